This is an optimization exercise on Yosys and OpenROAD, whose aim is small area, not a production implementation.
The RTL was checked by simulation tests, not by an equivalence proof against the original design.
Order is by start time. A run may have started before the one above it ended, and the first run may already hold edits.
Some runs may be left out. An edit can pass the tests and still lose a function that they never use.
Power is estimated from default activity; no workload was simulated.

**design/flow/design.v**
```verilog
package regfile_pkg;
    localparam int XLEN_DEF  = 32;
    localparam int NREGS_DEF = 32;
    localparam int NRD_DEF   = 2;
    localparam int ZERO_REG  = 0;
endpackage
import regfile_pkg::*;
module regfile_scoreboard
#(
    parameter int NR = NREGS_DEF - 1
)(
    input  logic          live,
    input  logic [NR-1:0] pend_n,
    output logic          any_pending
);
    assign any_pending = live & ~(&pend_n);
endmodule
import regfile_pkg::*;
module regfile_mp
#(
    parameter int XLEN  = XLEN_DEF,
    parameter int NREGS = NREGS_DEF,
    parameter int NRD   = NRD_DEF,
    localparam int AW   = ((NREGS > 1) ? $clog2(NREGS) : 1)
)(
    input  logic                clk,
    input  logic                rst_n,
    input  logic [NRD*AW-1:0]   rd_addr,
    output logic [NRD*XLEN-1:0] rd_data,
    output logic [NRD-1:0]      rd_pending,
    input  logic                wa_en,
    input  logic [AW-1:0]       wa_addr,
    input  logic [XLEN-1:0]     wa_data,
    input  logic                wb_en,
    input  logic [AW-1:0]       wb_addr,
    input  logic [XLEN-1:0]     wb_data,
    input  logic                issue_en,
    input  logic [AW-1:0]       issue_addr,
    input  logic                flush,
    output logic                any_pending
);
    localparam int NR = NREGS - 1;    
    logic            live, live_nf;
    logic [3:0]      pa_lo, pb_lo, pi_lo;
    logic [7:0]      pa_hi, pb_hi, pi_hi;
    logic [3:0]      pr_lo [NRD];
    logic [7:0]      pr_hi [NRD];
    logic [NR-1:0]   sel_a, sel_b, hold;
    logic [NR-1:0]   pend_n, pend_n_next;
    logic [NR-1:0]   rsel_n [NRD];
    logic [NR*XLEN-1:0] regs_n;
    always_ff @(posedge clk or negedge rst_n) begin
        if (!rst_n) live <= 1'b0;
        else        live <= 1'b1;
    end
    assign live_nf = live & ~flush;
    regfile_predec u_pa (.en(wa_en),    .addr(wa_addr),    .lo(pa_lo), .hi(pa_hi));
    regfile_predec u_pb (.en(wb_en),    .addr(wb_addr),    .lo(pb_lo), .hi(pb_hi));
    regfile_predec u_pi (.en(issue_en), .addr(issue_addr), .lo(pi_lo), .hi(pi_hi));
    for (genvar k = 0; k < NRD; k++) begin : g_prd
        regfile_predec u_pr (.en(live), .addr(rd_addr[k*AW +: AW]), .lo(pr_lo[k]), .hi(pr_hi[k]));
    end
    for (genvar i = 0; i < NR; i++) begin : g_row
        localparam int R = i + 1;
        regfile_rowctl u_ctl (
            .a_lo        (pa_lo[R % 4]), .a_hi (pa_hi[R / 4]),
            .b_lo        (pb_lo[R % 4]), .b_hi (pb_hi[R / 4]),
            .i_lo        (pi_lo[R % 4]), .i_hi (pi_hi[R / 4]),
            .live        (live),
            .live_nf     (live_nf),
            .pend_n      (pend_n[i]),
            .sel_a       (sel_a[i]),
            .sel_b       (sel_b[i]),
            .hold        (hold[i]),
            .pend_n_next (pend_n_next[i])
        );
        for (genvar k = 0; k < NRD; k++) begin : g_rs
            regfile_nand2 u_rs (.a(pr_lo[k][R % 4]), .b(pr_hi[k][R / 4]), .y(rsel_n[k][i]));
        end
    end
    always_ff @(posedge clk)
        pend_n <= pend_n_next;
    for (genvar i = 0; i < NR; i++) begin : g_reg
        logic [XLEN-1:0] q_n, d_n;
        for (genvar j = 0; j < XLEN; j++) begin : g_bit
            regfile_wcell u_cell (
                .a    (sel_a[i]),
                .b    (sel_b[i]),
                .h    (hold[i]),
                .wa   (wa_data[j]),
                .wb   (wb_data[j]),
                .q_n  (q_n[j]),
                .d_n  (d_n[j])
            );
        end
        always_ff @(posedge clk)
            q_n <= d_n;
        assign regs_n[i*XLEN +: XLEN] = q_n;
    end
    for (genvar k = 0; k < NRD; k++) begin : g_rd
        for (genvar j = 0; j < XLEN; j++) begin : g_bit
            logic [NR-1:0] col_n;
            for (genvar i = 0; i < NR; i++) begin : g_col
                assign col_n[i] = regs_n[i*XLEN + j];
            end
            regfile_rdbit #(.N(NR)) u_bit (
                .sel_n (rsel_n[k]),
                .dat_n (col_n),
                .y     (rd_data[k*XLEN + j])
            );
        end
        regfile_rdbit #(.N(NR)) u_pend (
            .sel_n (rsel_n[k]),
            .dat_n (pend_n),
            .y     (rd_pending[k])
        );
    end
    regfile_scoreboard #(.NR(NR)) u_scoreboard (
        .live        (live),
        .pend_n      (pend_n),
        .any_pending (any_pending)
    );
endmodule
module regfile_predec (
    input  logic       en,
    input  logic [4:0] addr,
    output logic [3:0] lo,
    output logic [7:0] hi
);
    for (genvar m = 0; m < 4; m++) begin : g_lo
        assign lo[m] = en & (addr[1:0] == 2'(m));
    end
    for (genvar m = 0; m < 8; m++) begin : g_hi
        assign hi[m] = (addr[4:2] == 3'(m));
    end
endmodule
module regfile_rowctl (
    input  logic a_lo, a_hi,
    input  logic b_lo, b_hi,
    input  logic i_lo, i_hi,
    input  logic live,
    input  logic live_nf,
    input  logic pend_n,
    output logic sel_a,
    output logic sel_b,
    output logic hold,
    output logic pend_n_next
);
    logic ha_n, hb_n, hi_n, keep_n;
    regfile_nand2 u_ha (.a(a_lo), .b(a_hi), .y(ha_n));
    regfile_nand2 u_hb (.a(b_lo), .b(b_hi), .y(hb_n));
    regfile_nand2 u_hi (.a(i_lo), .b(i_hi), .y(hi_n));
    assign sel_b       = ~hb_n;
    assign sel_a       = ~ha_n & hb_n;
    assign hold        = live & ha_n & hb_n;
    assign keep_n      = ~(live_nf & ha_n & hb_n);
    assign pend_n_next = (pend_n | keep_n) & hi_n;
endmodule
module regfile_wcell (
    input  logic a,
    input  logic b,
    input  logic h,
    input  logic wa,
    input  logic wb,
    input  logic q_n,
    output logic d_n
);
    assign d_n = ~((a & wa) | (b & wb) | (h & ~q_n));
endmodule
module regfile_rdbit
#(
    parameter int N = 31
)(
    input  logic [N-1:0] sel_n,
    input  logic [N-1:0] dat_n,
    output logic         y
);
    localparam int NP = (N + 1) / 2;       
    localparam int NG = (NP + 3) / 4;      
    logic [4*NG-1:0] t;
    logic [NG-1:0]   g;
    for (genvar p = 0; p < N / 2; p++) begin : g_pair
        regfile_o22ai u_pair (
            .a1 (sel_n[2*p]),   .a2 (dat_n[2*p]),
            .b1 (sel_n[2*p+1]), .b2 (dat_n[2*p+1]),
            .y  (t[p])
        );
    end
    if (N % 2) begin : g_odd
        regfile_nor2 u_last (.a(sel_n[N-1]), .b(dat_n[N-1]), .y(t[NP-1]));
    end
    if (4*NG > NP) begin : g_pad
        assign t[4*NG-1:NP] = '0;
    end
    for (genvar q = 0; q < NG; q++) begin : g_grp
        regfile_or4 u_or (.a(t[4*q]), .b(t[4*q+1]), .c(t[4*q+2]), .d(t[4*q+3]), .y(g[q]));
    end
    assign y = |g;
endmodule
module regfile_o22ai (
    input  logic a1, a2, b1, b2,
    output logic y
);
    assign y = ~((a1 | a2) & (b1 | b2));
endmodule
module regfile_nor2 (
    input  logic a, b,
    output logic y
);
    assign y = ~(a | b);
endmodule
module regfile_nand2 (
    input  logic a, b,
    output logic y
);
    assign y = ~(a & b);
endmodule
module regfile_or4 (
    input  logic a, b, c, d,
    output logic y
);
    assign y = a | b | c | d;
endmodule
```
**design/flow/run.sh**
```bash
#!/bin/bash
# synth_recipe.tcl (not shown) runs the flow's synth.tcl, then flattens the netlist and writes it again
# the make line also repeats each setting of config.mk as NAME=value (left out here)
make -C /OpenROAD-flow-scripts/flow DESIGN_CONFIG=/design/flow/config.mk WORK_HOME=/design/flow/orfs CLKGATE_MAP_FILE= SYNTH_SCRIPT=/design/flow/synth_recipe.tcl finish
```
**design/flow/config.mk**
```make
export PLATFORM = sky130hd
export DESIGN_NAME = regfile_mp
export DESIGN_NICKNAME = regfile_mp
export VERILOG_FILES = /design/flow/design.v
export SDC_FILE = /design/flow/constraint.sdc
export NUM_CORES = 4
export LEC_CHECK = 0
export CAP_MARGIN = 20
export CELL_PAD_IN_SITES_DETAIL_PLACEMENT = 2
export CELL_PAD_IN_SITES_GLOBAL_PLACEMENT = 2
export CORE_MARGIN = 2
export CORE_UTILIZATION = 30
export CTS_BUF_LIST = sky130_fd_sc_hd__clkbuf_16
export CTS_CLUSTER_DIAMETER = 80
export CTS_CLUSTER_SIZE = 20
export SLEW_MARGIN = 20
export SYNTH_HIERARCHICAL = 1
export SYNTH_MINIMUM_KEEP_SIZE = 0
```
**design/flow/constraint.sdc**
```tcl
create_clock -name core_clock -period 8.0 [get_ports {clk}]
set_input_delay 1.6000 -clock core_clock [delete_from_list [all_inputs] [get_ports {clk}]]
set_output_delay 1.6000 -clock core_clock [all_outputs]
set_load 0.01 [all_outputs]
```
==> run notes, run 1 <==
# TYPE chip_impl_metric gauge
chip_impl_metric{name="design.die.area",unit="µm²"} 153600
chip_impl_info{name="whs_endpoint",value="g_reg[6].q_n[3]"} 1
chip_impl_metric{name="ant_nets",unit=""} 0
chip_impl_metric{name="route.detailed.wl_per_inst",unit="µm"} 46.74
chip_impl_metric{name="die_y",unit="µm"} 392.0
chip_impl_metric{name="aggregate_negative_setup_slack",unit="ns"} 0
chip_impl_info{name="end_kind",value="output port"} 1
chip_impl_metric{name="area.sequential",unit="µm²"} 20500
chip_impl_metric{name="dp.final_hpwl",unit="µm"} 198800
chip_impl_metric{name="seq_area_frac_synth",unit="%"} 45.41
chip_impl_metric{name="timing_max_transition_violations_final",unit=""} 0
chip_impl_metric{name="finalCriticalPeriod",unit="ns"} 7.429
chip_impl_metric{name="dpl_cell_area",unit="µm²"} 52090
chip_impl_metric{name="worst_skew_pair.late_latency",unit="ns"} 0.74
chip_impl_info{name="rr_endpoint",value="g_reg[18].q_n[31]"} 1
chip_impl_metric{name="htree_levels",unit=""} 3
chip_impl_metric{name="drv_cap",unit=""} 0
chip_impl_info{name="criticalPathCategory",value="in -> out"} 1
chip_impl_metric{name="slew_headroom",unit="%"} 14.65
chip_impl_metric{name="portBuffers",unit=""} 161
chip_impl_metric{name="setup_viol_count_final",unit=""} 0
chip_impl_metric{name="synthToLayoutAreaGrowth",unit="%"} 21.74
chip_impl_metric{name="report.final.hold_viol_count",unit=""} 0
chip_impl_metric{name="filler_cell_count",unit=""} 16520
chip_impl_metric{name="netlist-cell-type-count",unit=""} 22
chip_impl_metric{name="finalClockSkew",unit="ns"} 0.02353
chip_impl_metric{name="clkTransAtPathRegs",unit="ns"} 0.08
chip_impl_metric{name="critical_path.max_fanout",unit=""} 19
chip_impl_metric{name="design_area",unit="µm²"} 54970
chip_impl_metric{name="mappedNetlistArea",unit="µm²"} 45160
chip_impl_metric{name="synth_nets",unit=""} 4872
chip_impl_metric{name="floorplan.io_pins",unit=""} 162
chip_impl_metric{name="drive_gt1_share",unit="%"} 10.73
chip_impl_info{name="min_path_type",value="reg -> reg"} 1
chip_impl_metric{name="grt_max_degree",unit=""} 42
chip_impl_metric{name="gpl.final_weighted_congestion",unit=""} 0.9243
chip_impl_info{name="timing.rr.start",value="live"} 1
chip_impl_metric{name="syn_area_per_cell",unit="µm²"} 9.453
chip_impl_metric{name="cts.sinks",unit=""} 1024
chip_impl_metric{name="cts.repair.resized",unit=""} 0
chip_impl_metric{name="power_per_cell_area",unit="nW/µm²"} 198.9
chip_impl_metric{name="vdd_drop_max",unit="V"} 0.0001380
chip_impl_metric{name="initial_utilization",unit="%"} 30.19
chip_impl_info{name="rsz0062_at_grt",value="false"} 1
chip_impl_metric{name="detail_route.drc_violations",unit=""} 0
chip_impl_metric{name="synth_cells",unit=""} 4777
chip_impl_metric{name="grt_first_pass_wirelength",unit="µm"} 460900
chip_impl_metric{name="cts_hold_repair.buffers",unit=""} 0
chip_impl_metric{name="grt.overflow.total",unit=""} 0
chip_impl_metric{name="worst_r2r_path_depth",unit=""} 4
chip_impl_info{name="clockRootBuffer",value="sky130_fd_sc_hd__clkbuf_16"} 1
chip_impl_metric{name="core_area",unit="µm²"} 149600
chip_impl_metric{name="synth_seq_cells",unit=""} 1024
chip_impl_metric{name="track_usage",unit="%"} 43.16
chip_impl_metric{name="postRouteWirelength",unit="µm"} 344700
chip_impl_metric{name="timing_worst_slew_pin_value",unit="ns"} 1.280
chip_impl_info{name="cts_tree",value="done"} 1
chip_impl_metric{name="dr_total_vias",unit=""} 55733
chip_impl_info{name="outcome",value="timing/DRC/antenna clean"} 1
chip_impl_metric{name="multiInputGateArea",unit="µm²"} 21230
chip_impl_info{name="worstHoldStart",value="g_reg[6].q_n[3]"} 1
chip_impl_metric{name="cts_max_path_buffers",unit=""} 3
chip_impl_metric{name="yosys_warnings",unit=""} 10
chip_impl_metric{name="min_delay_path_depth",unit=""} 2
chip_impl_metric{name="detail_route.first_pass.iterations",unit=""} 14
chip_impl_metric{name="leakage",unit="µW"} 0.02672
chip_impl_metric{name="cts-buffers-inserted",unit=""} 83
chip_impl_metric{name="r2r_setup_slack",unit="ns"} 5.25
chip_impl_metric{name="layout_worst_path_cycle_share",unit="%"} 92.86
chip_impl_metric{name="route.detailed.vias_per_inst",unit=""} 7.558
chip_impl_metric{name="critPathRequiredTime",unit="ns"} 6.40
chip_impl_metric{name="first_iter_violations",unit=""} 13390
chip_impl_metric{name="number_of_cell_rows",unit=""} 142
chip_impl_metric{name="cts_setup_buffers",unit=""} 0
chip_impl_metric{name="grt_antenna_before_repair",unit=""} 37
chip_impl_info{name="start_kind",value="primary input"} 1
chip_impl_metric{name="final_net_count",unit=""} 5370
chip_impl_metric{name="first_global_vias",unit=""} 54943
chip_impl_metric{name="timing.fmax",unit="MHz"} 134.6
chip_impl_metric{name="crit_arrival",unit="ns"} 5.83
chip_impl_metric{name="die_width",unit="µm"} 392.0
state kept, by name, indices dropped and copies added (netlist names):
signal,count
g.q_n,992
pend_n,31
live,1
Yosys stat by module, one instance, submodules excluded, excerpt:
module	flip-flops and latches	area (µm²)
regfile_predec	0	96.34
regfile_mp	1024	20520
regfile_wcell	0	13.76
regfile_rowctl	0	30.03
regfile_or4	0	7.507
regfile_o22ai	0	6.256
regfile_nand2	0	3.754
regfile_nor2	0	3.754
worst max path at each step:
stage / startpoint / to / slack, ns / depth (start not counted)
after detailed placement: rd_addr[0] / rd_data[15] / 0.82 / 8
after global routing: rd_addr[1] / rd_data[1] / 0.67 / 8
final: rd_addr[1] / rd_data[21] / 0.57 / 8
after global placement: rd_addr[0] / rd_data[21] / 0.85 / 8
after floorplan: rd_addr[0] / rd_data[0] / 2.79 / 5
after CTS: rd_addr[0] / rd_data[15] / 0.83 / 8
area by class of cell:
class | count | share of cell area, %
clock buffer | 87 | 3.960
tap | 2016 | 4.588
clock inverter | 62 | 1.099
inverter | 1023 | 7.003
multi-input combinational | 2730 | 38.62
sequential | 1024 | 37.30
timing repair buffer | 413 | 7.342
antenna | 19 | 0.08649
per-stage QoR:
stage	hold WS [ns]	power, µW	util, %	cells	setup slack, ns
4_1_cts	0.5014	10900	36.68	7353	0.8277
6_report	0.5012	10940	36.75	7374	0.5714
2_1_floorplan	0.4676	5721	-	4777	2.792
5_1_grt	0.5172	11180	36.72	7360	0.6734
3_3_place_gp	0.4783	6386	34.81	7204	0.8517
3_5_place_dp	0.4895	6409	34.82	7204	0.8230
synthesized netlist by cell type:
cell                          n  share of area, %
sky130_fd_sc_hd__nand2_1    155               1.3
sky130_fd_sc_hd__nor4_1       2             0.028
sky130_fd_sc_hd__and3_1       5             0.069
sky130_fd_sc_hd__nand4b_1    31              0.60
sky130_fd_sc_hd__and3_2      36              0.60
sky130_fd_sc_hd__and3b_2     15              0.33
sky130_fd_sc_hd__or4_1      330               5.5
sky130_fd_sc_hd__inv_1     1023               8.5
sky130_fd_sc_hd__nand3_1      1             0.011
sky130_fd_sc_hd__a21boi_1     1             0.017
sky130_fd_sc_hd__dfxtp_1   1023                45
sky130_fd_sc_hd__dfrtp_1      1             0.055
sky130_fd_sc_hd__nor2b_4      1             0.030
sky130_fd_sc_hd__and2_1      31              0.43
sky130_fd_sc_hd__a222oi_1   992                22
sky130_fd_sc_hd__nor3_1       5             0.055
sky130_fd_sc_hd__nand4_1      7             0.097
sky130_fd_sc_hd__o22ai_1    990                14
sky130_fd_sc_hd__conb_1       1            0.0083
sky130_fd_sc_hd__nor2_1      97              0.81
sky130_fd_sc_hd__and3b_1     10              0.19
sky130_fd_sc_hd__nor3b_1     20              0.33
logic make-up (layout without fill, tap and decap cells):
group / after synthesis / count (layout) / share of synthesized area (%)
and+or+nand+nor: 746 / 746 / 10.36
buffers and inverters: 1023 / 1585 / 8.503
DFF: 1024 / 1024 / 45.41
other: 1 / 20 / 0.008304
AOI/OAI and AO/OA: 1983 / 1983 / 35.72
report_power, final:
part / total (µW) / leakage, µW / internal [µW] / switching [µW]
logic: 1030 / 0.0170 / 250 / 775
clock network: 4580 / 0.00134 / 2140 / 2440
registers: 5330 / 0.00833 / 5220 / 110
layer usage:
metal  GRT usage (%)  wire (µm)
met1           55.30     129800
met2           62.36     144100
met3           14.45      48860
met4           25.99      21820
met5               0        110
worst max-delay path, stage by stage:
cell,delay (ns)
sky130_fd_sc_hd__clkdlybuf4s50_1,0.67
sky130_fd_sc_hd__and3b_1,0.48
sky130_fd_sc_hd__nand2_2,0.63
sky130_fd_sc_hd__buf_4,0.49
sky130_fd_sc_hd__o22ai_1,0.12
sky130_fd_sc_hd__or4_1,0.60
sky130_fd_sc_hd__or4_1,0.67
sky130_fd_sc_hd__clkdlybuf4s50_1,0.53
cells in the final DEF (no fill, tap or decap), drive strengths merged, types with 25 or more instances in the layout:
master,Yosys,layout
and2,31,31
inv,1023,1045
dfxtp,1023,1023
nand2,155,155
and3,41,41
or4,330,330
and3b,25,25
nor2,97,97
nand4b,31,31
clkdlybuf4s50,0,157
buf,0,256
o22ai,990,990
a222oi,992,992
clkinv,0,30
clkbuf,0,87
==> run 2, diff against run 1 <==
==> design/flow/flow/run.sh (new file) <==
#!/bin/bash
# The standard layout, with each input and output port buffered by a buf_1 instead of
# the cell buffer_ports picks by default. All of ORFS's output goes to standard.log here;
# ORFS's own per-step logs stay under orfs/logs/.
set -euo pipefail
export BUFFER_PORTS_ARGS="-buffer_cell sky130_fd_sc_hd__buf_1"
bash standard.sh > standard.log 2>&1
==> design/flow/standard.sh (new file) <==
#!/bin/bash
# synth_recipe.tcl (not shown) runs the flow's synth.tcl, then flattens the netlist and writes it again
# the make line also repeats each setting of config.mk as NAME=value (left out here)
make -C /OpenROAD-flow-scripts/flow DESIGN_CONFIG=/design/flow/config.mk WORK_HOME=/design/flow/orfs CLKGATE_MAP_FILE= SYNTH_SCRIPT=/design/flow/synth_recipe.tcl "${@:-finish}"
removed: design/flow/run.sh
==> run notes, run 2 <==
# TYPE chip_impl_metric gauge
chip_impl_metric{name="grt_antenna_before_repair",unit=""} 34
chip_impl_metric{name="detail_route.drc_violations",unit=""} 0
chip_impl_metric{name="clkTransAtPathRegs",unit="ns"} 0.08
chip_impl_metric{name="power_per_cell_area",unit="nW/µm²"} 202.1
chip_impl_metric{name="crit_arrival",unit="ns"} 5.14
chip_impl_metric{name="number_of_enable_flip_flop_cells_after_synthesis",unit=""} 0
chip_impl_info{name="clockRootBuffer",value="sky130_fd_sc_hd__clkbuf_16"} 1
chip_impl_metric{name="timing_max_transition_violations_final",unit=""} 0
chip_impl_metric{name="number_of_cell_rows",unit=""} 142
chip_impl_metric{name="finalCriticalPeriod",unit="ns"} 6.738
chip_impl_metric{name="portBuffers",unit=""} 161
chip_impl_info{name="critPathLaunch",value="live"} 1
chip_impl_metric{name="cp_slowest_stage_delay",unit="ns"} 0.95
chip_impl_metric{name="synthToLayoutAreaGrowth",unit="%"} 18.31
chip_impl_info{name="rsz0062_at_grt",value="false"} 1
chip_impl_metric{name="groute.layer.met2.usage",unit="%"} 59.27
chip_impl_metric{name="first_global_vias",unit=""} 54868
chip_impl_metric{name="die_y",unit="µm"} 392.0
chip_impl_metric{name="vdd_drop_max",unit="V"} 0.0001371
chip_impl_metric{name="synth_top_area_share",unit="%"} 45.35
chip_impl_metric{name="grt_max_degree",unit=""} 34
chip_impl_metric{name="dpl_cell_area",unit="µm²"} 50530
chip_impl_metric{name="dr_total_vias",unit=""} 55767
chip_impl_metric{name="groute.layer.met3.usage",unit="%"} 14.67
chip_impl_metric{name="synth_async_sr_flop_share",unit="%"} 0.09766
chip_impl_metric{name="r2r_setup_slack",unit="ns"} 4.66
chip_impl_metric{name="netlist-cell-type-count",unit=""} 22
chip_impl_info{name="rr_endpoint",value="g_reg[30].q_n[31]"} 1
chip_impl_metric{name="drv_cap",unit=""} 0
chip_impl_info{name="busiest_layer",value="met2"} 1
chip_impl_metric{name="finalClockSkew",unit="ns"} 0.03434
chip_impl_metric{name="design_area",unit="µm²"} 53420
chip_impl_metric{name="floorplan.io_pins",unit=""} 162
chip_impl_metric{name="initial_utilization",unit="%"} 30.19
chip_impl_metric{name="worst_r2r_path_depth",unit=""} 4
chip_impl_metric{name="gpl.final_weighted_congestion",unit=""} 0.9306
chip_impl_metric{name="path_depth",unit=""} 7
chip_impl_metric{name="first_iter_violations",unit=""} 13708
chip_impl_info{name="timing.rr.start",value="live"} 1
chip_impl_metric{name="synth_seq_cells",unit=""} 1024
chip_impl_metric{name="cts-buffers-inserted",unit=""} 82
chip_impl_metric{name="finish.cell_count_without_fillers",unit=""} 7358
chip_impl_metric{name="layout_worst_path_cycle_share",unit="%"} 84.23
chip_impl_metric{name="setup_viol_count_final",unit=""} 0
chip_impl_metric{name="seq_area_frac_synth",unit="%"} 45.41
chip_impl_info{name="crit_end",value="rd_data[16]"} 1
chip_impl_metric{name="worstPathBufferInverterCount",unit=""} 2
chip_impl_metric{name="grt_first_pass_wirelength",unit="µm"} 452000
chip_impl_metric{name="cts_setup_buffers",unit=""} 0
chip_impl_metric{name="multiInputGateArea",unit="µm²"} 21270
chip_impl_metric{name="worst_skew_pair.late_latency",unit="ns"} 0.74
chip_impl_metric{name="design.die.area",unit="µm²"} 153600
chip_impl_info{name="end_kind",value="output port"} 1
chip_impl_metric{name="aggregate_negative_setup_slack",unit="ns"} 0
chip_impl_metric{name="syn_area_per_cell",unit="µm²"} 9.453
chip_impl_info{name="criticalPathCategory",value="reg -> out"} 1
chip_impl_metric{name="track_usage",unit="%"} 42.02
chip_impl_info{name="start_kind",value="flop"} 1
chip_impl_info{name="synth.area.top_cells",value="sky130_fd_sc_hd__dfxtp_1 (45%), sky130_fd_sc_hd__a222oi_1 (22%), sky130_fd_sc_hd__o22ai_1 (14%), sky130_fd_sc_hd__inv_1 (8.5%), sky130_fd_sc_hd__or4_1 (5.5%)"} 1
chip_impl_metric{name="core_area",unit="µm²"} 149600
chip_impl_info{name="cts_tree",value="done"} 1
chip_impl_info{name="largest_register",value="g.q_n"} 1
chip_impl_metric{name="die_width",unit="µm"} 392.0
chip_impl_metric{name="timing.fmax",unit="MHz"} 148.4
chip_impl_metric{name="filler_cell_count",unit=""} 16635
chip_impl_metric{name="timing_worst_slew_pin_value",unit="ns"} 1.300
chip_impl_metric{name="route.detailed.vias_per_inst",unit=""} 7.579
chip_impl_info{name="cp_common_cell",value="sky130_fd_sc_hd__or4_1"} 1
chip_impl_metric{name="final_critical_path_setup_slack",unit="ns"} 1.262
chip_impl_metric{name="leakage",unit="µW"} 0.02616
chip_impl_metric{name="synth_cells",unit=""} 4777
chip_impl_metric{name="place.detailed.instances",unit=""} 7183
chip_impl_metric{name="dp.final_hpwl",unit="µm"} 198400
chip_impl_metric{name="mappedNetlistArea",unit="µm²"} 45160
chip_impl_info{name="crit_family",value="simple AND/OR/NAND/NOR gates"} 1
chip_impl_metric{name="detail_route.first_pass.iterations",unit=""} 14
chip_impl_metric{name="route.detailed.wl_per_inst",unit="µm"} 45.59
chip_impl_metric{name="yosys_warnings",unit=""} 10
chip_impl_metric{name="cts_hold_repair.buffers",unit=""} 0
chip_impl_metric{name="gr-usage-met1",unit="%"} 55.28
chip_impl_metric{name="cts.sinks",unit=""} 1024
chip_impl_metric{name="drive_gt1_share",unit="%"} 10.46
chip_impl_info{name="synth.cells.most_frequent",value="sky130_fd_sc_hd__dfxtp_1 (1023), sky130_fd_sc_hd__inv_1 (1023), sky130_fd_sc_hd__a222oi_1 (992)"} 1
chip_impl_metric{name="critPathRequiredTime",unit="ns"} 6.40
chip_impl_info{name="critPathSlowestCell",value="sky130_fd_sc_hd__nand2_2"} 1
chip_impl_info{name="outcome",value="timing/DRC/antenna clean"} 1
chip_impl_info{name="min_path_type",value="reg -> reg"} 1
chip_impl_metric{name="hold_ws",unit="ns"} 0.5014
chip_impl_metric{name="synth_nets",unit=""} 4872
chip_impl_metric{name="largest_reg_flops",unit=""} 992
chip_impl_metric{name="cts_max_path_buffers",unit=""} 3
chip_impl_metric{name="htree_levels",unit=""} 3
chip_impl_metric{name="dp_worst_slack",unit="ns"} 1.388
chip_impl_info{name="post-synth-top-area-cell",value="sky130_fd_sc_hd__dfxtp_1"} 1
chip_impl_metric{name="postRouteWirelength",unit="µm"} 335500
chip_impl_info{name="largestRegisters",value="g.q_n (992), pend_n (31), live (1)"} 1
chip_impl_metric{name="final_net_count",unit=""} 5349
chip_impl_info{name="mostFrequentLayoutCell",value="sky130_fd_sc_hd__dfxtp_1"} 1
chip_impl_metric{name="slew_headroom",unit="%"} 13.32
chip_impl_info{name="mostFrequentLayoutCells",value="sky130_fd_sc_hd__dfxtp_1 (1023), sky130_fd_sc_hd__inv_1 (999), sky130_fd_sc_hd__a222oi_1 (992), sky130_fd_sc_hd__o22ai_1 (990), sky130_fd_sc_hd__or4_1 (330)"} 1
chip_impl_metric{name="grt.overflow.total",unit=""} 0
chip_impl_metric{name="ant_nets",unit=""} 0
chip_impl_metric{name="cts.repair.resized",unit=""} 0
chip_impl_metric{name="report.final.hold_viol_count",unit=""} 0
chip_impl_metric{name="area.sequential",unit="µm²"} 20500
chip_impl_info{name="crit_chain",value="and3_1 > nand2_2 > buf_4 > o22ai_1 > or4_1 > or4_1 > buf_1"} 1
chip_impl_metric{name="critical_path.max_fanout",unit=""} 23
chip_impl_info{name="synth_ff_type",value="sky130_fd_sc_hd__dfxtp_1"} 1
-- run 2: changes by cell type in the layout (fill, tap and decap cells not counted), sizes merged --
cell and delta:
clkdlybuf4s50 -157, buf +127, clkbuf +7, diode +5
clkinv -3, inv +3, clkinvlp +2
-- run 2: logic make-up after synthesis --
logic type             after synthesis  share of synthesized area [%]
and+or+nand+nor                    746                          10.36
DFF                               1024                          45.41
AOI/OAI and AO/OA                 1983                          35.72
other                                1                       0.008304
buffers and inverters             1023                          8.503
-- run 2: final cells by class --
cell class              instances  area share (%)
well taps                    2016           4.722
inverters                    1023           7.190
multi-input cells            2730           39.81
clock inverters                64           1.180
clock buffers                  84           3.935
diodes                         24          0.1124
flip-flops and latches       1024           38.38
repair buffers                393           4.672
-- run 2: through the flow --
stage          util, %  total power, µW
2_1_floorplan        -             5721
4_1_cts          35.60            10750
3_5_place_dp     33.77             6350
3_3_place_gp     33.75             6324
5_1_grt          35.68            11020
6_report         35.71            10800
-- run 2: worst min path at each step --
| stage | to | cells past startpoint | slack, ns | startpoint |
|---|---|---|---|---|
| after floorplan | g_reg[0].q_n[0] | 2 | 0.47 | g_reg[0].q_n[0] |
| after global routing | g_reg[23].q_n[20] | 2 | 0.52 | g_reg[23].q_n[20] |
| after detailed placement | g_reg[0].q_n[5] | 2 | 0.49 | g_reg[0].q_n[5] |
| after CTS | g_reg[4].q_n[30] | 2 | 0.50 | g_reg[4].q_n[30] |
| final | g_reg[23].q_n[28] | 2 | 0.50 | g_reg[23].q_n[28] |
| after global placement | g_reg[21].q_n[25] | 2 | 0.48 | g_reg[21].q_n[25] |
-- run 2: per-module statistics from Yosys, one instance, submodules excluded, excerpt --
| module | cells inside | cell area [µm²] |
|---|---|---|
| regfile_predec | 12 | 96.34 |
| regfile_nor2 | 1 | 3.754 |
| regfile_nand2 | 1 | 3.754 |
| regfile_wcell | 2 | 13.76 |
| regfile_rowctl | 5 | 30.03 |
| regfile_o22ai | 1 | 6.256 |
| regfile_or4 | 1 | 7.507 |
| regfile_mp | 1026 | 20520 |
-- run 2: power breakdown --
| group | switching (µW) | leakage (µW) | total, µW | internal [µW] |
|---|---|---|---|---|
| registers | 114 | 0.00833 | 5340 | 5220 |
| logic | 753 | 0.0165 | 960 | 207 |
| clock network | 2430 | 0.00133 | 4500 | 2070 |
| total | 3290 | 0.0262 | 10800 | 7500 |
-- run 2: worst reg2reg max path, stage by stage (launching register included) --
cell and delay, ns:
sky130_fd_sc_hd__dfrtp_1 1.07, sky130_fd_sc_hd__buf_4 0.45, sky130_fd_sc_hd__and3_2 0.83, sky130_fd_sc_hd__buf_4 0.59
sky130_fd_sc_hd__a222oi_1 0.24
-- run 2: per-layer routing --
layer	wire (µm)	vias to the layer above
met1	130700	28730
met5	317	-
met3	47470	1069
met2	136700	4627
met4	20300	20
li1	-	21321
==> run 3, diff against run 2 <==
--- a/design/flow/design.v
+++ b/design/flow/design.v
@@ -40,7 +40,10 @@
     output logic                any_pending
 );
     localparam int NR = NREGS - 1;    
-    logic            live, live_nf;
+    logic            live, live_nf, phase;
+    logic [XLEN-1:0] wa_enc, wb_enc;
+    logic [NRD-1:0]  rd_flip;
+    logic [NRD*XLEN-1:0] rd_raw;
     logic [3:0]      pa_lo, pb_lo, pi_lo;
     logic [7:0]      pa_hi, pb_hi, pi_hi;
     logic [3:0]      pr_lo [NRD];
@@ -48,12 +51,20 @@
     logic [NR-1:0]   sel_a, sel_b, hold;
     logic [NR-1:0]   pend_n, pend_n_next;
     logic [NR-1:0]   rsel_n [NRD];
-    logic [NR*XLEN-1:0] regs_n;
+    logic [NR*XLEN-1:0] regs_s;
     always_ff @(posedge clk or negedge rst_n) begin
         if (!rst_n) live <= 1'b0;
         else        live <= 1'b1;
     end
+    always_ff @(posedge clk or negedge rst_n) begin
+        if (!rst_n) phase <= 1'b0;
+        else        phase <= ~phase;
+    end
     assign live_nf = live & ~flush;
+    for (genvar j = 0; j < XLEN; j++) begin : g_enc
+        regfile_xor2 u_ea (.a(wa_data[j]), .b(phase), .y(wa_enc[j]));
+        regfile_xor2 u_eb (.a(wb_data[j]), .b(phase), .y(wb_enc[j]));
+    end
     regfile_predec u_pa (.en(wa_en),    .addr(wa_addr),    .lo(pa_lo), .hi(pa_hi));
     regfile_predec u_pb (.en(wb_en),    .addr(wb_addr),    .lo(pb_lo), .hi(pb_hi));
     regfile_predec u_pi (.en(issue_en), .addr(issue_addr), .lo(pi_lo), .hi(pi_hi));
@@ -81,32 +92,36 @@
     always_ff @(posedge clk)
         pend_n <= pend_n_next;
     for (genvar i = 0; i < NR; i++) begin : g_reg
-        logic [XLEN-1:0] q_n, d_n;
+        logic [XLEN-1:0] q, d;
         for (genvar j = 0; j < XLEN; j++) begin : g_bit
             regfile_wcell u_cell (
                 .a    (sel_a[i]),
                 .b    (sel_b[i]),
                 .h    (hold[i]),
-                .wa   (wa_data[j]),
-                .wb   (wb_data[j]),
-                .q_n  (q_n[j]),
-                .d_n  (d_n[j])
+                .wa   (wa_enc[j]),
+                .wb   (wb_enc[j]),
+                .q    (q[j]),
+                .d    (d[j])
             );
         end
         always_ff @(posedge clk)
-            q_n <= d_n;
-        assign regs_n[i*XLEN +: XLEN] = q_n;
+            q <= d;
+        assign regs_s[i*XLEN +: XLEN] = q;
     end
     for (genvar k = 0; k < NRD; k++) begin : g_rd
+        assign rd_flip[k] = live && (rd_addr[k*AW +: AW] != '0) && !phase;
+        for (genvar j = 0; j < XLEN; j++) begin : g_dec
+            regfile_xor2 u_d (.a(rd_raw[k*XLEN + j]), .b(rd_flip[k]), .y(rd_data[k*XLEN + j]));
+        end
         for (genvar j = 0; j < XLEN; j++) begin : g_bit
             logic [NR-1:0] col_n;
             for (genvar i = 0; i < NR; i++) begin : g_col
-                assign col_n[i] = regs_n[i*XLEN + j];
+                assign col_n[i] = regs_s[i*XLEN + j];
             end
             regfile_rdbit #(.N(NR)) u_bit (
                 .sel_n (rsel_n[k]),
                 .dat_n (col_n),
-                .y     (rd_data[k*XLEN + j])
+                .y     (rd_raw[k*XLEN + j])
             );
         end
         regfile_rdbit #(.N(NR)) u_pend (
@@ -162,10 +177,10 @@
     input  logic h,
     input  logic wa,
     input  logic wb,
-    input  logic q_n,
-    output logic d_n
-);
-    assign d_n = ~((a & wa) | (b & wb) | (h & ~q_n));
+    input  logic q,
+    output logic d
+);
+    assign d = ~((a & wa) | (b & wb) | (h & q));
 endmodule
 module regfile_rdbit
 #(
@@ -215,6 +230,12 @@
 );
     assign y = ~(a & b);
 endmodule
+module regfile_xor2 (
+    input  logic a, b,
+    output logic y
+);
+    assign y = a ^ b;
+endmodule
 module regfile_or4 (
     input  logic a, b, c, d,
     output logic y
==> design/flow/run.sh (new file) <==
#!/bin/bash
# synth_recipe.tcl (not shown) runs the flow's synth.tcl, then flattens the netlist and writes it again
# the make line also repeats each setting of config.mk as NAME=value (left out here)
make -C /OpenROAD-flow-scripts/flow DESIGN_CONFIG=/design/flow/config.mk WORK_HOME=/design/flow/orfs CLKGATE_MAP_FILE= SYNTH_SCRIPT=/design/flow/synth_recipe.tcl finish
removed: design/flow/flow/run.sh
removed: design/flow/standard.sh
==> run notes, run 3 <==
# TYPE chip_impl_metric gauge
chip_impl_info{name="outcome",value="timing/DRC/antenna clean"} 1
chip_impl_info{name="topRoutingLayerUsed",value="met5"} 1
chip_impl_metric{name="number_of_cell_rows",unit=""} 138
chip_impl_metric{name="clkPwrFrac",unit="%"} 36.9
chip_impl_metric{name="first_global_vias",unit=""} 51319
chip_impl_metric{name="syn_area_per_cell",unit="µm²"} 10.87
chip_impl_metric{name="grt.overflow.total",unit=""} 0
chip_impl_metric{name="die_width",unit="µm"} 380.9
chip_impl_metric{name="grt_first_pass_wirelength",unit="µm"} 416900
chip_impl_metric{name="design.die.area",unit="µm²"} 145100
chip_impl_metric{name="sw_frac_of_total",unit="%"} 30.39
chip_impl_metric{name="area.sequential",unit="µm²"} 20530
chip_impl_metric{name="route.detailed.vias_per_inst",unit=""} 8.190
chip_impl_metric{name="cp_slowest_stage_delay",unit="ns"} 0.83
chip_impl_info{name="end_kind",value="output port"} 1
chip_impl_metric{name="number_of_enable_flip_flop_cells_after_synthesis",unit=""} 0
chip_impl_metric{name="route.detailed.wl_per_inst",unit="µm"} 48.37
chip_impl_metric{name="report.final.hold_viol_count",unit=""} 0
chip_impl_metric{name="timing_max_transition_violations_final",unit=""} 0
chip_impl_metric{name="portBuffers",unit=""} 161
chip_impl_metric{name="cts.sinks",unit=""} 1025
chip_impl_metric{name="timing_worst_slew_pin_value",unit="ns"} 1.295
chip_impl_info{name="largestRegisters",value="g.q (992), pend_n (31)"} 1
chip_impl_metric{name="track_usage",unit="%"} 40.33
chip_impl_metric{name="synth_cells",unit=""} 3922
chip_impl_metric{name="htree_levels",unit=""} 3
chip_impl_info{name="synth.area.top_cells",value="sky130_fd_sc_hd__dfxtp_1 (48%), sky130_fd_sc_hd__a222oi_1 (23%), sky130_fd_sc_hd__o22ai_1 (15%), sky130_fd_sc_hd__or4_1 (5.8%), sky130_fd_sc_hd__xor2_1 (2.6%)"} 1
chip_impl_metric{name="timing.fmax",unit="MHz"} 134.7
chip_impl_metric{name="final_core_util",unit="%"} 37.21
chip_impl_info{name="critPathSlowestCell",value="sky130_fd_sc_hd__clkdlybuf4s50_1"} 1
chip_impl_metric{name="crit_arrival",unit="ns"} 5.83
chip_impl_metric{name="detail_route.first_pass.iterations",unit=""} 13
chip_impl_metric{name="worst_skew_pair.late_latency",unit="ns"} 0.73
chip_impl_info{name="crit_chain",value="clkdlybuf4s50_1 > nor3_1 > nand2_2 > buf_4 > o22ai_1 > or4_1 > or4_1 > xor2_1 > clkdlybuf4s50_1"} 1
chip_impl_metric{name="cts_max_path_buffers",unit=""} 3
chip_impl_metric{name="synth_nets",unit=""} 4017
chip_impl_metric{name="critPathRequiredTime",unit="ns"} 6.40
chip_impl_metric{name="finalClockSkew",unit="ns"} 0.03121
chip_impl_metric{name="largest_reg_flops",unit=""} 992
chip_impl_metric{name="mappedNetlistArea",unit="µm²"} 42620
chip_impl_info{name="criticalPathCategory",value="in -> out"} 1
chip_impl_metric{name="die_y",unit="µm"} 380.9
chip_impl_info{name="mostFrequentLayoutCells",value="sky130_fd_sc_hd__dfxtp_1 (1023), sky130_fd_sc_hd__a222oi_1 (992), sky130_fd_sc_hd__o22ai_1 (990), sky130_fd_sc_hd__or4_1 (330), sky130_fd_sc_hd__buf_4 (245)"} 1
chip_impl_metric{name="grt_antenna_before_repair",unit=""} 23
chip_impl_metric{name="first_iter_violations",unit=""} 12949
chip_impl_info{name="largest_register",value="g.q"} 1
chip_impl_metric{name="cts_hold_repair.buffers",unit=""} 0
chip_impl_metric{name="synthToLayoutAreaGrowth",unit="%"} 23.33
chip_impl_metric{name="critical_path.max_fanout",unit=""} 16
chip_impl_metric{name="layout_worst_path_cycle_share",unit="%"} 92.83
chip_impl_metric{name="detailed_route_wirelength_on_metal2",unit="µm"} 129900
chip_impl_metric{name="hold_ws",unit="ns"} 0.4891
chip_impl_info{name="clockRootBuffer",value="sky130_fd_sc_hd__clkbuf_16"} 1
chip_impl_metric{name="slew_headroom",unit="%"} 13.68
chip_impl_metric{name="finalCriticalPeriod",unit="ns"} 7.426
chip_impl_metric{name="cts_setup_buffers",unit=""} 0
chip_impl_metric{name="initial_utilization",unit="%"} 30.17
chip_impl_metric{name="setup_viol_count_final",unit=""} 0
chip_impl_info{name="post-synth-top-count-cell",value="sky130_fd_sc_hd__dfxtp_1"} 1
chip_impl_metric{name="ant_nets",unit=""} 0
chip_impl_info{name="synth_ff_type",value="sky130_fd_sc_hd__dfxtp_1"} 1
chip_impl_metric{name="filler_cell_count",unit=""} 15107
chip_impl_metric{name="grt_max_degree",unit=""} 35
chip_impl_metric{name="synth_async_sr_flop_share",unit="%"} 0.1951
chip_impl_info{name="cts_tree",value="done"} 1
chip_impl_info{name="mostFrequentLayoutCell",value="sky130_fd_sc_hd__dfxtp_1"} 1
chip_impl_metric{name="cts-buffers-inserted",unit=""} 76
chip_impl_info{name="start_kind",value="primary input"} 1
chip_impl_metric{name="aggregate_negative_setup_slack",unit="ns"} 0
chip_impl_metric{name="combPwrFrac",unit="%"} 12.7
chip_impl_metric{name="drt-met1-wl",unit="µm"} 115400
chip_impl_info{name="rsz0062_at_grt",value="false"} 1
chip_impl_metric{name="vdd_drop_max",unit="V"} 0.0001424
chip_impl_metric{name="seq_area_frac_synth",unit="%"} 48.17
chip_impl_metric{name="drive_gt1_share",unit="%"} 14.19
chip_impl_metric{name="detailroute.wirelength.met3",unit="µm"} 43950
chip_impl_metric{name="synth_seq_cells",unit=""} 1025
chip_impl_metric{name="clkTransAtPathRegs",unit="ns"} 0.08
chip_impl_metric{name="dp.final_hpwl",unit="µm"} 187500
chip_impl_metric{name="seq_power_share",unit="%"} 50.4
chip_impl_metric{name="postRouteWirelength",unit="µm"} 308500
chip_impl_metric{name="power.internal",unit="µW"} 8240
chip_impl_metric{name="drv_cap",unit=""} 0
chip_impl_metric{name="core_area",unit="µm²"} 141200
chip_impl_metric{name="gpl.final_weighted_congestion",unit=""} 0.9552
chip_impl_info{name="min_path_type",value="reg -> reg"} 1
chip_impl_metric{name="floorplan.io_pins",unit=""} 162
chip_impl_metric{name="leakage",unit="µW"} 0.01869
chip_impl_metric{name="netSwitchingPower",unit="µW"} 3597
chip_impl_info{name="post-synth-top-area-cell",value="sky130_fd_sc_hd__dfxtp_1"} 1
chip_impl_metric{name="yosys_warnings",unit=""} 10
chip_impl_metric{name="detail_route.drc_violations",unit=""} 0
chip_impl_metric{name="synth_top_area_share",unit="%"} 48.05
chip_impl_metric{name="cts.repair.resized",unit=""} 0
chip_impl_metric{name="netlist-cell-type-count",unit=""} 25
chip_impl_metric{name="dr_total_vias",unit=""} 52238
chip_impl_info{name="synth.cells.most_frequent",value="sky130_fd_sc_hd__dfxtp_1 (1023), sky130_fd_sc_hd__a222oi_1 (992), sky130_fd_sc_hd__o22ai_1 (990)"} 1
chip_impl_metric{name="multiInputGateArea",unit="µm²"} 22990
chip_impl_metric{name="final_net_count",unit=""} 4524
chip_impl_metric{name="power_per_cell_area",unit="nW/µm²"} 225.2
[run 3: cell types whose count changed in the layout (fill, tap and decap cells not counted), sizes merged, moves of 7 or more]
cell | before | now
buf | 383 | 268
clkbuf | 94 | 80
clkdlybuf4s50 | 0 | 161
clkinv | 27 | 20
clkinvlp | 10 | 3
diode | 24 | 6
inv | 1048 | 54
xor2 | 0 | 128
[run 3: layer usage]
metal	vias to the layer above	track usage, %
li1	19725	-
met2	4397	58.98
met1	27052	51.16
met5	-	0.09921
met3	1042	14.53
met4	22	22.60
[run 3: Yosys stat by module, one instance, submodules excluded, a selection]
module	cells inside	area [µm²]
regfile_nor2	1	3.754
regfile_nand2	1	3.754
regfile_rowctl	5	30.03
regfile_xor2	1	8.758
regfile_mp	1035	20580
regfile_or4	1	7.507
regfile_predec	12	96.34
regfile_o22ai	1	6.256
regfile_wcell	1	10.01
[run 3: logic make-up (layout without fill, tap and decap cells)]
| group | after synthesis | in the layout | share of synthesized area [%] |
|---|---|---|---|
| XOR/XNOR | 128 | 128 | 2.631 |
| AND/OR/NAND/NOR | 751 | 751 | 11.03 |
| other | 1 | 7 | 0.008799 |
| flip-flops | 1025 | 1025 | 48.17 |
| AO/OA/AOI/OAI | 1985 | 1985 | 37.87 |
| buffers and inverters | 32 | 592 | 0.2819 |
[run 3: worst paths after layout]
path	from	end	slack [ns]	cells after the start
max in group asynchronous	rst_n	phase	6.80	1
min	g_reg[29].q[23]	g_reg[29].q[23]	0.49	1
min in group asynchronous	rst_n	phase	1.06	1
max	rd_addr[9]	rd_data[60]	0.57	9
min reg2reg	g_reg[29].q[23]	g_reg[29].q[23]	0.49	1
max reg2reg	phase	g_reg[7].q[13]	4.46	4
[run 3: critical path: cells and delay by family]
family	cells	cell delay [ns]
and+or+nand+nor	4	1.86
buffers and inverters	3	1.85
xor gates and xnor gates	1	0.36
AOI/OAI and AO/OA	1	0.13
[run 3: area by class of cell]
class	instances	share of cell area (%)
timing repair buffer	429	7.456
antenna	6	0.02857
sequential	1025	39.07
clock inverter	51	1.174
multi-input combinational	2865	43.73
tap	1890	4.499
clock buffer	80	3.809
inverter	32	0.2380
[run 3: power groups by stage]
stage | Combinational, µW | Sequential [µW] | Clock, µW
finish | 1500 | 5970 | 4370
global route | 1530 | 6020 | 4580
CTS | 1440 | 5950 | 4400
detailed placement | 1430 | 6060 | 0
global placement | 1400 | 6040 | 0
floorplan | 737 | 5940 | 0
[run 3: through the flow]
step	setup WS, ns	instances	area [µm²]	power [µW]
3_5_place_dp	0.7453	6240	49900	7496
2_1_floorplan	2.169	3922	42620	6680
6_report	0.5736	6378	52560	11840
4_1_cts	0.7236	6371	52520	11780
3_3_place_gp	0.7386	6239	49860	7444
5_1_grt	0.5837	6373	52550	12130
==> run 4, diff against run 3 <==
==> design/flow/flow/run.sh (new file) <==
#!/bin/bash
# The standard layout, with each input and output port buffered by a buf_1 instead of
# the cell buffer_ports picks by default. All of ORFS's output goes to standard.log here;
# ORFS's own per-step logs stay under orfs/logs/.
set -euo pipefail
export BUFFER_PORTS_ARGS="-buffer_cell sky130_fd_sc_hd__buf_1"
bash standard.sh > standard.log 2>&1
==> design/flow/standard.sh (new file) <==
#!/bin/bash
# synth_recipe.tcl (not shown) runs the flow's synth.tcl, then flattens the netlist and writes it again
# the make line also repeats each setting of config.mk as NAME=value (left out here)
make -C /OpenROAD-flow-scripts/flow DESIGN_CONFIG=/design/flow/config.mk WORK_HOME=/design/flow/orfs CLKGATE_MAP_FILE= SYNTH_SCRIPT=/design/flow/synth_recipe.tcl "${@:-finish}"
removed: design/flow/run.sh
==> run notes, run 4 <==
# TYPE chip_impl_metric gauge
chip_impl_metric{name="cts_hold_repair.buffers",unit=""} 0
chip_impl_metric{name="design.die.area",unit="µm²"} 145100
chip_impl_metric{name="dpl_cell_area",unit="µm²"} 48600
chip_impl_metric{name="cts_max_path_buffers",unit=""} 3
chip_impl_info{name="largest_register",value="g.q"} 1
chip_impl_metric{name="route.detailed.vias_per_inst",unit=""} 8.262
chip_impl_metric{name="layout_worst_path_cycle_share",unit="%"} 89.12
chip_impl_info{name="criticalPathCategory",value="in -> out"} 1
chip_impl_metric{name="worst_skew_pair.late_latency",unit="ns"} 0.72
chip_impl_metric{name="syn_area_per_cell",unit="µm²"} 10.87
chip_impl_metric{name="first_global_vias",unit=""} 51068
chip_impl_metric{name="leakage",unit="µW"} 0.01791
chip_impl_metric{name="design_area",unit="µm²"} 50930
chip_impl_metric{name="detail_route.drc_violations",unit=""} 0
chip_impl_metric{name="dp.final_hpwl",unit="µm"} 186900
chip_impl_metric{name="detail_route.first_pass.iterations",unit=""} 13
chip_impl_metric{name="first_iter_violations",unit=""} 12678
chip_impl_info{name="cts_tree",value="done"} 1
chip_impl_metric{name="slew_headroom",unit="%"} 11.60
chip_impl_metric{name="finalCriticalPeriod",unit="ns"} 7.130
chip_impl_metric{name="drv_cap",unit=""} 0
chip_impl_info{name="outcome",value="timing/DRC/antenna clean"} 1
chip_impl_metric{name="largest_reg_flops",unit=""} 992
chip_impl_metric{name="clkTransAtPathRegs",unit="ns"} 0.09
chip_impl_metric{name="critical_path.max_fanout",unit=""} 19
chip_impl_metric{name="gpl.final_weighted_congestion",unit=""} 0.9200
chip_impl_info{name="timing.rr.start",value="phase"} 1
chip_impl_info{name="mostFrequentLayoutCell",value="sky130_fd_sc_hd__dfxtp_1"} 1
chip_impl_metric{name="floorplan.io_pins",unit=""} 162
chip_impl_metric{name="portBuffers",unit=""} 161
chip_impl_metric{name="synth_top_area_share",unit="%"} 48.05
chip_impl_info{name="synth_ff_type",value="sky130_fd_sc_hd__dfxtp_1"} 1
chip_impl_metric{name="grt_max_degree",unit=""} 34
chip_impl_metric{name="setup_viol_count_final",unit=""} 0
chip_impl_metric{name="grt_first_pass_wirelength",unit="µm"} 421300
chip_impl_metric{name="number_of_cell_rows",unit=""} 138
chip_impl_metric{name="initial_utilization",unit="%"} 30.17
chip_impl_info{name="clockRootBuffer",value="sky130_fd_sc_hd__clkbuf_16"} 1
chip_impl_info{name="post-synth-top-area-cell",value="sky130_fd_sc_hd__dfxtp_1"} 1
chip_impl_metric{name="power_per_cell_area",unit="nW/µm²"} 223.5
chip_impl_metric{name="die_y",unit="µm"} 380.9
chip_impl_info{name="mostFrequentLayoutCells",value="sky130_fd_sc_hd__dfxtp_1 (1023), sky130_fd_sc_hd__a222oi_1 (992), sky130_fd_sc_hd__o22ai_1 (990), sky130_fd_sc_hd__or4_1 (330), sky130_fd_sc_hd__buf_4 (235)"} 1
chip_impl_metric{name="htree_levels",unit=""} 3
chip_impl_metric{name="cts_setup_buffers",unit=""} 0
chip_impl_metric{name="synthToLayoutAreaGrowth",unit="%"} 19.51
chip_impl_metric{name="synth_nets",unit=""} 4017
chip_impl_metric{name="core_area",unit="µm²"} 141200
chip_impl_metric{name="finalClockSkew",unit="ns"} 0.04248
chip_impl_metric{name="crit_arrival",unit="ns"} 5.53
chip_impl_metric{name="die_width",unit="µm"} 380.9
chip_impl_info{name="post-synth-top-count-cell",value="sky130_fd_sc_hd__dfxtp_1"} 1
chip_impl_info{name="end_kind",value="output port"} 1
chip_impl_metric{name="yosys_warnings",unit=""} 10
chip_impl_metric{name="seq_area_frac_synth",unit="%"} 48.17
chip_impl_metric{name="number_of_enable_flip_flop_cells_after_synthesis",unit=""} 0
chip_impl_metric{name="aggregate_negative_setup_slack",unit="ns"} 0
chip_impl_metric{name="final_core_util",unit="%"} 36.06
chip_impl_metric{name="cts.sinks",unit=""} 1025
chip_impl_metric{name="critPathRequiredTime",unit="ns"} 6.40
chip_impl_metric{name="report.final.hold_viol_count",unit=""} 0
chip_impl_metric{name="route.detailed.wl_per_inst",unit="µm"} 49.13
chip_impl_metric{name="netlist-cell-type-count",unit=""} 25
chip_impl_metric{name="final_net_count",unit=""} 4497
chip_impl_metric{name="cts-buffers-inserted",unit=""} 72
chip_impl_metric{name="total_power",unit="µW"} 11380
chip_impl_metric{name="timing.fmax",unit="MHz"} 140.3
chip_impl_metric{name="timing_max_transition_violations_final",unit=""} 0
chip_impl_metric{name="timing_worst_slew_pin_value",unit="ns"} 1.326
chip_impl_info{name="synth.cells.most_frequent",value="sky130_fd_sc_hd__dfxtp_1 (1023), sky130_fd_sc_hd__a222oi_1 (992), sky130_fd_sc_hd__o22ai_1 (990)"} 1
chip_impl_metric{name="synth_seq_cells",unit=""} 1025
chip_impl_metric{name="synth_cells",unit=""} 3922
chip_impl_metric{name="grt.overflow.total",unit=""} 0
chip_impl_metric{name="r2r_setup_slack",unit="ns"} 4.32
chip_impl_metric{name="track_usage",unit="%"} 40.80
chip_impl_info{name="largestRegisters",value="g.q (992), pend_n (31)"} 1
chip_impl_info{name="min_path_type",value="reg -> reg"} 1
chip_impl_metric{name="synth_async_sr_flop_share",unit="%"} 0.1951
chip_impl_metric{name="min_delay_path_depth",unit=""} 1
chip_impl_metric{name="mappedNetlistArea",unit="µm²"} 42620
chip_impl_info{name="crit_end",value="rd_data[39]"} 1
chip_impl_metric{name="grt_antenna_before_repair",unit=""} 31
chip_impl_info{name="start_kind",value="primary input"} 1
chip_impl_metric{name="dr_total_vias",unit=""} 52529
chip_impl_info{name="rr_endpoint",value="g_reg[11].q[10]"} 1
chip_impl_info{name="critPathLaunch",value="rd_addr[7]"} 1
chip_impl_metric{name="cts.repair.resized",unit=""} 0
chip_impl_metric{name="vdd_drop_max",unit="V"} 0.0001550
chip_impl_metric{name="drive_gt1_share",unit="%"} 13.24
chip_impl_info{name="synth.area.top_cells",value="sky130_fd_sc_hd__dfxtp_1 (48%), sky130_fd_sc_hd__a222oi_1 (23%), sky130_fd_sc_hd__o22ai_1 (15%), sky130_fd_sc_hd__or4_1 (5.8%), sky130_fd_sc_hd__xor2_1 (2.6%)"} 1
chip_impl_metric{name="worst_r2r_path_depth",unit=""} 5
chip_impl_metric{name="ant_nets",unit=""} 0
chip_impl_metric{name="hold_ws",unit="ns"} 0.4917
chip_impl_metric{name="postRouteWirelength",unit="µm"} 312300
chip_impl_info{name="rsz0062_at_grt",value="false"} 1
==> run 4: cell count changes in the layout (fill, tap and decap cells not counted), sizes merged <==
cell	change
clkbuf	-4
buf	+138
clkdlybuf4s50	-161
diode	+12
inv	-13
clkinv	+13
bufinv	-5
==> run 4: layer usage <==
layer,vias to the layer above,share of wire [%],GRT usage (%)
met1,27294,37,51.46
met2,4472,42,59.54
met4,32,6.3,23.29
met5,-,0.12,0.2976
met3,1075,14,15.07
li1,19656,-,-
==> run 4: worst max-delay path, cell delays in order <==
cell and delay, ns:
sky130_fd_sc_hd__buf_1 0.58, sky130_fd_sc_hd__nor3b_1 0.27, sky130_fd_sc_hd__nand2_2 0.70, sky130_fd_sc_hd__buf_4 0.44, sky130_fd_sc_hd__o22ai_1 0.12, sky130_fd_sc_hd__or4_1 0.55
sky130_fd_sc_hd__or4_1 0.55, sky130_fd_sc_hd__xor2_1 0.47, sky130_fd_sc_hd__buf_1 0.22
==> run 4: cell type report <==
type / count / area, µm²
fillers: 15268 / 90310
multi-input cells: 2865 / 22990
flip-flops and latches: 1025 / 20530
repair buffers: 406 / 2591
well taps: 1890 / 2365
clock buffers: 76 / 1902
clock inverters: 46 / 380.4
inverters: 32 / 122.6
diodes: 18 / 45.04
==> run 4: worst min path at each step <==
stage / start / endpoint / slack [ns]
floorplan: g_reg[0].q[0] / g_reg[0].q[0] / 0.46
global placement: g_reg[24].q[0] / g_reg[24].q[0] / 0.47
detailed placement: g_reg[16].q[12] / g_reg[16].q[12] / 0.48
CTS: g_reg[9].q[23] / g_reg[9].q[23] / 0.49
global route: g_reg[5].q[23] / g_reg[5].q[23] / 0.50
finish: g_reg[1].q[16] / g_reg[1].q[16] / 0.49
==> run 4: cells by family after synthesis <==
logic type,share of synthesized area (%)
AO/OA/AOI/OAI,37.87
AND/OR/NAND/NOR,11.03
other,0.008799
buffers and inverters,0.2819
flip-flops,48.17
XOR/XNOR,2.631
==> run 4: report_power, final <==
part / switching, µW / leakage [µW] / internal (µW) / total, µW
Sequential: 399 / 0.00861 / 5570 / 5970
Combinational: 927 / 0.00818 / 491 / 1420
Clock: 2190 / 0.00113 / 1810 / 4000
Total: 3510 / 0.0179 / 7870 / 11400
==> run 4: Yosys stat by module (local to each module, per instance), excerpt <==
| module | flops+latches | copies in the design | cells inside | cell area (µm²) |
|---|---|---|---|---|
| regfile_mp | 1025 | 1 | 1035 | 20580 |
| regfile_nand2 | 0 | 155 | 1 | 3.754 |
| regfile_nor2 | 0 | 66 | 1 | 3.754 |
| regfile_or4 | 0 | 264 | 1 | 7.507 |
| regfile_predec | 0 | 5 | 12 | 96.34 |
| regfile_rowctl | 0 | 31 | 5 | 30.03 |
| regfile_wcell | 0 | 992 | 1 | 10.01 |
| regfile_xor2 | 0 | 128 | 1 | 8.758 |
==> run 4: per-stage QoR <==
stage	worst slack (ns)	instances
after global placement	1.034	6215
after detailed placement	1.105	6218
after global routing	0.9230	6344
final	0.8703	6358
after CTS	1.080	6340
after floorplan	2.169	3922
==> run 5, diff against run 4 <==
--- a/design/flow/config.mk
+++ b/design/flow/config.mk
@@ -11,8 +11,8 @@
 export CORE_MARGIN = 2
 export CORE_UTILIZATION = 30
 export CTS_BUF_LIST = sky130_fd_sc_hd__clkbuf_16
-export CTS_CLUSTER_DIAMETER = 80
-export CTS_CLUSTER_SIZE = 20
+export CTS_CLUSTER_DIAMETER = 100
+export CTS_CLUSTER_SIZE = 24
 export SLEW_MARGIN = 20
 export SYNTH_HIERARCHICAL = 1
 export SYNTH_MINIMUM_KEEP_SIZE = 0
==> run notes, run 5 <==
# TYPE chip_impl_metric gauge
chip_impl_metric{name="grt_first_pass_wirelength",unit="µm"} 419500
chip_impl_metric{name="die_y",unit="µm"} 380.9
chip_impl_info{name="synth_ff_type",value="sky130_fd_sc_hd__dfxtp_1"} 1
chip_impl_metric{name="seq_area_frac_synth",unit="%"} 48.17
chip_impl_metric{name="synth_simple_gate_area_share",unit="%"} 11.03
chip_impl_metric{name="gpl.final_weighted_congestion",unit=""} 0.9200
chip_impl_metric{name="ant_nets",unit=""} 0
chip_impl_metric{name="post_synth_fa_ha_maj_area_fraction",unit="%"} 0
chip_impl_metric{name="synth_seq_cells",unit=""} 1025
chip_impl_metric{name="syn_area_per_cell",unit="µm²"} 10.87
chip_impl_metric{name="portBuffers",unit=""} 161
chip_impl_metric{name="worst_skew_pair.late_latency",unit="ns"} 0.73
chip_impl_info{name="rsz0062_at_grt",value="false"} 1
chip_impl_metric{name="track_usage",unit="%"} 40.61
chip_impl_metric{name="synth_compound_gate_area_share",unit="%"} 37.87
chip_impl_info{name="rr_endpoint",value="g_reg[5].q[12]"} 1
chip_impl_info{name="largest_register",value="g.q"} 1
chip_impl_metric{name="dpl_cell_area",unit="µm²"} 48600
chip_impl_metric{name="cts.sinks",unit=""} 1025
chip_impl_info{name="post-synth-top-area-cell",value="sky130_fd_sc_hd__dfxtp_1"} 1
chip_impl_metric{name="grt.overflow.total",unit=""} 0
chip_impl_metric{name="number_of_cell_rows",unit=""} 138
chip_impl_metric{name="cts_max_path_buffers",unit=""} 3
chip_impl_metric{name="design.die.area",unit="µm²"} 145100
chip_impl_info{name="min_path_type",value="reg -> reg"} 1
chip_impl_metric{name="final_critical_path_setup_slack",unit="ns"} 0.8858
chip_impl_info{name="synth.area.top_cells",value="sky130_fd_sc_hd__dfxtp_1 (48%), sky130_fd_sc_hd__a222oi_1 (23%), sky130_fd_sc_hd__o22ai_1 (15%), sky130_fd_sc_hd__or4_1 (5.8%), sky130_fd_sc_hd__xor2_1 (2.6%)"} 1
chip_impl_metric{name="die_width",unit="µm"} 380.9
chip_impl_metric{name="setup_viol_count_final",unit=""} 0
chip_impl_info{name="synth.cells.most_frequent",value="sky130_fd_sc_hd__dfxtp_1 (1023), sky130_fd_sc_hd__a222oi_1 (992), sky130_fd_sc_hd__o22ai_1 (990)"} 1
chip_impl_metric{name="synth_async_sr_flop_share",unit="%"} 0.1951
chip_impl_metric{name="number_of_enable_flip_flop_cells_after_synthesis",unit=""} 0
chip_impl_metric{name="dp.final_hpwl",unit="µm"} 186900
chip_impl_info{name="cts_tree",value="done"} 1
chip_impl_metric{name="yosys_warnings",unit=""} 10
chip_impl_metric{name="floorplan.io_pins",unit=""} 162
chip_impl_info{name="clockRootBuffer",value="sky130_fd_sc_hd__clkbuf_16"} 1
chip_impl_metric{name="final_net_count",unit=""} 4476
chip_impl_metric{name="slew_headroom",unit="%"} 13.85
chip_impl_metric{name="critPathRequiredTime",unit="ns"} 6.40
chip_impl_metric{name="filler_cell_count",unit=""} 15340
chip_impl_metric{name="clkTransAtPathRegs",unit="ns"} 0.10
chip_impl_metric{name="htree_levels",unit=""} 2
chip_impl_info{name="end_kind",value="output port"} 1
chip_impl_metric{name="cts.repair.resized",unit=""} 0
chip_impl_metric{name="finalCriticalPeriod",unit="ns"} 7.114
chip_impl_metric{name="aggregate_negative_setup_slack",unit="ns"} 0
chip_impl_metric{name="total_power",unit="µW"} 10540
chip_impl_metric{name="grt_max_degree",unit=""} 34
chip_impl_metric{name="leakage",unit="µW"} 0.01749
chip_impl_metric{name="synth_cells",unit=""} 3922
chip_impl_info{name="timing.rr.start",value="phase"} 1
chip_impl_info{name="mostFrequentLayoutCells",value="sky130_fd_sc_hd__dfxtp_1 (1023), sky130_fd_sc_hd__a222oi_1 (992), sky130_fd_sc_hd__o22ai_1 (990), sky130_fd_sc_hd__or4_1 (330), sky130_fd_sc_hd__buf_4 (235)"} 1
chip_impl_metric{name="cts_hold_repair.buffers",unit=""} 0
chip_impl_metric{name="worst_r2r_path_depth",unit=""} 5
chip_impl_metric{name="netlist-cell-type-count",unit=""} 25
chip_impl_metric{name="layout_worst_path_cycle_share",unit="%"} 88.93
chip_impl_info{name="start_kind",value="primary input"} 1
chip_impl_metric{name="yosys.area_share.xor_xnor",unit="%"} 2.631
chip_impl_metric{name="timing_max_transition_violations_final",unit=""} 0
chip_impl_metric{name="timing_worst_slew_pin_value",unit="ns"} 1.292
chip_impl_metric{name="dr_total_vias",unit=""} 52195
chip_impl_metric{name="postRouteWirelength",unit="µm"} 311000
chip_impl_metric{name="mappedNetlistArea",unit="µm²"} 42620
chip_impl_metric{name="synthToLayoutAreaGrowth",unit="%"} 17.52
chip_impl_metric{name="grt_antenna_before_repair",unit=""} 28
chip_impl_metric{name="design_area",unit="µm²"} 50080
chip_impl_info{name="crit_end",value="rd_data[39]"} 1
chip_impl_metric{name="vdd_drop_max",unit="V"} 0.0001549
chip_impl_info{name="critPathLaunch",value="rd_addr[7]"} 1
chip_impl_metric{name="core_area",unit="µm²"} 141200
chip_impl_metric{name="r2r_setup_slack",unit="ns"} 4.34
chip_impl_metric{name="largest_reg_flops",unit=""} 992
chip_impl_info{name="largestRegisters",value="g.q (992), pend_n (31)"} 1
chip_impl_metric{name="power_per_cell_area",unit="nW/µm²"} 210.5
chip_impl_metric{name="yosys-mux-area-fraction",unit="%"} 0
chip_impl_metric{name="detail_route.first_pass.iterations",unit=""} 10
chip_impl_info{name="post-synth-top-count-cell",value="sky130_fd_sc_hd__dfxtp_1"} 1
chip_impl_metric{name="timing.fmax",unit="MHz"} 140.6
chip_impl_metric{name="synth_nets",unit=""} 4017
chip_impl_metric{name="drive_gt1_share",unit="%"} 12.37
chip_impl_info{name="combinational_family_with_the_most_area_after_synthesis",value="compound AO/OA/AOI/OAI gates"} 1
chip_impl_info{name="criticalPathCategory",value="in -> out"} 1
chip_impl_metric{name="detail_route.drc_violations",unit=""} 0
chip_impl_metric{name="route.detailed.vias_per_inst",unit=""} 8.276
chip_impl_metric{name="route.detailed.wl_per_inst",unit="µm"} 49.30
chip_impl_metric{name="drv_cap",unit=""} 0
chip_impl_metric{name="finalClockSkew",unit="ns"} 0.02154
chip_impl_metric{name="hold_ws",unit="ns"} 0.4923
chip_impl_metric{name="cts_setup_buffers",unit=""} 0
chip_impl_metric{name="dp_worst_slack",unit="ns"} 1.105
chip_impl_metric{name="report.final.hold_viol_count",unit=""} 0
chip_impl_metric{name="cts-buffers-inserted",unit=""} 51
chip_impl_metric{name="synth_top_area_share",unit="%"} 48.05
chip_impl_info{name="outcome",value="timing/DRC/antenna clean"} 1
chip_impl_metric{name="first_iter_violations",unit=""} 12613
chip_impl_info{name="mostFrequentLayoutCell",value="sky130_fd_sc_hd__dfxtp_1"} 1
chip_impl_metric{name="critical_path.max_fanout",unit=""} 19
chip_impl_metric{name="crit_arrival",unit="ns"} 5.51
chip_impl_metric{name="first_global_vias",unit=""} 50892
chip_impl_metric{name="initial_utilization",unit="%"} 30.17
-- run 5: changes by cell type in the layout (fill, tap and decap cells not counted), sizes merged --
| cell | change |
|---|---|
| clkinv | -19 |
| clkbuf | -25 |
| inv | -10 |
| diode | +3 |
-- run 5: cell families after synthesis --
kind of cell | Yosys count
AOI/OAI and AO/OA | 1985
other | 1
buffers and inverters | 32
DFF | 1025
and+or+nand+nor | 751
xor gates and xnor gates | 128
-- run 5: critical path, stage by stage --
cell and delay [ns]:
sky130_fd_sc_hd__buf_1 0.56, sky130_fd_sc_hd__nor3b_1 0.27, sky130_fd_sc_hd__nand2_2 0.69, sky130_fd_sc_hd__buf_4 0.43
sky130_fd_sc_hd__o22ai_1 0.12, sky130_fd_sc_hd__or4_1 0.56, sky130_fd_sc_hd__or4_1 0.55, sky130_fd_sc_hd__xor2_1 0.49
sky130_fd_sc_hd__buf_1 0.22
-- run 5: through the flow --
step	util (%)	std cells
final	35.46	6307
after detailed placement	34.41	6218
after global placement	34.35	6215
after floorplan	-	3922
after global routing	35.43	6290
after CTS	35.42	6286
-- run 5: worst min-delay path by stage --
stage                         start         endpoint  depth (start not counted)
finish               g_reg[1].q[16]   g_reg[1].q[16]                          1
global route         g_reg[5].q[23]   g_reg[5].q[23]                          1
CTS                  g_reg[9].q[23]   g_reg[9].q[23]                          1
detailed placement  g_reg[16].q[12]  g_reg[16].q[12]                          1
global placement     g_reg[24].q[0]   g_reg[24].q[0]                          1
floorplan             g_reg[0].q[0]    g_reg[0].q[0]                          1
-- run 5: per-module statistics from Yosys (local to each module, per instance), a selection --
module	times used	flops+latches
regfile_rowctl	31	0
regfile_nor2	66	0
regfile_o22ai	990	0
regfile_nand2	155	0
regfile_mp	1	1025
regfile_predec	5	0
regfile_or4	264	0
regfile_wcell	992	0
regfile_xor2	128	0
-- run 5: final cells by class --
class	count	area, µm²	share of cell area (%)
Antenna cell	21	52.55	0.1049
Clock buffer	51	1276	2.548
Clock inverter	17	150.1	0.2998
Inverter	32	122.6	0.2448
Multi-Input combinational cell	2865	22990	45.91
Sequential cell	1025	20530	41.00
Tap cell	1890	2365	4.722
Timing Repair Buffer	406	2591	5.174
-- run 5: layer usage --
metal | vias up | part of all wire, % | global-route usage [%]
met5 | - | 0.051 | 0
met4 | 18 | 6.3 | 22.98
met3 | 1066 | 15 | 14.94
met2 | 4450 | 42 | 59.25
met1 | 27101 | 37 | 51.36
li1 | 19560 | - | -
-- run 5: power breakdown --
| group | switching [µW] | internal [µW] |
|---|---|---|
| registers | 399 | 5570 |
| clock network | 1950 | 1210 |
| logic | 925 | 491 |
| total | 3280 | 7270 |
==> run 6, diff against run 5 <==
--- a/design/flow/design.v
+++ b/design/flow/design.v
@@ -10,10 +10,10 @@
     parameter int NR = NREGS_DEF - 1
 )(
     input  logic          live,
-    input  logic [NR-1:0] pend_n,
+    input  logic [NR-1:0] pend,
     output logic          any_pending
 );
-    assign any_pending = live & ~(&pend_n);
+    assign any_pending = live & (|pend);
 endmodule
 import regfile_pkg::*;
 module regfile_mp
@@ -49,8 +49,8 @@
     logic [3:0]      pr_lo [NRD];
     logic [7:0]      pr_hi [NRD];
     logic [NR-1:0]   sel_a, sel_b, hold;
-    logic [NR-1:0]   pend_n, pend_n_next;
-    logic [NR-1:0]   rsel_n [NRD];
+    logic [NR-1:0]   pend, pend_next;
+    logic [NR-1:0]   rsel [NRD];
     logic [NR*XLEN-1:0] regs_s;
     always_ff @(posedge clk or negedge rst_n) begin
         if (!rst_n) live <= 1'b0;
@@ -79,18 +79,18 @@
             .i_lo        (pi_lo[R % 4]), .i_hi (pi_hi[R / 4]),
             .live        (live),
             .live_nf     (live_nf),
-            .pend_n      (pend_n[i]),
+            .pend        (pend[i]),
             .sel_a       (sel_a[i]),
             .sel_b       (sel_b[i]),
             .hold        (hold[i]),
-            .pend_n_next (pend_n_next[i])
+            .pend_next   (pend_next[i])
         );
         for (genvar k = 0; k < NRD; k++) begin : g_rs
-            regfile_nand2 u_rs (.a(pr_lo[k][R % 4]), .b(pr_hi[k][R / 4]), .y(rsel_n[k][i]));
+            regfile_and2 u_rs (.a(pr_lo[k][R % 4]), .b(pr_hi[k][R / 4]), .y(rsel[k][i]));
         end
     end
     always_ff @(posedge clk)
-        pend_n <= pend_n_next;
+        pend <= pend_next;
     for (genvar i = 0; i < NR; i++) begin : g_reg
         logic [XLEN-1:0] q, d;
         for (genvar j = 0; j < XLEN; j++) begin : g_bit
@@ -109,30 +109,30 @@
         assign regs_s[i*XLEN +: XLEN] = q;
     end
     for (genvar k = 0; k < NRD; k++) begin : g_rd
-        assign rd_flip[k] = live && (rd_addr[k*AW +: AW] != '0) && !phase;
+        assign rd_flip[k] = live && (rd_addr[k*AW +: AW] != '0) && phase;
         for (genvar j = 0; j < XLEN; j++) begin : g_dec
             regfile_xor2 u_d (.a(rd_raw[k*XLEN + j]), .b(rd_flip[k]), .y(rd_data[k*XLEN + j]));
         end
         for (genvar j = 0; j < XLEN; j++) begin : g_bit
-            logic [NR-1:0] col_n;
+            logic [NR-1:0] col;
             for (genvar i = 0; i < NR; i++) begin : g_col
-                assign col_n[i] = regs_s[i*XLEN + j];
+                assign col[i] = regs_s[i*XLEN + j];
             end
             regfile_rdbit #(.N(NR)) u_bit (
-                .sel_n (rsel_n[k]),
-                .dat_n (col_n),
+                .sel   (rsel[k]),
+                .dat   (col),
                 .y     (rd_raw[k*XLEN + j])
             );
         end
         regfile_rdbit #(.N(NR)) u_pend (
-            .sel_n (rsel_n[k]),
-            .dat_n (pend_n),
+            .sel   (rsel[k]),
+            .dat   (pend),
             .y     (rd_pending[k])
         );
     end
     regfile_scoreboard #(.NR(NR)) u_scoreboard (
         .live        (live),
-        .pend_n      (pend_n),
+        .pend        (pend),
         .any_pending (any_pending)
     );
 endmodule
@@ -155,11 +155,11 @@
     input  logic i_lo, i_hi,
     input  logic live,
     input  logic live_nf,
-    input  logic pend_n,
+    input  logic pend,
     output logic sel_a,
     output logic sel_b,
     output logic hold,
-    output logic pend_n_next
+    output logic pend_next
 );
     logic ha_n, hb_n, hi_n, keep_n;
     regfile_nand2 u_ha (.a(a_lo), .b(a_hi), .y(ha_n));
@@ -169,7 +169,7 @@
     assign sel_a       = ~ha_n & hb_n;
     assign hold        = live & ha_n & hb_n;
     assign keep_n      = ~(live_nf & ha_n & hb_n);
-    assign pend_n_next = (pend_n | keep_n) & hi_n;
+    assign pend_next   = ~hi_n | (pend & ~keep_n);
 endmodule
 module regfile_wcell (
     input  logic a,
@@ -186,31 +186,61 @@
 #(
     parameter int N = 31
 )(
-    input  logic [N-1:0] sel_n,
-    input  logic [N-1:0] dat_n,
+    input  logic [N-1:0] sel,
+    input  logic [N-1:0] dat,
     output logic         y
 );
-    localparam int NP = (N + 1) / 2;       
-    localparam int NG = (NP + 3) / 4;      
-    logic [4*NG-1:0] t;
+    localparam int NT = N / 3;                  
+    localparam int NR = N - 3 * NT;             
+    localparam int NP = NT + (NR > 0 ? 1 : 0);  
+    localparam int NG = (NP + 3) / 4;           
+    logic [NP-1:0]   t_n;
     logic [NG-1:0]   g;
-    for (genvar p = 0; p < N / 2; p++) begin : g_pair
-        regfile_o22ai u_pair (
-            .a1 (sel_n[2*p]),   .a2 (dat_n[2*p]),
-            .b1 (sel_n[2*p+1]), .b2 (dat_n[2*p+1]),
-            .y  (t[p])
-        );
-    end
-    if (N % 2) begin : g_odd
-        regfile_nor2 u_last (.a(sel_n[N-1]), .b(dat_n[N-1]), .y(t[NP-1]));
-    end
-    if (4*NG > NP) begin : g_pad
-        assign t[4*NG-1:NP] = '0;
+    for (genvar p = 0; p < NT; p++) begin : g_tri
+        regfile_a222oi u_tri (
+            .a1 (sel[3*p]),   .a2 (dat[3*p]),
+            .b1 (sel[3*p+1]), .b2 (dat[3*p+1]),
+            .c1 (sel[3*p+2]), .c2 (dat[3*p+2]),
+            .y  (t_n[p])
+        );
+    end
+    if (NR == 1) begin : g_one
+        regfile_nand2 u_last (.a(sel[N-1]), .b(dat[N-1]), .y(t_n[NP-1]));
+    end
+    if (NR == 2) begin : g_two
+        regfile_a222oi u_last (
+            .a1 (sel[N-2]), .a2 (dat[N-2]),
+            .b1 (sel[N-1]), .b2 (dat[N-1]),
+            .c1 (1'b0),     .c2 (1'b0),
+            .y  (t_n[NP-1])
+        );
     end
     for (genvar q = 0; q < NG; q++) begin : g_grp
-        regfile_or4 u_or (.a(t[4*q]), .b(t[4*q+1]), .c(t[4*q+2]), .d(t[4*q+3]), .y(g[q]));
+        localparam int W = (4*q + 4 <= NP) ? 4 : NP - 4*q;
+        regfile_nand #(.W(W)) u_nand (.a(t_n[4*q +: W]), .y(g[q]));
     end
     assign y = |g;
+endmodule
+module regfile_a222oi (
+    input  logic a1, a2, b1, b2, c1, c2,
+    output logic y
+);
+    assign y = ~((a1 & a2) | (b1 & b2) | (c1 & c2));
+endmodule
+module regfile_nand
+#(
+    parameter int W = 4
+)(
+    input  logic [W-1:0] a,
+    output logic         y
+);
+    assign y = ~&a;
+endmodule
+module regfile_and2 (
+    input  logic a, b,
+    output logic y
+);
+    assign y = a & b;
 endmodule
 module regfile_o22ai (
     input  logic a1, a2, b1, b2,
==> run notes, run 6 <==
# TYPE chip_impl_metric gauge
chip_impl_metric{name="route.detailed.vias_per_inst",unit=""} 8.441
chip_impl_metric{name="cts-buffers-inserted",unit=""} 50
chip_impl_info{name="mostFrequentLayoutCells",value="sky130_fd_sc_hd__a222oi_1 (1652), sky130_fd_sc_hd__dfxtp_1 (1023), sky130_fd_sc_hd__nand2_1 (191), sky130_fd_sc_hd__nand4_1 (165), sky130_fd_sc_hd__buf_1 (161)"} 1
chip_impl_metric{name="final_net_count",unit=""} 4004
chip_impl_metric{name="timing.fmax",unit="MHz"} 145.7
chip_impl_metric{name="slew_headroom",unit="%"} 13.91
chip_impl_metric{name="design_area",unit="µm²"} 49150
chip_impl_metric{name="detail_route.drc_violations",unit=""} 0
chip_impl_metric{name="cts.repair.resized",unit=""} 0
chip_impl_metric{name="synth_nets",unit=""} 3621
chip_impl_metric{name="cts.sinks",unit=""} 1025
chip_impl_info{name="largest_register",value="g.q"} 1
chip_impl_info{name="combinational_family_with_the_most_area_after_synthesis",value="compound AO/OA/AOI/OAI gates"} 1
chip_impl_metric{name="netSwitchingPower",unit="µW"} 3325
chip_impl_metric{name="post_synth_fa_ha_maj_area_fraction",unit="%"} 0
chip_impl_metric{name="finalCriticalPeriod",unit="ns"} 6.863
chip_impl_info{name="outcome",value="timing/DRC/antenna clean"} 1
chip_impl_metric{name="layout_worst_path_cycle_share",unit="%"} 85.78
chip_impl_metric{name="synth_top_area_share",unit="%"} 48.66
chip_impl_metric{name="first_global_vias",unit=""} 47834
chip_impl_metric{name="total_power",unit="µW"} 10600
chip_impl_metric{name="largest_reg_flops",unit=""} 992
chip_impl_metric{name="setup_viol_count_final",unit=""} 0
chip_impl_metric{name="clkTransAtPathRegs",unit="ns"} 0.10
chip_impl_metric{name="syn_area_per_cell",unit="µm²"} 11.94
chip_impl_metric{name="synth_simple_gate_area_share",unit="%"} 8.936
chip_impl_metric{name="power.internal",unit="µW"} 7278
chip_impl_metric{name="mappedNetlistArea",unit="µm²"} 42090
chip_impl_metric{name="clkPwrFrac",unit="%"} 29.0
chip_impl_metric{name="finalClockSkew",unit="ns"} 0.01863
chip_impl_metric{name="cp_slowest_stage_delay",unit="ns"} 1.03
chip_impl_metric{name="synth_async_sr_flop_share",unit="%"} 0.1951
chip_impl_metric{name="core_area",unit="µm²"} 139400
chip_impl_metric{name="filler_cell_count",unit=""} 14807
chip_impl_metric{name="sw_frac_of_total",unit="%"} 31.36
chip_impl_metric{name="report.final.hold_viol_count",unit=""} 0
chip_impl_metric{name="seq_power_share",unit="%"} 56.3
chip_impl_metric{name="yosys_warnings",unit=""} 10
chip_impl_info{name="mostFrequentLayoutCell",value="sky130_fd_sc_hd__a222oi_1"} 1
chip_impl_metric{name="synthToLayoutAreaGrowth",unit="%"} 16.78
chip_impl_info{name="criticalPathCategory",value="reg -> out"} 1
chip_impl_info{name="post-synth-top-count-cell",value="sky130_fd_sc_hd__a222oi_1"} 1
chip_impl_metric{name="yosys-mux-area-fraction",unit="%"} 0
chip_impl_metric{name="postRouteWirelength",unit="µm"} 283100
chip_impl_metric{name="grt.overflow.total",unit=""} 0
chip_impl_metric{name="grt_first_pass_wirelength",unit="µm"} 384500
chip_impl_metric{name="netlist-cell-type-count",unit=""} 25
chip_impl_info{name="synth_ff_type",value="sky130_fd_sc_hd__dfxtp_1"} 1
chip_impl_metric{name="worst_skew_pair.late_latency",unit="ns"} 0.73
chip_impl_info{name="crit_chain",value="buf_4 > nor3b_1 > and2_2 > buf_4 > a222oi_1 > nand4_1 > or3_1 > xor2_1 > buf_1"} 1
chip_impl_info{name="clockRootBuffer",value="sky130_fd_sc_hd__clkbuf_16"} 1
chip_impl_metric{name="dp.final_hpwl",unit="µm"} 166500
chip_impl_metric{name="seq_area_frac_synth",unit="%"} 48.78
chip_impl_info{name="largestRegisters",value="g.q (992), pend (31)"} 1
chip_impl_metric{name="die_width",unit="µm"} 378.6
chip_impl_metric{name="vdd_drop_max",unit="V"} 0.0001605
chip_impl_metric{name="floorplan.io_pins",unit=""} 162
chip_impl_metric{name="grt_antenna_before_repair",unit=""} 18
chip_impl_metric{name="design.die.area",unit="µm²"} 143300
chip_impl_metric{name="first_iter_violations",unit=""} 15334
chip_impl_metric{name="cts_setup_buffers",unit=""} 0
chip_impl_metric{name="number_of_cell_rows",unit=""} 137
chip_impl_metric{name="combPwrFrac",unit="%"} 14.8
chip_impl_info{name="rsz0062_at_grt",value="false"} 1
chip_impl_metric{name="critPathRequiredTime",unit="ns"} 6.40
chip_impl_info{name="synth.cells.most_frequent",value="sky130_fd_sc_hd__a222oi_1 (1652), sky130_fd_sc_hd__dfxtp_1 (1023), sky130_fd_sc_hd__nand2_1 (191)"} 1
chip_impl_metric{name="route.detailed.wl_per_inst",unit="µm"} 48.71
chip_impl_metric{name="portBuffers",unit=""} 161
chip_impl_metric{name="dpl_cell_area",unit="µm²"} 47500
chip_impl_metric{name="htree_levels",unit=""} 2
chip_impl_metric{name="critical_path.max_fanout",unit=""} 26
chip_impl_info{name="synth.area.top_cells",value="sky130_fd_sc_hd__dfxtp_1 (49%), sky130_fd_sc_hd__a222oi_1 (39%), sky130_fd_sc_hd__xor2_1 (2.7%), sky130_fd_sc_hd__nand4_1 (2.5%), sky130_fd_sc_hd__nand2_1 (1.7%)"} 1
chip_impl_metric{name="cts_max_path_buffers",unit=""} 3
chip_impl_metric{name="track_usage",unit="%"} 37.62
chip_impl_metric{name="drv_cap",unit=""} 0
chip_impl_metric{name="detail_route.first_pass.iterations",unit=""} 12
chip_impl_metric{name="ant_nets",unit=""} 0
chip_impl_metric{name="timing_max_transition_violations_final",unit=""} 0
chip_impl_info{name="cts_tree",value="done"} 1
chip_impl_metric{name="dr_total_vias",unit=""} 49068
chip_impl_metric{name="drive_gt1_share",unit="%"} 12.11
chip_impl_metric{name="crit_arrival",unit="ns"} 5.26
chip_impl_metric{name="synth_cells",unit=""} 3526
chip_impl_metric{name="gpl.final_weighted_congestion",unit=""} 0.8827
chip_impl_metric{name="synth_seq_cells",unit=""} 1025
chip_impl_metric{name="timing_worst_slew_pin_value",unit="ns"} 1.291
chip_impl_info{name="critPathSlowestCell",value="sky130_fd_sc_hd__dfrtp_1"} 1
chip_impl_metric{name="number_of_enable_flip_flop_cells_after_synthesis",unit=""} 0
chip_impl_metric{name="aggregate_negative_setup_slack",unit="ns"} 0
chip_impl_metric{name="grt_max_degree",unit=""} 34
chip_impl_info{name="cp_common_cell",value="sky130_fd_sc_hd__buf_4"} 1
chip_impl_metric{name="r2r_setup_slack",unit="ns"} 3.68
chip_impl_info{name="start_kind",value="flop"} 1
chip_impl_info{name="min_path_type",value="reg -> reg"} 1
chip_impl_info{name="end_kind",value="output port"} 1
chip_impl_info{name="post-synth-top-area-cell",value="sky130_fd_sc_hd__dfxtp_1"} 1
chip_impl_metric{name="synth_compound_gate_area_share",unit="%"} 39.33
chip_impl_metric{name="leakage",unit="µW"} 0.01652
chip_impl_metric{name="cts_hold_repair.buffers",unit=""} 0
chip_impl_metric{name="initial_utilization",unit="%"} 30.20
chip_impl_metric{name="power_per_cell_area",unit="nW/µm²"} 215.7
chip_impl_metric{name="die_y",unit="µm"} 378.6
chip_impl_metric{name="yosys.area_share.xor_xnor",unit="%"} 2.664
run 6: cell types whose count changed in the layout (fill, tap and decap cells not counted), moves of 31 or more:
cell,delta
sky130_fd_sc_hd__nand2_2,-62
sky130_fd_sc_hd__nand3_1,+65
sky130_fd_sc_hd__and2_1,-31
sky130_fd_sc_hd__nand2_1,+98
sky130_fd_sc_hd__nor2_1,-66
sky130_fd_sc_hd__nand4_1,+158
sky130_fd_sc_hd__and2_2,+62
sky130_fd_sc_hd__or3_1,+66
sky130_fd_sc_hd__or4_1,-330
sky130_fd_sc_hd__o22ai_1,-990
sky130_fd_sc_hd__nand4b_1,-31
sky130_fd_sc_hd__a222oi_1,+660
sky130_fd_sc_hd__buf_4,-78
run 6: cell type report:
type / instances / area (µm²) / share of cell area (%)
multi-input combinational: 2469 / 22620 / 46.02
sequential: 1025 / 20530 / 41.77
tap: 1876 / 2347 / 4.775
timing repair buffer: 331 / 2118 / 4.310
clock buffer: 51 / 1276 / 2.596
inverter: 32 / 121.4 / 0.2469
clock inverter: 15 / 100.1 / 0.2036
antenna: 14 / 35.03 / 0.07127
run 6: layer usage:
metal / vias to the layer above / wire (µm) / GRT usage, %
met5: - / 72 / 0
met4: 12 / 18130 / 22.06
met3: 806 / 40650 / 12.12
met2: 4222 / 115800 / 52.86
met1: 25443 / 108500 / 49.97
li1: 18585 / - / -
run 6: logic make-up (layout without fill, tap and decap cells):
kind of cell	Yosys count	count (layout)
other cells	1	15
xor+xnor	128	128
flops	1025	1025
simple gates	685	685
compound gates	1655	1655
buf+inv	32	429
run 6: final timing paths:
check                      cells past startpoint        endpoint           start
min reg2reg                                    1  g_reg[10].q[0]  g_reg[10].q[0]
min in group asynchronous                      1           phase           rst_n
max reg2reg                                    5  g_reg[19].q[8]           phase
max                                            9     rd_data[62]            live
min                                            1  g_reg[10].q[0]  g_reg[10].q[0]
max in group asynchronous                      1           phase           rst_n
run 6: power by group through the flow:
| stage | clock [µW] | combinational (µW) | sequential, µW |
|---|---|---|---|
| 2_1_floorplan | 0 | 822 | 5930 |
| 3_3_place_gp | 0 | 1460 | 6040 |
| 3_5_place_dp | 0 | 1500 | 6060 |
| 4_1_cts | 3100 | 1490 | 5940 |
| 5_1_grt | 3280 | 1600 | 6020 |
| 6_report | 3070 | 1560 | 5970 |
run 6: Yosys stat by module (local to each module, per instance), a selection:
| module | times used | flops+latches |
|---|---|---|
| regfile_nand2 | 159 | 0 |
| regfile_wcell | 992 | 0 |
| regfile_rowctl | 31 | 0 |
| regfile_predec | 5 | 0 |
| regfile_a222oi | 660 | 0 |
| regfile_mp | 1 | 1025 |
| regfile_xor2 | 128 | 0 |
| regfile_and2 | 62 | 0 |
run 6: critical path: cells and delay by family, from the launching register on:
family	cells	cell delay, ns
buffers and inverters	3	1.01
AO/OA/AOI/OAI	1	0.14
XOR/XNOR	1	0.51
flip-flops	1	1.03
AND/OR/NAND/NOR	4	1.82
run 6: per-stage QoR:
stage / hold slack [ns] / worst slack (ns) / cells / utilization [%]
finish: 0.4915 / 1.137 / 5813 / 35.27
CTS: 0.4923 / 1.313 / 5790 / 35.07
floorplan: 0.4558 / 1.608 / 3526 / -
global route: 0.5056 / 0.9947 / 5810 / 35.27
global placement: 0.4634 / 1.606 / 5720 / 34.01
detailed placement: 0.4761 / 1.546 / 5724 / 34.08

==> static timing again, ports no longer ideal <==
No port has a modelled driver above. Below, the same layouts with a new extraction and two added sets of constraints.
Step 1 (the two cells are an assumption about what drives the block):
set clk [get_ports {clk}]
set_driving_cell -lib_cell sky130_fd_sc_hd__clkbuf_16 $clk
set_driving_cell -lib_cell sky130_fd_sc_hd__buf_2 [delete_from_list [all_inputs] $clk]
Step 2 moves the port delays by t, midway between the first and last clock arrival at a register: inputs arrive t later, outputs are due t later. That takes back most of the time a late clock gives input paths.
Three values: ideal, step 1, step 2; two values: the first two.
run	t, ns	setup WS [ns]	worst setup path after step 2	pins driven straight from the clock port
run 1	0.814	0.571 / 0.546 / 0.546	input to output	1
run 2	0.815	1.262 / 1.169 / 1.170	input to output	1
run 3	0.801	0.574 / 0.540 / 0.540	input to output	1
run 4	0.793	0.870 / 0.808 / 0.808	input to output	1
run 5	0.802	0.886 / 0.834 / 0.834	input to output	1
run 6	0.792	1.137 / 1.055 / 1.321	input to output	1
After both steps setup and hold are still met in every run listed. For run 2, which loses most, drivers alone change the setup slack by -0.093 ns; drivers and shift together by -0.092 ns.
